What follows belongs to an exercise in optimizing a design on an open flow for small area and a short achievable clock period; a production flow would make more cautious choices. RTL that was checked went through simulation tests only; none was proved equivalent to the original. Order is by start time. A run may have started before the one above it ended, and the first run may already hold edits. The series may have gaps, and a smaller design here may also do less where the tests do not look. The RTL of runs 1 to 3 was laid out without a check of its function. Power is estimated from default activity; no workload was simulated.

### design/flow/config.mk
export PLATFORM = sky130hd
export DESIGN_NAME = sd_sector_cache
export DESIGN_NICKNAME = sd_sector_cache
export VERILOG_FILES = /design/flow/design.v
export SDC_FILE = /design/flow/constraint.sdc
export NUM_CORES = 4
export LEC_CHECK = 0
export CAP_MARGIN = 20
export CORE_MARGIN = 2
export CORE_UTILIZATION = 50
export SLEW_MARGIN = 20
### design/flow/constraint.sdc
create_clock -name core_clock -period 3.3 [get_ports {clk400}]
set_input_delay 0.6600 -clock core_clock [delete_from_list [all_inputs] [get_ports {clk400}]]
set_output_delay 0.6600 -clock core_clock [all_outputs]
set_load 0.01 [all_outputs]
### design/flow/design.v
package sd_cache_pkg;
    localparam int SD_DEPTH = 256;
    localparam int SD_AW    = 8;
    localparam int SD_DW    = 16;
    typedef enum logic [1:0] {
        EMPTY   = 2'd0,
        FILLING = 2'd1,
        READY   = 2'd2
    } cache_state_t;
endpackage
module sd_cache_ram #(
    parameter int DEPTH = 256,
    parameter int AW    = 8,
    parameter int DW    = 16
) (
    input  logic          clk400,
    input  logic          reset_n,
    input  logic          we,
    input  logic [AW-1:0] waddr,
    input  logic [DW-1:0] wdata,
    input  logic          re,
    input  logic [AW-1:0] raddr,
    output logic [DW-1:0] rdata
);
    logic [DW-1:0] mem [DEPTH];
    always_ff @(posedge clk400) begin
        if (we) begin
            mem[waddr] <= wdata;
        end
    end
    always_ff @(posedge clk400 or negedge reset_n) begin
        if (!reset_n) begin
            rdata <= '0;
        end else if (re) begin
            rdata <= mem[raddr];
        end
    end
endmodule
module sd_sector_cache
#(
    parameter int DEPTH = sd_cache_pkg::SD_DEPTH,
    parameter int AW    = sd_cache_pkg::SD_AW,
    parameter int DW    = sd_cache_pkg::SD_DW
) (
    input  logic          clk400,
    input  logic          reset_n,
    input  logic [AW-1:0] casheAddress,
    input  logic [DW-1:0] casheValue,
    input  logic          writeCashe,
    input  logic          releaseSector,
    input  logic          rdReq,
    input  logic [AW-1:0] rdAddr,
    output logic [DW-1:0] rdData,
    output logic          rdValid,
    output logic          rdErr,
    output logic          sectorReady,
    output logic          overflow,
    output logic [AW:0]   fillCount,
    output logic [DW-1:0] checksum,
    output sd_cache_pkg::cache_state_t cacheState
);
    sd_cache_pkg::cache_state_t state;
    logic          wr_accept;
    logic          rd_hit;
    logic          zero_data;
    logic [DW-1:0] ram_q;
    always_comb begin
        wr_accept = 1'b0;
        if (writeCashe) begin
            wr_accept = (state == sd_cache_pkg::EMPTY) || ((state == sd_cache_pkg::FILLING) && !releaseSector);
        end
        rd_hit = rdReq && (state == sd_cache_pkg::READY);
    end
    sd_cache_ram #(
        .DEPTH (DEPTH),
        .AW    (AW),
        .DW    (DW)
    ) u_ram (
        .clk400  (clk400),
        .reset_n (reset_n),
        .we      (wr_accept),
        .waddr   (casheAddress),
        .wdata   (casheValue),
        .re      (rd_hit),
        .raddr   (rdAddr),
        .rdata   (ram_q)
    );
    always_ff @(posedge clk400 or negedge reset_n) begin
        if (!reset_n) begin
            state       <= sd_cache_pkg::EMPTY;
            sectorReady <= 1'b0;
            overflow    <= 1'b0;
            fillCount   <= '0;
            rdValid     <= 1'b0;
            rdErr       <= 1'b0;
            zero_data   <= 1'b0;
        end else begin
            rdValid <= rdReq;
            rdErr   <= rdReq && (state != sd_cache_pkg::READY);
            if (rdReq) begin
                zero_data <= (state != sd_cache_pkg::READY);
            end
            case (state)
                sd_cache_pkg::EMPTY: begin
                    if (writeCashe) begin
                        fillCount <= {{AW{1'b0}}, 1'b1};
                        state     <= sd_cache_pkg::FILLING;
                    end
                end
                sd_cache_pkg::FILLING: begin
                    if (releaseSector) begin
                        fillCount <= '0;
                        state     <= sd_cache_pkg::EMPTY;
                    end else if (writeCashe) begin
                        fillCount <= fillCount + 1'b1;
                        if (fillCount == (AW+1)'(DEPTH - 1)) begin
                            state       <= sd_cache_pkg::READY;
                            sectorReady <= 1'b1;
                        end
                    end
                end
                sd_cache_pkg::READY: begin
                    if (releaseSector) begin
                        fillCount   <= '0;
                        overflow    <= 1'b0;
                        sectorReady <= 1'b0;
                        state       <= sd_cache_pkg::EMPTY;
                    end else if (writeCashe) begin
                        overflow <= 1'b1;
                    end
                end
                default: begin
                    state       <= sd_cache_pkg::EMPTY;
                    sectorReady <= 1'b0;
                end
            endcase
        end
    end
    always_ff @(posedge clk400 or negedge reset_n) begin
        if (!reset_n) begin
            checksum <= '0;
        end else if (releaseSector && (state != sd_cache_pkg::EMPTY)) begin
            checksum <= '0;
        end else if (wr_accept) begin
            checksum <= checksum + casheValue;
        end
    end
    assign rdData     = zero_data ? '0 : ram_q;
    assign cacheState = state;
endmodule
### design/flow/run.sh
#!/bin/bash
# synth_recipe.tcl (not shown) runs the flow's synth.tcl, then flattens the netlist and writes it again
# the make line also repeats each setting of config.mk as NAME=value (left out here)
make -C /OpenROAD-flow-scripts/flow DESIGN_CONFIG=/design/flow/config.mk WORK_HOME=/design/flow/orfs CLKGATE_MAP_FILE= SYNTH_SCRIPT=/design/flow/synth_recipe.tcl finish
==> metrics.md, run 1 <==
| Metric | Value |
|---|---|
| Worst Hold Class | `in2reg` |
| Via Count | `74,800` |
| Drt drc | `0` |
| Crit-path most repeated cell | `buf_12` |
| Fin. Hold Viols | `0` |
| PD cells | `593 mW/mm²` |
| Core box area | `0.317 mm²` |
| Input/output buffers | `83` |
| Synth async-reset ratio | `1.16%` |
| Total power | `0.111 W` |
| Period utilization | `99.9%` |
| Slew @ Worst Pin | `1160 ps` |
| Pin count of the biggest net entering global routing | `209` |
| CP startpoint kind | `primary input` |
| Crit Path Max Fanout | `21` |
| DIE AREA | `0.323 mm²` |
| I/O pin count | `84` |
| Yosys warns | `2` |
| Die Height | `568 µm` |
| Leak Pwr | `59.0 nW` |
| CTS max path bufs | `4` |
| Share of cells above drive strength 1 | `36.0%` |
| Sink Count | `4,144` |
| Critical path class | `in2reg` |
| Dpl hpwl | `246,000 µm` |
| Max_cap viols | `0` |
| Delay-heaviest family, CP | `multiplexers` |
| Initial core utilization | `50.1%` |
| CTS tree | `built` |
| Final antenna-violating net count | `0` |
| WL/cell | `34.3 µm` |
| Via/cell ratio | `6.28` |
| Gr usage total | `25.4%` |
| Vias in the first global route | `75,500` |
| Layout Cells excl Fill | `11,900` |
| Crit-path cells | `buf_16 > buf_12 > buf_12 > buf_12 > mux4_2 > mux4_2 > mux2_2 > a22oi_1 > nand4b_1` |
| Synth top area share | `77.3%` |
| Sequential fraction of the synthesis area | `78.1%` |
| Final setup violation count | `0` |
| FILL cells | `21,900` |
| Routability congestion estimate | `0.825` |
| CP arrival | `4070 ps` |
| CP Capture Type | `flop` |
| Crit path required time | `4070 ps` |
| Fin. max-slew vios | `0` |
| DRT Pass-1 Iters | `5` |
| Nets | `7,434` |
| Top_reg_cell synth | `edfxtp_1` |
| Clock latency (worst-skew pair) | `960 ps` |
| Outcome | `no timing/DRC/antenna violations` |
| Crit path max-delay cell type | `a22oi_1` |
| RSZ-0062 raised after global routing | `false` |
| Slew margin rel. | `22.6%` |
| Fin crit period | `3300 ps` |
| Worst clock skew | `52.4 ps` |
| Post-Syn Instances | `6,483` |
| Netlist Area Pre-Place | `0.159 mm²` |
| Gr ovfl total | `0` |
| CP peak stage delay | `860 ps` |
| Top cell type by total area after synthesis | `edfxtp_1` |
| Cells after DPL | `11,100` |
| Total CTS buffers | `417` |
| Yosys reg bits | `4,144` |
| Final Core Density | `59.2%` |
| Main area contributors after synthesis | `edfxtp_1, mux4_2, dfrtp_1` |
| Area grow syn2layout | `18.0%` |
| Netlist cell types | `43` |
| Die span in x | `568 µm` |
| Avg Inst Size Synth | `24.5 µm²` |
| Fmax | `0.303 GHz` |
| Detailed Route WL | `408,000 µm` |
| EDFF count, synth | `4,096` |
| Initial antenna violation count | `33` |
| Maximum vdd drop | `0.481 mV` |
| Worst path buffer plus inverter count | `4` |
| Clk slew on worst S/H paths | `60 ps` |
| First-pass GRT wire length | `578,000 µm` |
| H-tree depth | `5` |
| DRT iter0 DRCs | `9,831` |
| Root buffer cell | `clkbuf_16` |
| Core Rows | `207` |
## area by class of cell
cell class | count | area [µm²] | area share, %
Clock buffer | 511 | 10900 | 5.81
Sequential cell | 4144 | 124000 | 66.2
Multi-Input combinational cell | 1986 | 33600 | 17.9
Timing Repair Buffer | 818 | 11200 | 5.97
Clock inverter | 263 | 2520 | 1.35
Inverter | 9 | 33.8 | 0.0180
Antenna cell | 10 | 25.0 | 0.0133
Tap cell | 4180 | 5230 | 2.79
## where the power goes
part | leakage [nW] | internal [W] | total, W | switching, W
logic | 15.0 | 0.00291 | 0.00675 | 0.00384
clock network | 6.55 | 0.0265 | 0.0464 | 0.0199
registers | 37.4 | 0.0580 | 0.0582 | 0.000150
total | 59.0 | 0.0875 | 0.111 | 0.0239
## placed cells by master, fill, tap and decap left out, types with 29 or more instances in the layout
master	count
a21oi_1	32
a22oi_1	32
buf_12	377
buf_4	353
bufinv_16	38
clkbuf_1	86
clkbuf_16	421
clkdlybuf4s50_1	60
clkinv_1	103
clkinv_2	85
dfrtp_1	48
edfxtp_1	4096
mux2_2	32
mux2i_1	32
mux4_2	1312
nand2_1	53
nor2_1	229
nor2_2	81
o21ai_0	29
## worst reg2reg max path, cell delays in order (launching register included)
cell      delay, ps
edfxtp_1        380
mux4_2          470
mux4_2          590
mux4_2          560
a22oi_1         550
buf_4           230
nand4b_1         90
## cell families after synthesis
kind of cell / share of synthesized area (%)
DFF: 78.1
muxes: 19.0
and+or+nand+nor: 1.22
buffers and inverters: 0.974
AOI/OAI and AO/OA: 0.479
adders and majority gates: 0.170
xor gates and xnor gates: 0.0661
## stage by stage
step	instance area [µm²]	TNS, ps	setup slack (ps)	hold WS (ps)
2_1_floorplan	159000	0	37.7	364
3_3_place_gp	174000	-9580	-910	484
3_5_place_dp	174000	-9650	-961	519
4_1_cts	188000	0	52.6	16.5
5_1_grt	188000	0	90.1	67.3
6_report	188000	0	2.39	87.4
## synth_stat cells, types with 3 or more instances
cell type  instances
clkbuf_1         197
and3_1             8
xnor2_1            3
o21ai_0           30
nand2_1           59
buf_4              9
buf_6              9
nand4b_1          16
buf_1             31
nor3_1             9
a22oi_1           32
mux2i_1           32
nor2_1           310
a21o_1             3
inv_1              9
nor3b_1            3
ha_1              20
dfrtp_1           48
xor2_1             9
o211ai_1           8
nor2b_1           24
nand4_1            3
nand2b_1           3
a21oi_1           33
edfxtp_1        4096
mux2_2            32
buf_2             98
nand3_1           16
mux4_2          1312
## path summary, 6_finish.rpt
path | start | to | slack [ps] | cells after the start
setup / recovery | rdAddr[0] | u_ram.rdata[10] | 2 | 9
hold / removal | casheValue[13] | u_ram.mem[207][13] | 90 | 1
setup reg to reg | u_ram.mem[215][8] | u_ram.rdata[8] | 290 | 6
hold reg to reg | checksum[11] | checksum[11] | 530 | 2
max in group asynchronous | reset_n | u_ram.rdata[7] | 2240 | 3
min in group asynchronous | reset_n | fillCount[4] | 440 | 3
## state kept, by name (all words and copies together), names as in the netlist, 2 cells and up
register / count
checksum: 16
fillCount: 9
u_ram.mem: 4096
u_ram.rdata: 16
state: 2
## what timing repair did
item / CTS / global route
gates resized for setup: 0 / 1
endpoints found under the setup margin: 0 / 1
hold endpoints to repair: 52 / 0
hold buffers: 3 / 0
setup buffers: 0 / 0
## layer usage
| layer | global-route usage, % | part of all wire (%) |
|---|---|---|
| met1 | 37.7 | 41 |
| met2 | 39.6 | 48 |
| met3 | 4.67 | 8.6 |
| met4 | 6.38 | 2.6 |
| met5 | 0 | 0.0029 |
==> inputs of run 2 (changes only) <==
--- a/design/flow/design.v
+++ b/design/flow/design.v
@@ -16,3 +16,2 @@
     input  logic          clk400,
-    input  logic          reset_n,
     input  logic          we,
@@ -20,3 +19,3 @@
     input  logic [DW-1:0] wdata,
-    input  logic          re,
+    input  logic          rd_ok,
     input  logic [AW-1:0] raddr,
@@ -24,14 +23,34 @@
 );
-    logic [DW-1:0] mem [DEPTH];
-    always_ff @(posedge clk400) begin
-        if (we) begin
-            mem[waddr] <= wdata;
+    logic [DEPTH*DW-1:0] mem;
+    for (genvar r = 0; r < DEPTH; r++) begin : g_row
+        always_ff @(posedge clk400) begin
+            if (we && (waddr == AW'(r))) begin
+                mem[r*DW +: DW] <= wdata;
+            end
         end
     end
-    always_ff @(posedge clk400 or negedge reset_n) begin
-        if (!reset_n) begin
-            rdata <= '0;
-        end else if (re) begin
-            rdata <= mem[raddr];
+    localparam int NG = 16;
+    localparam int NL = DEPTH / NG;
+    logic [NL-1:0] lsel;
+    logic [NG-1:0] gsel;
+    for (genvar j = 0; j < NL; j++) begin : g_lsel
+        assign lsel[j] = (raddr[3:0] == 4'(j));
+    end
+    for (genvar j = 0; j < NG; j++) begin : g_gsel
+        assign gsel[j] = (raddr[7:4] == 4'(j));
+    end
+    logic [DW-1:0] rdata_d;
+    for (genvar b = 0; b < DW; b++) begin : g_bit
+        logic [NG-1:0] grp;
+        for (genvar a = 0; a < NG; a++) begin : g_grp
+            logic [NL-1:0] col;
+            for (genvar j = 0; j < NL; j++) begin : g_col
+                assign col[j] = mem[(a*NL + j)*DW + b];
+            end
+            assign grp[a] = |(lsel & col);
         end
+        assign rdata_d[b] = rd_ok && |(gsel & grp);
+    end
+    always_ff @(posedge clk400) begin
+        rdata <= rdata_d;
     end
@@ -63,11 +82,8 @@
     logic          wr_accept;
-    logic          rd_hit;
-    logic          zero_data;
-    logic [DW-1:0] ram_q;
+    logic          is_ready;
     always_comb begin
-        wr_accept = 1'b0;
-        if (writeCashe) begin
-            wr_accept = (state == sd_cache_pkg::EMPTY) || ((state == sd_cache_pkg::FILLING) && !releaseSector);
-        end
-        rd_hit = rdReq && (state == sd_cache_pkg::READY);
+        is_ready  = (state == sd_cache_pkg::READY);
+        wr_accept = writeCashe &&
+                    ((state == sd_cache_pkg::EMPTY) ||
+                     ((state == sd_cache_pkg::FILLING) && !releaseSector));
     end
@@ -78,10 +94,9 @@
     ) u_ram (
-        .clk400  (clk400),
-        .reset_n (reset_n),
-        .we      (wr_accept),
-        .waddr   (casheAddress),
-        .wdata   (casheValue),
-        .re      (rd_hit),
-        .raddr   (rdAddr),
-        .rdata   (ram_q)
+        .clk400 (clk400),
+        .we     (wr_accept),
+        .waddr  (casheAddress),
+        .wdata  (casheValue),
+        .rd_ok  (sectorReady),
+        .raddr  (rdAddr),
+        .rdata  (rdData)
     );
@@ -95,9 +110,5 @@
             rdErr       <= 1'b0;
-            zero_data   <= 1'b0;
         end else begin
             rdValid <= rdReq;
-            rdErr   <= rdReq && (state != sd_cache_pkg::READY);
-            if (rdReq) begin
-                zero_data <= (state != sd_cache_pkg::READY);
-            end
+            rdErr   <= rdReq && !is_ready;
             case (state)
@@ -147,3 +158,2 @@
     end
-    assign rdData     = zero_data ? '0 : ram_q;
     assign cacheState = state;
--- a/design/flow/config.mk
+++ b/design/flow/config.mk
@@ -9,3 +9,4 @@
 export CORE_MARGIN = 2
-export CORE_UTILIZATION = 50
+export CORE_UTILIZATION = 65
+export SETUP_SLACK_MARGIN = 1.0
 export SLEW_MARGIN = 20
==> run 2 against run 1 <==
Net effect:
- worst hold slack worse by 39 ps
- count of clock-buffer cells in the layout shrank 21
- via count up 23%
- fmax grew 14%
- final cell count up 8.3%
- design area rose by 0.66%
- power is 1.6% lower
- critical endpoint is now u_ram.rdata[3]
- synthesized area decreased by 4.8%
- sequential power hardly changed
- combinational power up 2%
==> metrics.md, run 2 <==
| Metric | Value |
|---|---|
| GR Layer Usage met1 | `54.5%` |
| Slew @ Worst Pin | `1260 ps` |
| P_sw | `0.0236 W` |
| Total CTS buffers | `408` |
| Share of cells above drive strength 1 | `27.4%` |
| Pin count of the biggest net entering global routing | `165` |
| Commonest non-fill, non-tap cell in the layout | `edfxtp_1` |
| Fin. max-slew vios | `0` |
| Area grow syn2layout | `24.8%` |
| Most flop-heavy register | `u_ram.mem` |
| Synth async-reset ratio | `0.748%` |
| DRT iter0 DRCs | `17,700` |
| Power share of the clock group | `40.7%` |
| Initial antenna violation count | `24` |
| WL/cell | `36.5 µm` |
| FILL cells | `11,400` |
| Core Rows | `177` |
| CP startpoint kind | `primary input` |
| Sequential fraction of the synthesis area | `81.9%` |
| Period utilization | `87.4%` |
| Leak Pwr | `61.9 nW` |
| Outcome | `no timing/DRC/antenna violations` |
| Sink Count | `4,143` |
| Netlist cell types | `68` |
| Initial core utilization | `65.3%` |
| Final antenna-violating net count | `0` |
| EDFF count, synth | `4,096` |
| Fin crit period | `2890 ps` |
| Clk slew on worst S/H paths | `60 ps` |
| Critical path class | `in2reg` |
| Nets | `9,606` |
| Pint | `0.0860 W` |
| Vias in the first global route | `86,700` |
| CTS max path bufs | `4` |
| Worst clock skew | `40.1 ps` |
| Grt peak-use layer | `met2` |
| Fmax | `0.347 GHz` |
| Die Height | `487 µm` |
| Most frequent cells in the layout | `edfxtp_1, a22oi_1, buf_4, clkbuf_16, buf_12` |
| CP Capture Type | `flop` |
| Top_reg_cell synth | `edfxtp_1` |
| Netlist Area Pre-Place | `0.151 mm²` |
| Post-Syn Instances | `8,108` |
| Regs by FF count | `u_ram.mem: 4096 flops, checksum: 16 flops, u_ram.rdata: 16 flops` |
| Gr ovfl total | `0` |
| Gr usage total | `38.0%` |
| Top cell type by total area after synthesis | `edfxtp_1` |
| Flop pwr share | `53.0%` |
| Detailed Route WL | `471,000 µm` |
| Via Count | `92,300` |
| Maximum vdd drop | `0.586 mV` |
| Via/cell ratio | `7.15` |
| H-tree depth | `5` |
| Yosys warns | `2` |
| DRT Pass-1 Iters | `14` |
| Clock latency (worst-skew pair) | `970 ps` |
| Core box area | `0.232 mm²` |
| Max_cap viols | `0` |
| CTS tree | `built` |
| Area of the multi-input gates | `0.0284 mm²` |
| Final setup violation count | `0` |
| Yosys reg bits | `4,143` |
| R2R setup slack | `550 ps` |
| RSZ-0062 raised after global routing | `true` |
| Synth cell count leaders | `edfxtp_1, a22oi_1, nor2_1` |
| Crit path required time | `4160 ps` |
| Worst Hold Class | `in2reg` |
| Avg Inst Size Synth | `18.7 µm²` |
| Root buffer cell | `clkbuf_16` |
| Count leader, synth | `edfxtp_1` |
| GR Util met3 | `7.62%` |
| Input/output buffers | `83` |
| Die span in x | `487 µm` |
| DIE AREA | `0.237 mm²` |
| PD cells | `580 mW/mm²` |
| CP arrival | `3740 ps` |
| Crit Path Max Fanout | `43` |
| Dpl hpwl | `270,000 µm` |
| Final Core Density | `81.4%` |
| Synth top area share | `81.2%` |
| Switching Share | `21.5%` |
| Logic pwr share | `6.3%` |
| Met2 Track Usage GR | `57.3%` |
| Max reg flops | `4,096` |
| Sequential Area | `0.124 mm²` |
| Main area contributors after synthesis | `edfxtp_1, a22oi_1, a222oi_1` |
| I/O pin count | `84` |
| Fin. Hold Viols | `0` |
| Slew margin rel. | `15.8%` |
| Setup TNS | `0 ps` |
| Routability congestion estimate | `0.947` |
| Drt drc | `0` |
| First-pass GRT wire length | `636,000 µm` |
## run 2: cell types whose count changed after synthesis, sizes merged, moves of 215 or more
cell | previous run | this run
nand4 | 3 | 239
nand3 | 16 | 278
mux4 | 1312 | 60
a22oi | 32 | 1122
a222oi | 0 | 324
o21ai | 30 | 245
## run 2: final timing paths
path,startpoint,cells past startpoint,to
max,rdAddr[2],14,u_ram.rdata[3]
min,casheValue[0],3,checksum[0]
max reg2reg,state[0],12,u_ram.mem[188]
min reg2reg,fillCount[5],1,fillCount[5]
max in group asynchronous,reset_n,2,state[0]
min in group asynchronous,reset_n,2,checksum[3]
## run 2: routing by layer
layer | routed length [µm] | up-vias
met4 | 28900 | 16
met3 | 59500 | 1140
li1 | - | 37200
met2 | 214000 | 7124
met1 | 169000 | 46900
met5 | 108 | -
## run 2: cell type report
cell class / instances / area share [%]
clock inverters: 229 / 1.06
repair buffers: 1535 / 10.5
well taps: 3043 / 2.02
inverters: 12 / 0.0265
multi-input cells: 3447 / 15.0
diodes: 7 / 0.00927
flip-flops and latches: 4143 / 65.7
clock buffers: 490 / 5.62
## run 2: metrics by stage
stage | instances | setup WS (ps) | hold slack, ps | instance area, µm² | total power [W]
3_3_place_gp | 11800 | -1300 | 504 | 168000 | 0.0650
6_report | 12900 | 414 | 47.9 | 189000 | 0.110
5_1_grt | 12900 | 446 | 18.9 | 189000 | 0.112
3_5_place_dp | 11800 | -1270 | 512 | 168000 | 0.0651
4_1_cts | 12700 | 607 | 12.1 | 184000 | 0.109
2_1_floorplan | 8108 | 739 | 364 | 154000 | 0.0617
## run 2: critical path: stages
cell	delay, ps
buf_4	160
buf_12	150
nand2b_4	190
buf_4	140
nor2_4	60
buf_12	190
buf_12	250
a22oi_1	240
nand4_1	220
o21ai_1	360
buf_4	200
nand4_1	340
buf_4	270
o31a_1	230
## run 2: power groups by stage
stage	clock [W]	combinational, W	sequential, W
after CTS	0.0446	0.00623	0.0581
after global placement	0	0.00574	0.0592
after floorplan	0	0.00247	0.0593
after detailed placement	0	0.00586	0.0592
final	0.0446	0.00689	0.0581
after global routing	0.0467	0.00714	0.0581
## run 2: logic make-up (layout without fill, tap and decap cells)
kind of cell	after synthesis	after routing	share of synthesized area, %
flops	4143	4143	81.9
compound gates	2030	2030	10.2
simple gates	1070	1070	3.48
buf+inv	518	2266	1.46
mux	316	316	2.69
fa+ha+maj	22	22	0.187
xor+xnor	9	9	0.0520
other cells	0	7	0
## run 2: what timing repair did
action	4_1_cts	5_1_grt
setup endpoints to repair	4139	4162
gates cloned	22	40
gates resized for setup	306	579
setup buffers	111	186
pin swaps	132	185
hold endpoints to repair	37	0
hold buffers	4	0
==> inputs of run 3 (changes only) <==
--- a/design/flow/design.v
+++ b/design/flow/design.v
@@ -41,3 +41,3 @@
     end
-    logic [DW-1:0] rdata_d;
+    logic [DW-1:0] lo_d, hi_d, lo_q, hi_q;
     for (genvar b = 0; b < DW; b++) begin : g_bit
@@ -51,7 +51,10 @@
         end
-        assign rdata_d[b] = rd_ok && |(gsel & grp);
+        assign lo_d[b] = rd_ok && |(gsel[NG/2-1:0] & grp[NG/2-1:0]);
+        assign hi_d[b] = rd_ok && |(gsel[NG-1:NG/2] & grp[NG-1:NG/2]);
     end
     always_ff @(posedge clk400) begin
-        rdata <= rdata_d;
+        lo_q <= lo_d;
+        hi_q <= hi_d;
     end
+    assign rdata = lo_q | hi_q;
 endmodule
==> run 3 against run 2 <==
Net effect:
- non-clock buffer count fell by 52
- largest cell class unchanged
- via count rose by 9.5%
- global-route usage rose by 0.15 points
- first-iteration DRC count fell by 5.1%
- core utilization fell by 0.82 points
- power rose by 3.4%
- largest power group unchanged
- design area rose by 3.7%
- sequential share of layout area fell by 2.2 points
==> metrics.md, run 3 <==
| Metric | Value |
|---|---|
| Gr usage total | `38.1%` |
| H-tree depth | `5` |
| Sink Count | `4,159` |
| Worst Hold Class | `in2reg` |
| Layout Cells excl Fill | `14,400` |
| Worst-case reg-to-reg path depth | `12` |
| Main area contributors after synthesis | `edfxtp_1, a22oi_1, mux2i_1` |
| Count leader, synth | `edfxtp_1` |
| Period utilization | `78.3%` |
| Die span in x | `498 µm` |
| Initial antenna violation count | `11` |
| Root buffer cell | `clkbuf_16` |
| Fmax | `0.387 GHz` |
| CP startpoint kind | `flop` |
| Hold Path End | `u_ram.mem[2159]` |
| Crit Path Max Fanout | `16` |
| Fin. max-slew vios | `0` |
| DRT iter0 DRCs | `16,800` |
| Max reg flops | `4,096` |
| Commonest non-fill, non-tap cell in the layout | `edfxtp_1` |
| Final setup margin | `715 ps` |
| Top cell type by total area after synthesis | `edfxtp_1` |
| Initial core utilization | `65.3%` |
| I/O pin count | `84` |
| Top_reg_cell synth | `edfxtp_1` |
| Capturing point of the worst reg2reg path | `u_ram.mem[3404]` |
| Fin crit period | `2590 ps` |
| Yosys reg bits | `4,159` |
| Sequential fraction of the synthesis area | `78.3%` |
| DRT Pass-1 Iters | `9` |
| Area grow syn2layout | `23.4%` |
| Yosys warns | `2` |
| Slew @ Worst Pin | `1140 ps` |
| Dpl hpwl | `289,000 µm` |
| CP Capture Type | `flop` |
| Share of cells above drive strength 1 | `23.8%` |
| Routability congestion estimate | `0.919` |
| Crit-path most repeated cell | `buf_12` |
| Outcome | `no timing/DRC/antenna violations` |
| Setup TNS | `0 ps` |
| WL/cell | `34.5 µm` |
| Slew margin rel. | `23.8%` |
| Hold path cells | `1` |
| Crit path max-delay cell type | `dfrtp_2` |
| R2R setup slack | `710 ps` |
| CP peak stage delay | `420 ps` |
| Via Count | `101,000` |
| Most frequent cells in the layout | `edfxtp_1, buf_4, a22oi_1, nor2_1, mux2i_1` |
| Worst r2r src | `state[1]` |
| Nets | `10,900` |
| EDFF count, synth | `4,096` |
| Drt drc | `0` |
| Final setup violation count | `0` |
| Vias in the first global route | `95,500` |
| Input/output buffers | `83` |
| CTS tree | `built` |
| Die Height | `498 µm` |
| Netlist cell types | `62` |
| DIE AREA | `0.248 mm²` |
| Most flop-heavy register | `u_ram.mem` |
| Avg Inst Size Synth | `16.4 µm²` |
| Setup WS pre-CTS | `-1180 ps` |
| Clock latency (worst-skew pair) | `1010 ps` |
| Worst path buffer plus inverter count | `6` |
| PD cells | `578 mW/mm²` |
| Netlist Area Pre-Place | `0.159 mm²` |
| Worst clock skew | `61.4 ps` |
| CP arrival | `3260 ps` |
| Maximum vdd drop | `0.771 mV` |
| RSZ-0062 raised after global routing | `true` |
| Critical path class | `reg2reg` |
| Cells after DPL | `13,300` |
| Crit path required time | `3980 ps` |
| CTS max path bufs | `4` |
| Total power | `0.113 W` |
| Clk slew on worst S/H paths | `60 ps` |
| Via/cell ratio | `7.02` |
| Pin count of the biggest net entering global routing | `148` |
| Final antenna-violating net count | `0` |
| Synth cell count leaders | `edfxtp_1, nor2_1, a22oi_1` |
| Max_cap viols | `0` |
| Total CTS buffers | `417` |
| Hold path startpoint | `casheValue[15]` |
| Final Cell Area | `0.196 mm²` |
| Crit-path cells | `inv_2 > ha_4 > nor2b_4 > o21ai_4 > buf_4 > nor3_4 > buf_12 > buf_8 > nand2_8 > buf_16 > nor2_4 > buf_12` |
| Core Rows | `181` |
| Leak Pwr | `64.2 nW` |
| Post-Syn Instances | `9,686` |
| Synth async-reset ratio | `0.745%` |
| Fin. Hold Viols | `0` |
| Synth top area share | `77.4%` |
| Core box area | `0.243 mm²` |
| Detailed Route WL | `497,000 µm` |
| Placed cell areas | `0.174 mm²` |
| First-pass GRT wire length | `679,000 µm` |
| Gr ovfl total | `0` |
| Delay-heaviest family, CP | `buffers and inverters` |
## run 3: area by class of cell
class,count,area (µm²)
Multi-Input combinational cell,4799,35600
Tap cell,3202,4010
Fill cell,12600,47200
Sequential cell,4159,125000
Clock inverter,247,2530
Timing Repair Buffer,1483,18500
Clock buffer,499,10900
Inverter,12,50.0
Antenna cell,3,7.51
## run 3: timing repair
item                                   in CTS  in global routing
pin swaps                                 121                152
gates cloned                               10                 54
endpoints found under the hold margin      21                  1
setup buffers                             173                109
hold buffers                                4                  1
gates resized for setup                   388                612
setup endpoints to repair                4176               4159
## run 3: cell families after synthesis
logic type / share of synthesized area [%]
buf+inv: 1.90
flops: 78.3
simple gates: 3.97
fa+ha+maj: 0.178
xor+xnor: 0.0441
mux: 3.03
compound gates: 12.6
## run 3: stage by stage
step                utilization, %  hold slack [ps]
floorplan                        -              364
global placement              71.6              498
detailed placement            71.6              511
CTS                           78.6            0.518
global route                  80.6             52.0
finish                        80.6             81.1
## run 3: worst max path at each step
stage	from	to	slack [ps]	cells after the start
6_report	state[1]	u_ram.mem[3404]	710	12
5_1_grt	state[1]	u_ram.mem[3047]	690	12
3_5_place_dp	rdAddr[2]	u_ram.lo_q[3]	-1180	11
4_1_cts	checksum[5]	checksum[5]	740	1
3_3_place_gp	rdAddr[2]	u_ram.lo_q[7]	-1150	10
2_1_floorplan	state[1]	u_ram.mem[464]	790	9
## run 3: power breakdown
group          total, W  internal (W)  switching [W]
Sequential       0.0583        0.0582       0.000114
Combinational   0.00808       0.00284        0.00524
Clock            0.0469        0.0273         0.0196
Total             0.113        0.0883         0.0250
## run 3: routing by layer
metal | share of wire [%] | GRT usage (%) | vias to the layer above
met5 | 0.021 | 0 | -
met4 | 6.4 | 20.4 | 16
met3 | 11 | 6.56 | 1161
met2 | 46 | 58.0 | 7209
met1 | 36 | 53.6 | 51000
li1 | - | - | 41700
## run 3: worst reg2reg max path: stages (launching register included)
cell     delay [ps]
dfrtp_2         420
inv_2            90
ha_4            150
nor2b_4         180
o21ai_4         120
buf_4           170
nor3_4          160
buf_12          170
buf_8           120
nand2_8          90
buf_16          230
nor2_4          220
buf_12          180
==> inputs of run 4 (changes only) <==
--- a/design/flow/design.v
+++ b/design/flow/design.v
@@ -24,5 +24,10 @@
     logic [DEPTH*DW-1:0] mem;
+    logic [15:0] whi, wlo;
+    for (genvar j = 0; j < 16; j++) begin : g_wdec
+        assign whi[j] = we && (waddr[7:4] == 4'(j));
+        assign wlo[j] = (waddr[3:0] == 4'(j));
+    end
     for (genvar r = 0; r < DEPTH; r++) begin : g_row
         always_ff @(posedge clk400) begin
-            if (we && (waddr == AW'(r))) begin
+            if (whi[r/16] && wlo[r%16]) begin
                 mem[r*DW +: DW] <= wdata;
@@ -88,5 +93,3 @@
         is_ready  = (state == sd_cache_pkg::READY);
-        wr_accept = writeCashe &&
-                    ((state == sd_cache_pkg::EMPTY) ||
-                     ((state == sd_cache_pkg::FILLING) && !releaseSector));
+        wr_accept = writeCashe && !state[1] && !(state[0] && releaseSector);
     end
--- a/design/flow/config.mk
+++ b/design/flow/config.mk
@@ -10,3 +10,6 @@
 export CORE_UTILIZATION = 65
+export CTS_CLUSTER_DIAMETER = 80
+export CTS_CLUSTER_SIZE = 30
 export SETUP_SLACK_MARGIN = 1.0
 export SLEW_MARGIN = 20
+export TNS_END_PERCENT = 5
==> run 4 against run 3 <==
Net effect:
- register-to-register slack hardly changed
- fmax fell by 4.9%
- sequential share of layout area increased by 3.3 points
- largest power group unchanged
- highest routed layer unchanged
==> metrics.md, run 4 <==
| Metric | Value |
|---|---|
| Avg Inst Size Synth | `16.4 µm²` |
| Root buffer cell | `clkbuf_16` |
| Total CTS buffers | `166` |
| Share of cells above drive strength 1 | `23.2%` |
| Maximum vdd drop | `0.673 mV` |
| Crit path max-delay cell type | `nand4_1` |
| I/O pin count | `84` |
| RSZ-0062 raised after global routing | `true` |
| Fin crit period | `2720 ps` |
| CTS tree | `built` |
| Hold slack | `75.0 ps` |
| Area grow syn2layout | `17.7%` |
| Area of the multi-input gates | `0.0356 mm²` |
| Outcome | `no timing/DRC/antenna violations` |
| Hold path startpoint | `casheValue[3]` |
| Worst r2r src | `u_ram.mem[1047]` |
| Final antenna-violating net count | `0` |
| Netlist cell types | `71` |
| Worst path buffer plus inverter count | `6` |
| Max_cap viols | `0` |
| Initial core utilization | `65.2%` |
| Slew margin rel. | `20.7%` |
| Simple-gate share of the synthesized area | `3.66%` |
| Max reg flops | `4,096` |
| Worst-case reg-to-reg path depth | `8` |
| First-pass GRT wire length | `669,000 µm` |
| EDFF count, synth | `4,096` |
| Period utilization | `82.4%` |
| Crit Path Max Fanout | `23` |
| Largest family of logic cells by synthesized area | `compound AO/OA/AOI/OAI gates` |
| Fin. Hold Viols | `0` |
| R2R setup slack | `700 ps` |
| Core box area | `0.243 mm²` |
| FILL cells | `13,700` |
| Drt drc | `0` |
| Clk slew on worst S/H paths | `110 ps` |
| Gr usage total | `37.8%` |
| Fmax | `0.368 GHz` |
| DIE AREA | `0.247 mm²` |
| Final Cell Area | `0.186 mm²` |
| Core Rows | `181` |
| Slew @ Worst Pin | `1190 ps` |
| DRT iter0 DRCs | `15,700` |
| Hold path cells | `1` |
| PD cells | `497 mW/mm²` |
| Via Count | `97,900` |
| Synth cell count leaders | `edfxtp_1, a22oi_1, nor2_1` |
| Main area contributors after synthesis | `edfxtp_1, a22oi_1, mux2i_1` |
| Layout Cells excl Fill | `13,900` |
| Delay-heaviest family, CP | `compound AO/OA/AOI/OAI gates` |
| Synth async-reset ratio | `0.745%` |
| Initial antenna violation count | `21` |
| CP peak stage delay | `620 ps` |
| Sink Count | `4,159` |
| Pin count of the biggest net entering global routing | `154` |
| Crit-path cells | `buf_16 > inv_6 > and3_4 > buf_12 > buf_12 > buf_4 > a221oi_4 > a311oi_1 > buf_4 > a211oi_4 > nand4_1 > o31a_1` |
| Leak Pwr | `59.5 nW` |
| Critical path class | `in2reg` |
| Placed cell areas | `0.175 mm²` |
| Netlist Area Pre-Place | `0.158 mm²` |
| Input/output buffers | `83` |
| Hold Path End | `u_ram.mem[2067]` |
| Post-Syn Instances | `9,638` |
| Vias in the first global route | `92,600` |
| Fin. max-slew vios | `0` |
| Dpl hpwl | `293,000 µm` |
| Worst clock skew | `38.3 ps` |
| Nets | `10,700` |
| Most flop-heavy register | `u_ram.mem` |
| CTS max path bufs | `3` |
| Routability congestion estimate | `0.926` |
| H-tree depth | `4` |
| DRT Pass-1 Iters | `7` |
| Final setup violation count | `0` |
| Synth top area share | `77.7%` |
| Crit path required time | `4090 ps` |
| Die span in x | `497 µm` |
| Detailed Route WL | `477,000 µm` |
| Top_reg_cell synth | `edfxtp_1` |
| Via/cell ratio | `7.05` |
| Count leader, synth | `edfxtp_1` |
| CP Capture Type | `flop` |
| Clock latency (worst-skew pair) | `920 ps` |
| Commonest non-fill, non-tap cell in the layout | `edfxtp_1` |
| Top cell type by total area after synthesis | `edfxtp_1` |
| Yosys reg bits | `4,159` |
| Sequential Area | `0.124 mm²` |
| CP startpoint kind | `primary input` |
| CP arrival | `3510 ps` |
| Capturing point of the worst reg2reg path | `u_ram.lo_q[7]` |
| Most frequent cells in the layout | `edfxtp_1, buf_4, a22oi_1, nor2_1, mux2i_1` |
| WL/cell | `34.3 µm` |
| Worst Hold Class | `in2reg` |
| Compound-Gate Fraction of Synth Area | `12.6%` |
| Cells after DPL | `13,400` |
| Die Height | `497 µm` |
| Gr ovfl total | `0` |
| XOR/XNOR share of the synthesized area | `0.0221%` |
| Portion of netlist area occupied by mux cells | `3.06%` |
| Yosys warns | `2` |
| Area share of fa/ha/maj cells after synthesis | `0.179%` |
| Sequential fraction of the synthesis area | `78.6%` |
-- run 4: cell types whose count changed after synthesis, sizes merged, moves of 92 or more --
cell and change:
o22ai +237, a22oi +218, a22o -184, o21ai -145, clkbuf +108, buf -104
nand2 -92
-- run 4: worst max path at each step --
stage / from / endpoint / slack, ps / cells past startpoint
after floorplan: rdAddr[2] / u_ram.hi_q[0] / 790 / 12
after global placement: rdAddr[2] / u_ram.hi_q[8] / -870 / 12
after detailed placement: rdAddr[2] / u_ram.lo_q[15] / -890 / 12
after CTS: u_ram.mem[1047] / u_ram.lo_q[7] / 750 / 8
after global routing: rdAddr[2] / u_ram.lo_q[7] / 610 / 12
final: rdAddr[3] / u_ram.lo_q[15] / 580 / 12
-- run 4: timing repair --
| action | in CTS | in global routing |
|---|---|---|
| resized for setup | 630 | 188 |
| setup buffers | 114 | 68 |
| cloned | 35 | 6 |
| pin swaps | 217 | 162 |
| hold buffers | 0 | 0 |
| setup endpoints to repair | 2155 | 2673 |
-- run 4: per-layer routing --
layer	wire (µm)	track usage, %
met5	68	0
met4	22500	15.2
met3	58100	8.08
met2	220000	57.7
met1	176000	54.2
-- run 4: final cells by class --
cell class,count,share of cell area [%]
Tap cell,3202,2.15
Clock buffer,207,2.40
Timing Repair Buffer,1509,9.13
Multi-Input combinational cell,4740,19.1
Sequential cell,4159,66.8
Clock inverter,53,0.359
Antenna cell,7,0.00940
Inverter,18,0.0430
-- run 4: power by group --
part / switching (W) / leakage, nW / internal (W) / total [W]
Combinational: 0.00521 / 19.6 / 0.00293 / 0.00814
Sequential: 0.0000964 / 37.5 / 0.0581 / 0.0582
Clock: 0.0157 / 2.49 / 0.0105 / 0.0262
-- run 4: through the flow --
| stage | setup WS (ps) | power (W) | utilization, % | TNS (ps) |
|---|---|---|---|---|
| 2_1_floorplan | 792 | 0.0627 | - | 0 |
| 3_3_place_gp | -874 | 0.0664 | 72.0 | -19840 |
| 3_5_place_dp | -889 | 0.0665 | 72.0 | -20330 |
| 4_1_cts | 745 | 0.0921 | 76.0 | 0 |
| 5_1_grt | 612 | 0.0946 | 76.7 | 0 |
| 6_report | 581 | 0.0925 | 76.7 | 0 |
-- run 4: logic make-up after synthesis --
kind of cell | Yosys count
DFF | 4159
buffers and inverters | 740
AOI/OAI and AO/OA | 2818
and+or+nand+nor | 1412
xor gates and xnor gates | 4
muxes | 483
adders and majority gates | 22
==> inputs of run 5 (changes only) <==
--- a/design/flow/design.v
+++ b/design/flow/design.v
@@ -10,2 +10,59 @@
 endpackage
+module sd_cache_dec16 (
+    input  logic        en,
+    input  logic [3:0]  a,
+    output logic [15:0] y
+);
+    for (genvar j = 0; j < 16; j++) begin : g_y
+        assign y[j] = en && (a == 4'(j));
+    end
+endmodule
+module sd_cache_ao16 (
+    input  logic [15:0] s,
+    input  logic [15:0] d,
+    output logic        y
+);
+    assign y = |(s & d);
+endmodule
+module sd_cache_nor2 (
+    input  logic a,
+    input  logic b,
+    output logic y
+);
+    assign y = !(a || b);
+endmodule
+module sd_cache_nand2 (
+    input  logic a,
+    input  logic b,
+    output logic y
+);
+    assign y = !(a && b);
+endmodule
+module sd_cache_rdfin (
+    input  logic ok,
+    input  logic a_n,
+    input  logic b_n,
+    output logic y
+);
+    assign y = ok && !(a_n && b_n);
+endmodule
+module sd_cache_or16 (
+    input  logic        ok,
+    input  logic [15:0] d,
+    output logic        y
+);
+    logic [7:0] n1;
+    logic [3:0] p2;
+    logic [1:0] n3;
+    for (genvar i = 0; i < 8; i++) begin : g_l1
+        sd_cache_nor2 u (.a(d[2*i]), .b(d[2*i+1]), .y(n1[i]));
+    end
+    for (genvar i = 0; i < 4; i++) begin : g_l2
+        sd_cache_nand2 u (.a(n1[2*i]), .b(n1[2*i+1]), .y(p2[i]));
+    end
+    for (genvar i = 0; i < 2; i++) begin : g_l3
+        sd_cache_nor2 u (.a(p2[2*i]), .b(p2[2*i+1]), .y(n3[i]));
+    end
+    sd_cache_rdfin u_fin (.ok(ok), .a_n(n3[0]), .b_n(n3[1]), .y(y));
+endmodule
 module sd_cache_ram #(
@@ -23,11 +80,12 @@
 );
+    localparam int NG = 16;
+    localparam int NL = DEPTH / NG;
     logic [DEPTH*DW-1:0] mem;
-    logic [15:0] whi, wlo;
-    for (genvar j = 0; j < 16; j++) begin : g_wdec
-        assign whi[j] = we && (waddr[7:4] == 4'(j));
-        assign wlo[j] = (waddr[3:0] == 4'(j));
-    end
+    logic [NG-1:0] whi;
+    logic [NL-1:0] wlo;
+    sd_cache_dec16 u_whi (.en(we),   .a(waddr[7:4]), .y(whi));
+    sd_cache_dec16 u_wlo (.en(1'b1), .a(waddr[3:0]), .y(wlo));
     for (genvar r = 0; r < DEPTH; r++) begin : g_row
         always_ff @(posedge clk400) begin
-            if (whi[r/16] && wlo[r%16]) begin
+            if (whi[r/NL] && wlo[r%NL]) begin
                 mem[r*DW +: DW] <= wdata;
@@ -36,13 +94,11 @@
     end
-    localparam int NG = 16;
-    localparam int NL = DEPTH / NG;
-    logic [NL-1:0] lsel;
-    logic [NG-1:0] gsel;
-    for (genvar j = 0; j < NL; j++) begin : g_lsel
-        assign lsel[j] = (raddr[3:0] == 4'(j));
-    end
-    for (genvar j = 0; j < NG; j++) begin : g_gsel
-        assign gsel[j] = (raddr[7:4] == 4'(j));
-    end
-    logic [DW-1:0] lo_d, hi_d, lo_q, hi_q;
+    logic [NG-1:0] rhi;
+    logic [NL-1:0] rlo;
+    logic [DEPTH-1:0] rsel;
+    sd_cache_dec16 u_rhi (.en(1'b1),  .a(raddr[7:4]), .y(rhi));
+    sd_cache_dec16 u_rlo (.en(1'b1),  .a(raddr[3:0]), .y(rlo));
+    for (genvar r = 0; r < DEPTH; r++) begin : g_rsel
+        assign rsel[r] = rhi[r/NL] && rlo[r%NL];
+    end
+    logic [DW-1:0] rdata_d;
     for (genvar b = 0; b < DW; b++) begin : g_bit
@@ -54,12 +110,9 @@
             end
-            assign grp[a] = |(lsel & col);
-        end
-        assign lo_d[b] = rd_ok && |(gsel[NG/2-1:0] & grp[NG/2-1:0]);
-        assign hi_d[b] = rd_ok && |(gsel[NG-1:NG/2] & grp[NG-1:NG/2]);
+            sd_cache_ao16 u_ao (.s(rsel[a*NL +: NL]), .d(col), .y(grp[a]));
+        end
+        sd_cache_or16 u_or (.ok(rd_ok), .d(grp), .y(rdata_d[b]));
     end
     always_ff @(posedge clk400) begin
-        lo_q <= lo_d;
-        hi_q <= hi_d;
-    end
-    assign rdata = lo_q | hi_q;
+        rdata <= rdata_d;
+    end
 endmodule
--- a/design/flow/config.mk
+++ b/design/flow/config.mk
@@ -14,2 +14,3 @@
 export SLEW_MARGIN = 20
+export SYNTH_HIERARCHICAL = 1
 export TNS_END_PERCENT = 5
==> run 5 against run 4 <==
Net effect:
- still clean on timing, DRC and antenna
- fmax fell by 4.1%
- clock skew is 0.86 ps higher
- design area down 0.45%
- count of clock-buffer cells in the layout down 14
- critical path type unchanged
==> metrics.md, run 5 <==
| Metric | Value |
|---|---|
| Synth top area share | `78.5%` |
| Core Rows | `180` |
| Top_reg_cell synth | `edfxtp_1` |
| Top cell type by total area after synthesis | `edfxtp_1` |
| Crit-path most repeated cell | `buf_4` |
| Layout Cells excl Fill | `12,400` |
| Crit path max-delay cell type | `nand4_1` |
| Max_cap viols | `0` |
| Maximum vdd drop | `0.752 mV` |
| CP startpoint kind | `primary input` |
| WL/cell | `35.5 µm` |
| Crit path required time | `4060 ps` |
| Avg Inst Size Synth | `20.7 µm²` |
| Die Height | `495 µm` |
| Dpl hpwl | `278,000 µm` |
| Worst-case reg-to-reg path depth | `9` |
| Max reg flops | `4,096` |
| Regs by FF count | `u_ram.mem: 4096 flops, checksum: 16 flops, u_ram.rdata: 16 flops` |
| Via/cell ratio | `7.03` |
| Worst path buffer plus inverter count | `6` |
| P_sw | `0.0180 W` |
| Input/output buffers | `83` |
| Worst r2r src | `state[1]` |
| Final setup margin | `465 ps` |
| Synth cell count leaders | `edfxtp_1, a221oi_2, a22o_1` |
| Fin crit period | `2830 ps` |
| Gr ovfl total | `0` |
| Main area contributors after synthesis | `edfxtp_1, a221oi_2, a22o_1` |
| Final Cell Area | `0.185 mm²` |
| Setup WS pre-CTS | `-1780 ps` |
| Root buffer cell | `clkbuf_16` |
| CP Capture Type | `flop` |
| CP arrival | `3590 ps` |
| Slew margin rel. | `7.44%` |
| Crit-path cells | `buf_2 > buf_4 > nor3_4 > buf_12 > buf_4 > and2_1 > buf_12 > a22o_1 > a221oi_2 > nand4_1 > nor2_4 > nand2_1 > nor2_2 > buf_4 > a21boi_2` |
| DRT Pass-1 Iters | `5` |
| Sequential fraction of the synthesis area | `79.2%` |
| Critical path origin | `rdAddr[1]` |
| First-pass GRT wire length | `614,000 µm` |
| Period utilization | `85.9%` |
| Hold slack | `91.3 ps` |
| Count leader, synth | `edfxtp_1` |
| Hold Path End | `u_ram.mem[270]` |
| Hold path cells | `1` |
| I/O pin count | `84` |
| Capturing point of the worst reg2reg path | `u_ram.mem[672]` |
| Clock latency (worst-skew pair) | `880 ps` |
| Cells after DPL | `12,000` |
| Nets | `9,171` |
| CP peak stage delay | `470 ps` |
| Routability congestion estimate | `0.902` |
| Most frequent cells in the layout | `edfxtp_1, a22o_1, a221oi_2, buf_4, buf_12` |
| Vias in the first global route | `83,500` |
| Grt peak-use layer | `met2` |
| Leak Pwr | `60.8 nW` |
| Final antenna-violating net count | `0` |
| Critical path class | `in2reg` |
| Fin. Hold Viols | `0` |
| CTS tree | `built` |
| DRT iter0 DRCs | `12,200` |
| R2R setup slack | `900 ps` |
| Share of cells above drive strength 1 | `34.1%` |
| Power share of the clock group | `29.3%` |
| Worst Hold Class | `in2reg` |
| Sink Count | `4,143` |
| GR Layer Usage met1 | `52.2%` |
| DIE AREA | `0.245 mm²` |
| Most flop-heavy register | `u_ram.mem` |
| Fin. max-slew vios | `0` |
| Yosys reg bits | `4,143` |
| Area grow syn2layout | `18.3%` |
| Delay-heaviest family, CP | `simple AND/OR/NAND/NOR gates` |
| CTS max path bufs | `3` |
| Detailed Route WL | `441,000 µm` |
| Commonest non-fill, non-tap cell in the layout | `edfxtp_1` |
| Flop pwr share | `66.6%` |
| Total power | `0.0870 W` |
| RSZ-0062 raised after global routing | `true` |
| Initial antenna violation count | `52` |
| Yosys warns | `8` |
| Pint | `0.0690 W` |
| Total CTS buffers | `165` |
| GR Util met3 | `6.63%` |
| Slew @ Worst Pin | `1390 ps` |
| Met2 Track Usage GR | `54.8%` |
| Outcome | `no timing/DRC/antenna violations` |
| EDFF count, synth | `4,096` |
| Core box area | `0.240 mm²` |
| Drt drc | `0` |
| Switching Share | `20.7%` |
| Worst clock skew | `39.1 ps` |
| Logic pwr share | `4.0%` |
| Netlist cell types | `52` |
| Netlist Area Pre-Place | `0.157 mm²` |
| Die span in x | `495 µm` |
| Initial core utilization | `65.3%` |
| Via Count | `87,400` |
| Synth async-reset ratio | `0.748%` |
| Final setup violation count | `0` |
| Fmax | `0.353 GHz` |
| Post-Syn Instances | `7,579` |
| H-tree depth | `4` |
| FILL cells | `13,000` |
| Placed cell areas | `0.177 mm²` |
| Hold path startpoint | `casheValue[14]` |
| Pin count of the biggest net entering global routing | `188` |
| PD cells | `469 mW/mm²` |
| Crit Path Max Fanout | `16` |
| Clk slew on worst S/H paths | `110 ps` |
| Gr usage total | `35.6%` |
-- run 5: kinds of logic after synthesis --
family,Yosys count,synth area share (%)
AND/OR/NAND/NOR,1167,4.15
AO/OA/AOI/OAI,2152,16.0
buffers and inverters,85,0.462
other,1,0.00239
adder cells (fa/ha/maj),22,0.180
flip-flops,4143,79.2
multiplexers,1,0.00639
XOR/XNOR,8,0.0447
-- run 5: Yosys stat by module, one instance, submodules excluded, excerpt --
module	flops+latches	copies in the design
sd_cache_ao16	0	256
sd_cache_nor2	0	160
sd_cache_nand2	0	64
sd_cache_dec16	0	4
sd_cache_rdfin	0	16
sd_sector_cache	31	1
-- run 5: through the flow --
stage | TNS, ps | utilization, %
CTS | 0 | 76.8
finish | 0 | 77.3
floorplan | 0 | -
detailed placement | -24830 | 73.7
global placement | -24810 | 73.7
global route | 0 | 77.2
-- run 5: worst register-to-register path, delay by kind of cell, from the launching register on --
kind	cells	cell delay (ps)
flip-flops	1	430
AND/OR/NAND/NOR	4	890
buffers and inverters	5	780
-- run 5: worst max path at each step --
stage,endpoint,slack [ps],cells past startpoint
floorplan,u_ram.mem[128],710,9
global placement,u_ram.rdata[7],-1770,15
detailed placement,u_ram.rdata[11],-1780,15
CTS,u_ram.rdata[11],660,17
global route,u_ram.rdata[7],560,17
finish,u_ram.rdata[7],470,15
-- run 5: what timing repair did --
action | 4_1_cts | 5_1_grt
setup buffers | 67 | 32
gates resized for setup | 458 | 131
cloned | 13 | 4
hold endpoints to repair | 4 | 0
hold buffers | 1 | 0
setup endpoints to repair | 2670 | 2107
pin swaps | 163 | 116
-- run 5: layer usage --
layer	part of all wire, %	vias to the layer above
met3	11	563
met1	39	45600
met5	0.013	-
met4	3.6	8
li1	-	36200
met2	47	4966
-- run 5: power groups by stage --
stage          logic, W  clock network (W)  registers, W
6_report        0.00351             0.0255        0.0580
5_1_grt         0.00367             0.0272        0.0580
4_1_cts         0.00334             0.0256        0.0580
3_5_place_dp    0.00319                  0        0.0592
3_3_place_gp    0.00307                  0        0.0592
2_1_floorplan   0.00102                  0        0.0592
-- run 5: area by class of cell --
| class | count | area (µm²) | area share, % |
|---|---|---|---|
| clock inverters | 52 | 598 | 0.322 |
| inverters | 10 | 40.0 | 0.0216 |
| repair buffers | 1423 | 17700 | 9.53 |
| multi-input cells | 3369 | 34600 | 18.7 |
| well taps | 3185 | 3990 | 2.15 |
| diodes | 45 | 113 | 0.0607 |
| clock buffers | 193 | 4320 | 2.33 |
| flip-flops and latches | 4143 | 124000 | 66.9 |
==> inputs of run 6 (changes only) <==
--- a/design/flow/design.v
+++ b/design/flow/design.v
@@ -40,28 +40,24 @@
 endmodule
+module sd_cache_or8n (
+    input  logic       ok,
+    input  logic [7:0] d,
+    output logic       y_n
+);
+    logic [3:0] n1;
+    logic [1:0] p2;
+    for (genvar i = 0; i < 4; i++) begin : g_l1
+        sd_cache_nor2 u (.a(d[2*i]), .b(d[2*i+1]), .y(n1[i]));
+    end
+    for (genvar i = 0; i < 2; i++) begin : g_l2
+        sd_cache_nand2 u (.a(n1[2*i]), .b(n1[2*i+1]), .y(p2[i]));
+    end
+    sd_cache_rdfin u_fin (.ok(ok), .a(p2[0]), .b(p2[1]), .y_n(y_n));
+endmodule
 module sd_cache_rdfin (
     input  logic ok,
-    input  logic a_n,
-    input  logic b_n,
-    output logic y
-);
-    assign y = ok && !(a_n && b_n);
-endmodule
-module sd_cache_or16 (
-    input  logic        ok,
-    input  logic [15:0] d,
-    output logic        y
-);
-    logic [7:0] n1;
-    logic [3:0] p2;
-    logic [1:0] n3;
-    for (genvar i = 0; i < 8; i++) begin : g_l1
-        sd_cache_nor2 u (.a(d[2*i]), .b(d[2*i+1]), .y(n1[i]));
-    end
-    for (genvar i = 0; i < 4; i++) begin : g_l2
-        sd_cache_nand2 u (.a(n1[2*i]), .b(n1[2*i+1]), .y(p2[i]));
-    end
-    for (genvar i = 0; i < 2; i++) begin : g_l3
-        sd_cache_nor2 u (.a(p2[2*i]), .b(p2[2*i+1]), .y(n3[i]));
-    end
-    sd_cache_rdfin u_fin (.ok(ok), .a_n(n3[0]), .b_n(n3[1]), .y(y));
+    input  logic a,
+    input  logic b,
+    output logic y_n
+);
+    assign y_n = !(ok && (a || b));
 endmodule
@@ -85,3 +81,3 @@
     logic [NL-1:0] wlo;
-    sd_cache_dec16 u_whi (.en(we),   .a(waddr[7:4]), .y(whi));
+    sd_cache_dec16 u_whi (.en(1'b1), .a(waddr[7:4]), .y(whi));
     sd_cache_dec16 u_wlo (.en(1'b1), .a(waddr[3:0]), .y(wlo));
@@ -89,3 +85,3 @@
         always_ff @(posedge clk400) begin
-            if (whi[r/NL] && wlo[r%NL]) begin
+            if (we && whi[r/NL] && wlo[r%NL]) begin
                 mem[r*DW +: DW] <= wdata;
@@ -102,3 +98,3 @@
     end
-    logic [DW-1:0] rdata_d;
+    logic [DW-1:0] lo_d, hi_d, lo_q, hi_q;
     for (genvar b = 0; b < DW; b++) begin : g_bit
@@ -112,7 +108,18 @@
         end
-        sd_cache_or16 u_or (.ok(rd_ok), .d(grp), .y(rdata_d[b]));
+        sd_cache_or8n u_lo (.ok(rd_ok), .d(grp[NG/2-1:0]),  .y_n(lo_d[b]));
+        sd_cache_or8n u_hi (.ok(rd_ok), .d(grp[NG-1:NG/2]), .y_n(hi_d[b]));
     end
     always_ff @(posedge clk400) begin
-        rdata <= rdata_d;
-    end
+        lo_q <= lo_d;
+        hi_q <= hi_d;
+    end
+    assign rdata = ~(lo_q & hi_q);
+endmodule
+module sd_cache_wen (
+    input  logic       wr,
+    input  logic       rel,
+    input  logic [1:0] st,
+    output logic       we
+);
+    assign we = wr && !st[1] && !(st[0] && rel);
 endmodule
@@ -146,4 +153,9 @@
         is_ready  = (state == sd_cache_pkg::READY);
-        wr_accept = writeCashe && !state[1] && !(state[0] && releaseSector);
-    end
+    end
+    sd_cache_wen u_wen (
+        .wr  (writeCashe),
+        .rel (releaseSector),
+        .st  (state),
+        .we  (wr_accept)
+    );
     sd_cache_ram #(
==> run 6 against run 5 <==
Net effect:
- sequential power about the same
- register-to-register slack gained 50 ps
- die area barely moved
- design area grew 1.3%
- final cell count rose by 2.2%
- worst setup slack improved by 260 ps
- critical path type unchanged
- clock power increased by 3%
- highest routed layer unchanged
- routed wire length rose by 2.8%
==> metrics.md, run 6 <==
| Metric | Value |
|---|---|
| Final setup violation count | `0` |
| Final antenna-violating net count | `0` |
| Commonest non-fill, non-tap cell in the layout | `edfxtp_1` |
| Dpl hpwl | `289,000 µm` |
| CP peak stage delay | `370 ps` |
| RSZ-0062 raised after global routing | `true` |
| Hold slack | `81.2 ps` |
| Gr usage total | `36.3%` |
| Max reg flops | `4,096` |
| Yosys warns | `8` |
| Capturing point of the worst reg2reg path | `u_ram.mem[2115]` |
| Met2 Track Usage GR | `57.3%` |
| Yosys reg bits | `4,159` |
| Vias in the first global route | `85,300` |
| Main area contributors after synthesis | `edfxtp_1, a221oi_2, a22o_1` |
| First-pass GRT wire length | `626,000 µm` |
| Final Cell Area | `0.188 mm²` |
| R2R setup slack | `950 ps` |
| Crit-path cells | `buf_6 > buf_8 > nand3b_1 > buf_4 > nor2_4 > buf_12 > buf_16 > and2_4 > buf_12 > buf_4 > a22o_1 > a221oi_2 > nand4_1 > nor2_4 > nand2_4 > o21ai_2` |
| I/O pin count | `84` |
| Via/cell ratio | `7.04` |
| Core Rows | `180` |
| Fin. max-slew vios | `0` |
| Most frequent cells in the layout | `edfxtp_1, a22o_1, a221oi_2, buf_4, buf_12` |
| Die span in x | `495 µm` |
| Detailed Route WL | `453,000 µm` |
| Via Count | `89,400` |
| EDFF count, synth | `4,096` |
| Area grow syn2layout | `19.8%` |
| Routability congestion estimate | `0.893` |
| Hold path cells | `1` |
| CP startpoint kind | `primary input` |
| Delay-heaviest family, CP | `simple AND/OR/NAND/NOR gates` |
| Crit path required time | `4110 ps` |
| CTS tree | `built` |
| CP Capture Type | `flop` |
| H-tree depth | `4` |
| Pin count of the biggest net entering global routing | `157` |
| CTS max path bufs | `3` |
| PD cells | `470 mW/mm²` |
| Period utilization | `77.9%` |
| Outcome | `no timing/DRC/antenna violations` |
| WL/cell | `35.7 µm` |
| Worst Hold Class | `in2reg` |
| DIE AREA | `0.245 mm²` |
| CP arrival | `3390 ps` |
| Core box area | `0.240 mm²` |
| Gr ovfl total | `0` |
| Slew @ Worst Pin | `1200 ps` |
| Drt drc | `0` |
| Clock latency (worst-skew pair) | `910 ps` |
| Worst-case reg-to-reg path depth | `6` |
| Synth top area share | `78.4%` |
| Most flop-heavy register | `u_ram.mem` |
| FILL cells | `12,700` |
| Critical path class | `in2reg` |
| Crit Path Max Fanout | `8` |
| GR Layer Usage met1 | `51.0%` |
| Avg Inst Size Synth | `20.6 µm²` |
| Count leader, synth | `edfxtp_1` |
| DRT iter0 DRCs | `12,800` |
| Fin. Hold Viols | `0` |
| Hold path startpoint | `casheValue[14]` |
| Root buffer cell | `clkbuf_16` |
| Hold Path End | `u_ram.mem[462]` |
| Max_cap viols | `0` |
| Slew margin rel. | `19.8%` |
| Die Height | `495 µm` |
| Worst path buffer plus inverter count | `7` |
| Post-Syn Instances | `7,620` |
| Hold Buf Count CTS | `0` |
| Placed cell areas | `0.179 mm²` |
| Maximum vdd drop | `0.661 mV` |
| Fmax | `0.389 GHz` |
| Clk slew on worst S/H paths | `110 ps` |
| Initial antenna violation count | `50` |
| Worst r2r src | `state[0]` |
| Sink Count | `4,159` |
| Top_reg_cell synth | `edfxtp_1` |
| Fin crit period | `2570 ps` |
| Share of cells above drive strength 1 | `34.5%` |
| Leak Pwr | `63.1 nW` |
| Worst clock skew | `31.4 ps` |
| Grt peak-use layer | `met2` |
| DRT Pass-1 Iters | `8` |
| Synth cell count leaders | `edfxtp_1, a221oi_2, a22o_1` |
| Netlist Area Pre-Place | `0.157 mm²` |
| Sequential fraction of the synthesis area | `79.3%` |
| Total CTS buffers | `168` |
| Synth async-reset ratio | `0.745%` |
| Initial core utilization | `65.3%` |
| GR Util met3 | `5.53%` |
| Top cell type by total area after synthesis | `edfxtp_1` |
| Crit path max-delay cell type | `nor2_4` |
| Nets | `9,402` |
| Input/output buffers | `83` |
| Netlist cell types | `63` |
-- run 6: worst reg2reg max path, cell delays in order, from the launching register on --
cell,delay [ps]
dfrtp_2,420
buf_4,160
a211oi_4,320
buf_12,280
buf_4,340
and3_1,370
buf_12,190
-- run 6: kinds of logic (layout without fill, tap and decap cells) --
kind of cell | after synthesis | after routing | synth area share (%)
other cells | 1 | 89 | 0.00239
buf+inv | 108 | 1904 | 0.281
fa+ha+maj | 22 | 22 | 0.180
compound gates | 2169 | 2169 | 16.0
xor+xnor | 6 | 6 | 0.0335
flops | 4159 | 4159 | 79.3
mux | 5 | 5 | 0.0319
simple gates | 1150 | 1154 | 4.14
-- run 6: through the flow --
stage	worst slack (ps)	total power, W	std cells	setup TNS, ps	utilization (%)
detailed placement	-1460	0.0629	12200	-28140	74.5
CTS	766	0.0882	12500	0	77.4
floorplan	901	0.0606	7635	0	-
global placement	-1330	0.0628	12200	-27440	74.5
global route	745	0.0901	12600	0	78.1
finish	728	0.0882	12700	0	78.2
-- run 6: metal layers --
| layer | share of wire (%) | vias up |
|---|---|---|
| met5 | 0.0029 | - |
| met3 | 9.7 | 711 |
| met1 | 37 | 46600 |
| met2 | 48 | 5034 |
| met4 | 4.9 | 2 |
| li1 | - | 37000 |
-- run 6: worst max-delay path by stage --
stage | cells past startpoint | startpoint | slack (ps) | endpoint
finish | 16 | rdAddr[7] | 730 | u_ram.hi_q[10]
global route | 16 | rdAddr[7] | 750 | u_ram.hi_q[13]
CTS | 1 | fillCount[5] | 770 | fillCount[5]
detailed placement | 15 | rdAddr[0] | -1460 | u_ram.hi_q[13]
global placement | 15 | rdAddr[0] | -1330 | u_ram.hi_q[13]
floorplan | 4 | casheAddress[7] | 900 | u_ram.mem[512]
-- run 6: power breakdown --
part / total (W) / leakage, nW / switching, W / internal [W]
clock network: 0.0263 / 2.52 / 0.0158 / 0.0106
registers: 0.0581 / 37.4 / 0.0000955 / 0.0580
logic: 0.00374 / 23.1 / 0.00262 / 0.00112
total: 0.0882 / 63.1 / 0.0185 / 0.0697
-- run 6: Yosys stat by module (local to each module, per instance), a selection --
module	flip-flops and latches	cells	area [µm²]	times used
sd_cache_ao16	0	9	101	256
sd_cache_dec16	0	23	118	4
sd_cache_rdfin	0	1	5.00	32
sd_cache_nor2	0	1	3.75	128
sd_sector_cache	31	249	2220	1
sd_cache_nand2	0	1	3.75	64
sd_cache_wen	0	2	16.3	1
-- run 6: area by class of cell --
type                            count  area [µm²]  area share [%]
Tap cell                         3185        3990            2.12
Clock inverter                     59         703           0.374
Sequential cell                  4159      124000            66.3
Antenna cell                       73         183          0.0973
Clock buffer                      203        4520            2.40
Timing Repair Buffer             1634       19800            10.6
Inverter                            8        30.0          0.0160
Multi-Input combinational cell   3372       34100            18.2
-- run 6: what timing repair did --
item	in CTS	in global routing
gates cloned	3	11
setup buffers	63	69
pin swaps	87	178
gates resized for setup	319	226
setup endpoints to repair	82	856
==> inputs of run 7 (changes only) <==
--- a/design/flow/config.mk
+++ b/design/flow/config.mk
@@ -12,2 +12,3 @@
 export CTS_CLUSTER_SIZE = 30
+export GPL_TIMING_DRIVEN = 0
 export SETUP_SLACK_MARGIN = 1.0
==> run 7 against run 6 <==
Net effect:
- highest routed layer unchanged
- routed wire length decreased by 5.1%
- synthesized cell count did not move
- first-iteration DRC count shrank 10%
- sequential power is essentially flat
- register-to-register slack got worse by 290 ps
- largest power group unchanged
==> metrics.md, run 7 <==
| Metric | Value |
|---|---|
| Maximum vdd drop | `0.529 mV` |
| Sequential fraction of the synthesis area | `79.3%` |
| Pin count of the biggest net entering global routing | `116` |
| CP arrival | `3530 ps` |
| Delay-heaviest family, CP | `simple AND/OR/NAND/NOR gates` |
| Most frequent cells in the layout | `edfxtp_1, a22o_1, a221oi_2, nand4_1, and2_4` |
| Hold path startpoint | `casheValue[4]` |
| Netlist Area Pre-Place | `0.157 mm²` |
| Cells after DPL | `11,000` |
| Worst Hold Class | `in2reg` |
| Top cell type by total area after synthesis | `edfxtp_1` |
| Nets | `8,205` |
| Yosys reg bits | `4,159` |
| Via/cell ratio | `7.32` |
| Crit. path cell count | `13` |
| Slew margin rel. | `27.0%` |
| Critical path class | `in2reg` |
| Sink Count | `4,159` |
| Synth cell count leaders | `edfxtp_1, a221oi_2, a22o_1` |
| Leak Pwr | `55.0 nW` |
| Max_cap viols | `0` |
| Layout Cells excl Fill | `11,500` |
| EDFF count, synth | `4,096` |
| DIE AREA | `0.245 mm²` |
| DRT iter0 DRCs | `11,500` |
| Worst r2r src | `state[0]` |
| Fin. Hold Viols | `0` |
| Crit path required time | `4070 ps` |
| Die span in x | `495 µm` |
| Total CTS buffers | `165` |
| Detailed Route WL | `430,000 µm` |
| Netlist cell types | `63` |
| Yosys warns | `8` |
| Vias in the first global route | `79,500` |
| Area of the multi-input gates | `0.0354 mm²` |
| Count leader, synth | `edfxtp_1` |
| First-pass GRT wire length | `594,000 µm` |
| Max reg flops | `4,096` |
| CP peak stage delay | `390 ps` |
| Core Rows | `180` |
| Root buffer cell | `clkbuf_16` |
| Drt drc | `0` |
| Hold path cells | `1` |
| Crit-path cells | `buf_6 > nand3b_1 > buf_4 > nor3_4 > buf_6 > clkbuf_8 > buf_12 > and2_4 > a221oi_4 > nand4_1 > nor2_2 > nand2_1 > o21ai_2` |
| Main area contributors after synthesis | `edfxtp_1, a221oi_2, a22o_1` |
| RSZ-0062 raised after global routing | `true` |
| Gr ovfl total | `0` |
| Via Count | `83,900` |
| CTS tree | `built` |
| Initial core utilization | `65.3%` |
| PD cells | `504 mW/mm²` |
| Synth async-reset ratio | `0.745%` |
| Slew @ Worst Pin | `1100 ps` |
| Hold Path End | `u_ram.mem[1604]` |
| H-tree depth | `4` |
| Area grow syn2layout | `11.0%` |
| Gr usage total | `34.6%` |
| Final antenna-violating net count | `0` |
| Outcome | `no timing/DRC/antenna violations` |
| Total power | `0.0877 W` |
| Sequential Area | `0.124 mm²` |
| CTS max path bufs | `3` |
| Most flop-heavy register | `u_ram.mem` |
| DRT Pass-1 Iters | `7` |
| Initial antenna violation count | `46` |
| CP startpoint kind | `primary input` |
| Commonest non-fill, non-tap cell in the layout | `edfxtp_1` |
| Top_reg_cell synth | `edfxtp_1` |
| Core box area | `0.240 mm²` |
| Share of cells above drive strength 1 | `28.1%` |
| Crit-path most repeated cell | `buf_6` |
| R2R setup slack | `660 ps` |
| Die Height | `495 µm` |
| Clk slew on worst S/H paths | `110 ps` |
| Post-Syn Instances | `7,620` |
| Input/output buffers | `83` |
| Worst clock skew | `40.1 ps` |
| Final setup violation count | `0` |
| Fin crit period | `2760 ps` |
| Clock latency (worst-skew pair) | `900 ps` |
| Fin. max-slew vios | `0` |
| Crit Path Max Fanout | `9` |
| Dpl hpwl | `265,000 µm` |
| I/O pin count | `84` |
| Synth top area share | `78.4%` |
| Crit path max-delay cell type | `a221oi_4` |
| Capturing point of the worst reg2reg path | `u_ram.mem[1784]` |
| Avg Inst Size Synth | `20.6 µm²` |
| Worst-case reg-to-reg path depth | `5` |
| Routability congestion estimate | `0.876` |
| FILL cells | `14,100` |
| Fmax | `0.362 GHz` |
| CP Capture Type | `flop` |
| WL/cell | `37.6 µm` |
| Worst path buffer plus inverter count | `5` |
| Period utilization | `83.6%` |
==> run 7: how the worst max path moves through the flow <==
stage / startpoint / end / slack, ps
after CTS: u_ram.hi_q[3] / rdData[3] / 660
after global placement: casheValue[0] / checksum[10] / -8330
after global routing: casheAddress[7] / u_ram.mem[1405] / 650
final: rdAddr[2] / u_ram.lo_q[13] / 540
after floorplan: casheAddress[7] / u_ram.mem[512] / 900
after detailed placement: rdAddr[3] / u_ram.lo_q[1] / -1920
==> run 7: layer usage <==
metal	track usage, %	wire, µm	vias to the layer above
li1	-	-	34600
met1	48.9	166000	44100
met2	54.6	207000	4427
met4	13.3	18200	10
met5	0.294	168	-
met3	6.05	39500	687
==> run 7: modules after synthesis (local to each module, per instance), a selection <==
module           cells  copies in the design
sd_cache_ao16        9                   256
sd_sector_cache    249                     1
sd_cache_nor2        1                   128
sd_cache_rdfin       1                    32
sd_cache_nand2       1                    64
sd_cache_wen         2                     1
sd_cache_dec16      23                     4
==> run 7: cells by family after synthesis <==
group                    share of synthesized area, %
AO/OA/AOI/OAI                                    16.0
other                                         0.00239
XOR/XNOR                                       0.0335
multiplexers                                   0.0319
adder cells (fa/ha/maj)                         0.180
flip-flops                                       79.3
AND/OR/NAND/NOR                                  4.14
buffers and inverters                           0.281
==> run 7: layout make-up <==
type / count / share of cell area [%]
timing repair buffer: 320 / 2.53
clock inverter: 49 / 0.308
clock buffer: 201 / 2.55
sequential: 4159 / 71.5
multi-input combinational: 3392 / 20.3
buffer: 100 / 0.420
inverter: 8 / 0.0173
tap: 3185 / 2.29
antenna: 39 / 0.0561
==> run 7: through the flow <==
stage | setup WS, ps | hold slack (ps) | utilization [%] | area (µm²) | setup TNS, ps
floorplan | 901 | 364 | - | 157000 | 0
global placement | -8330 | 504 | 67.4 | 162000 | -
detailed placement | -1920 | 528 | 68.3 | 164000 | -3826990
CTS | 657 | 24.0 | 72.1 | 173000 | 0
global route | 646 | 50.9 | 72.4 | 174000 | 0
finish | 541 | 65.6 | 72.4 | 174000 | 0
==> run 7: where the power goes <==
part | switching, W | internal [W]
clock network | 0.0155 | 0.0103
logic | 0.00265 | 0.00108
registers | 0.000128 | 0.0580
==> run 7: worst reg2reg max path, delay by kind of cell (launching register included) <==
family	cells	cell delay [ps]
buffers and inverters	3	970
and+or+nand+nor	1	570
DFF	1	470
AOI/OAI and AO/OA	1	280
==> run 7: what timing repair did <==
item	in CTS	in global routing
setup buffers	142	9
resized for setup	949	151
pin swaps	153	19
cloned	11	15
hold buffers	1	0
setup endpoints to repair	4179	4189
hold endpoints to repair	31	0
==> inputs of run 8 (changes only) <==
--- a/design/flow/config.mk
+++ b/design/flow/config.mk
@@ -9,3 +9,3 @@
 export CORE_MARGIN = 2
-export CORE_UTILIZATION = 65
+export CORE_UTILIZATION = 72
 export CTS_CLUSTER_DIAMETER = 80
==> run 8 against run 7 <==
Net effect:
- still clean on timing, DRC and antenna
- synthesized area unchanged
- sequential share of layout area is 0.27 points higher
- via count is 2.3% higher
- combinational power grew 3%
- fmax decreased by 1.7%
==> metrics.md, run 8 <==
| Metric | Value |
|---|---|
| Compound-Gate Fraction of Synth Area | `16.0%` |
| Synth top area share | `78.4%` |
| Most flop-heavy register | `u_ram.mem` |
| Worst-case reg-to-reg path depth | `5` |
| Hold path startpoint | `casheValue[7]` |
| Nets | `8,189` |
| Area grow syn2layout | `10.6%` |
| Clock latency (worst-skew pair) | `880 ps` |
| Root buffer cell | `clkbuf_16` |
| Netlist cell types | `63` |
| Hold path cells | `1` |
| Input/output buffers | `83` |
| Crit path max-delay cell type | `nand4_1` |
| Worst r2r src | `state[0]` |
| Vias in the first global route | `80,000` |
| Pint | `0.0691 W` |
| Crit Path Max Fanout | `16` |
| Switching Share | `20.6%` |
| Pin count of the biggest net entering global routing | `115` |
| Total CTS buffers | `161` |
| Hold slack | `166 ps` |
| Max reg flops | `4,096` |
| Slew @ Worst Pin | `1080 ps` |
| Most frequent cells in the layout | `edfxtp_1, a22o_1, a221oi_2, nand4_1, and3_4` |
| Drt drc | `0` |
| FILL cells | `10,600` |
| Largest family of logic cells by synthesized area | `compound AO/OA/AOI/OAI gates` |
| Initial core utilization | `72.4%` |
| Final setup violation count | `0` |
| Commonest non-fill, non-tap cell in the layout | `edfxtp_1` |
| Slew margin rel. | `28.2%` |
| XOR/XNOR share of the synthesized area | `0.0335%` |
| Crit-path most repeated cell | `nand2_2` |
| Total power | `0.0870 W` |
| Capturing point of the worst reg2reg path | `u_ram.mem[871]` |
| Power share of the clock group | `28.7%` |
| Crit path required time | `4070 ps` |
| Top cell type by total area after synthesis | `edfxtp_1` |
| CP arrival | `3580 ps` |
| Critical path class | `in2reg` |
| Via Count | `85,800` |
| Main area contributors after synthesis | `edfxtp_1, a221oi_2, a22o_1` |
| Gr ovfl total | `0` |
| Synth async-reset ratio | `0.745%` |
| Gr usage total | `37.7%` |
| Core Rows | `171` |
| R2R setup slack | `680 ps` |
| Sink Count | `4,159` |
| Flop pwr share | `66.9%` |
| Outcome | `no timing/DRC/antenna violations` |
| Top_reg_cell synth | `edfxtp_1` |
| Leak Pwr | `54.6 nW` |
| CTS tree | `built` |
| Hold Path End | `u_ram.mem[1623]` |
| Clk slew on worst S/H paths | `110 ps` |
| Count leader, synth | `edfxtp_1` |
| Logic pwr share | `4.4%` |
| DIE AREA | `0.222 mm²` |
| Detailed Route WL | `428,000 µm` |
| CTS max path bufs | `3` |
| Simple-gate share of the synthesized area | `4.14%` |
| I/O pin count | `84` |
| Maximum vdd drop | `0.624 mV` |
| Avg Inst Size Synth | `20.6 µm²` |
| Die Height | `471 µm` |
| Dpl hpwl | `259,000 µm` |
| Worst clock skew | `24.5 ps` |
| RSZ-0062 raised after global routing | `true` |
| Final antenna-violating net count | `0` |
| Sequential fraction of the synthesis area | `79.3%` |
| Area share of fa/ha/maj cells after synthesis | `0.180%` |
| Worst Hold Class | `in2reg` |
| Share of cells above drive strength 1 | `27.9%` |
| EDFF count, synth | `4,096` |
| Yosys reg bits | `4,159` |
| Initial antenna violation count | `37` |
| Period utilization | `85.1%` |
| Crit-path cells | `buf_2 > nand2_2 > nor2_4 > clkbuf_2 > and2_4 > a22o_1 > a221oi_2 > nand4_1 > nor2_1 > nand2_2 > o21ai_1` |
| CP Capture Type | `flop` |
| Netlist Area Pre-Place | `0.157 mm²` |
| Fin. Hold Viols | `0` |
| Fin. max-slew vios | `0` |
| PD cells | `502 mW/mm²` |
| P_sw | `0.0179 W` |
| Routability congestion estimate | `0.881` |
| Fmax | `0.356 GHz` |
| Fin crit period | `2810 ps` |
| Post-Syn Instances | `7,620` |
| Core box area | `0.217 mm²` |
| Max_cap viols | `0` |
| Portion of netlist area occupied by mux cells | `0.0319%` |
| DRT Pass-1 Iters | `6` |
| Synth cell count leaders | `edfxtp_1, a221oi_2, a22o_1` |
| Critical path origin | `rdAddr[4]` |
| WL/cell | `38.5 µm` |
| Via/cell ratio | `7.73` |
| Die span in x | `471 µm` |
| Yosys warns | `8` |
| DRT iter0 DRCs | `13,500` |
| H-tree depth | `4` |
| CP startpoint kind | `primary input` |
| First-pass GRT wire length | `589,000 µm` |
| CP peak stage delay | `440 ps` |
## run 8: cells by family after synthesis
family	after synthesis
AND/OR/NAND/NOR	1150
multiplexers	5
other	1
AO/OA/AOI/OAI	2169
XOR/XNOR	6
buffers and inverters	108
adder cells (fa/ha/maj)	22
flip-flops	4159
## run 8: power groups by stage
stage / clock (W) / combinational, W / sequential (W)
3_3_place_gp: 0 / 0.00304 / 0.0601
2_1_floorplan: 0 / 0.00118 / 0.0594
3_5_place_dp: 0 / 0.00335 / 0.0594
5_1_grt: 0.0265 / 0.00399 / 0.0582
6_report: 0.0250 / 0.00383 / 0.0582
4_1_cts: 0.0249 / 0.00354 / 0.0582
## run 8: repair_timing
| item | in CTS | in global routing |
|---|---|---|
| gates cloned | 15 | 34 |
| setup endpoints to repair | 4180 | 4186 |
| resized for setup | 968 | 187 |
| setup buffers | 102 | 12 |
| hold buffers | 1 | 0 |
| pin swaps | 145 | 21 |
| endpoints found under the hold margin | 31 | 0 |
## run 8: how the worst max path moves through the flow
stage / endpoint / slack [ps]
floorplan: u_ram.mem[512] / 900
global placement: checksum[12] / -8250
detailed placement: u_ram.lo_q[1] / -1790
CTS: rdData[11] / 650
global route: u_ram.lo_q[8] / 630
finish: u_ram.hi_q[9] / 490
## run 8: Yosys stat by module (local to each module, per instance), a selection
module	cells inside	area, µm²	copies in the design
sd_sector_cache	249	2220	1
sd_cache_dec16	23	118	4
sd_cache_ao16	9	101	256
sd_cache_wen	2	16.3	1
sd_cache_rdfin	1	5.00	32
sd_cache_nand2	1	3.75	64
sd_cache_nor2	1	3.75	128
## run 8: metrics by stage
stage / setup TNS [ps] / setup slack (ps) / util (%) / area, µm² / cells
2_1_floorplan: 0 / 901 / - / 157000 / 7635
3_3_place_gp: - / -8250 / 74.5 / 162000 / 10600
3_5_place_dp: -3611360 / -1790 / 75.5 / 164000 / 10700
4_1_cts: 0 / 648 / 79.5 / 172000 / 11000
5_1_grt: 0 / 634 / 80.0 / 173000 / 11100
6_report: 0 / 493 / 80.0 / 173000 / 11100
## run 8: area by class of cell
cell class                      count  area, µm²  area share, %
Multi-Input combinational cell   3410      35600           20.5
Buffer                            100        736          0.424
Tap cell                         2854       3570           2.06
Antenna cell                       58        145         0.0837
Clock inverter                     26        300          0.173
Clock buffer                      203       4440           2.56
Inverter                            8       30.0         0.0173
Sequential cell                  4159     124000           71.8
Timing Repair Buffer              290       4130           2.38
## run 8: worst max-delay path, delay by kind of cell
family / cells / cell delay, ps
simple gates: 6 / 1500
compound gates: 3 / 960
buf+inv: 2 / 430
## run 8: metal layers
layer	track usage (%)	up-vias	wire [µm]
met5	0	-	434
met4	19.1	16	24100
met3	8.32	992	51000
met2	56.8	6137	199000
met1	53.2	44100	153000
li1	-	34600	-
==> inputs of run 9 (changes only) <==
--- a/design/flow/config.mk
+++ b/design/flow/config.mk
@@ -9,3 +9,3 @@
 export CORE_MARGIN = 2
-export CORE_UTILIZATION = 72
+export CORE_UTILIZATION = 65
 export CTS_CLUSTER_DIAMETER = 80
@@ -16,2 +16,2 @@
 export SYNTH_HIERARCHICAL = 1
-export TNS_END_PERCENT = 5
+export TNS_END_PERCENT = 30
==> run 9 against run 8 <==
Net effect:
- routed wire length grew 3.9%
- non-clock buffer count increased by 119
- final cell count up 4.1%
- critical endpoint is now u_ram.hi_q[2]
- count of clock-buffer cells in the layout is 1 lower
- global-route usage down 2.6 points
- core utilization decreased by 6.9 points
- first-iteration DRC count decreased by 14%
- power rose by 1.1%
- clock power is 3% higher
==> metrics.md, run 9 <==
| Metric | Value |
|---|---|
| Via Count | `85,200` |
| Share of cells above drive strength 1 | `29.4%` |
| Die Height | `495 µm` |
| Die span in x | `495 µm` |
| Netlist Area Pre-Place | `0.157 mm²` |
| Top cell type by total area after synthesis | `edfxtp_1` |
| WL/cell | `38.4 µm` |
| R2R setup slack | `740 ps` |
| Vias in the first global route | `79,700` |
| Final Core Density | `73.1%` |
| Detailed Route WL | `444,000 µm` |
| Core box area | `0.240 mm²` |
| Input/output buffers | `83` |
| Fin. Hold Viols | `0` |
| Leak Pwr | `55.6 nW` |
| Yosys reg bits | `4,159` |
| Max_cap viols | `0` |
| Worst-case reg-to-reg path depth | `4` |
| Final setup violation count | `0` |
| RSZ-0062 raised after global routing | `true` |
| Capturing point of the worst reg2reg path | `u_ram.mem[202]` |
| Final Cell Area | `0.176 mm²` |
| CTS max path bufs | `3` |
| I/O pin count | `84` |
| Outcome | `no timing/DRC/antenna violations` |
| Sink Count | `4,159` |
| EDFF count, synth | `4,096` |
| Synth cell count leaders | `edfxtp_1, a221oi_2, a22o_1` |
| Synth async-reset ratio | `0.745%` |
| DRT iter0 DRCs | `11,600` |
| Fin crit period | `2720 ps` |
| Slew @ Worst Pin | `1130 ps` |
| Avg Inst Size Synth | `20.6 µm²` |
| CP Capture Type | `flop` |
| Sequential fraction of the synthesis area | `79.3%` |
| Hold Path End | `u_ram.mem[1873]` |
| Slew margin rel. | `24.7%` |
| Post-Syn Instances | `7,620` |
| Core Rows | `180` |
| Crit path required time | `4040 ps` |
| DRT Pass-1 Iters | `6` |
| Hold path cells | `1` |
| Critical path class | `in2reg` |
| Via/cell ratio | `7.37` |
| Root buffer cell | `clkbuf_16` |
| Netlist cell types | `63` |
| Main area contributors after synthesis | `edfxtp_1, a221oi_2, a22o_1` |
| PD cells | `501 mW/mm²` |
| Initial antenna violation count | `41` |
| Worst clock skew | `34.3 ps` |
| Worst r2r src | `state[0]` |
| Commonest non-fill, non-tap cell in the layout | `edfxtp_1` |
| Crit Path Max Fanout | `16` |
| Fmax | `0.367 GHz` |
| Pin count of the biggest net entering global routing | `106` |
| Clock latency (worst-skew pair) | `890 ps` |
| Hold slack | `139 ps` |
| Top_reg_cell synth | `edfxtp_1` |
| Most flop-heavy register | `u_ram.mem` |
| Maximum vdd drop | `0.595 mV` |
| Initial core utilization | `65.3%` |
| Period utilization | `82.5%` |
| Total CTS buffers | `165` |
| Worst Hold Class | `in2reg` |
| Area grow syn2layout | `12.0%` |
| Synth top area share | `78.4%` |
| Placed cell areas | `0.164 mm²` |
| Routability congestion estimate | `0.868` |
| Gr usage total | `35.2%` |
| Nets | `8,321` |
| First-pass GRT wire length | `602,000 µm` |
| H-tree depth | `4` |
| Gr ovfl total | `0` |
| Drt drc | `0` |
| Max reg flops | `4,096` |
| Final antenna-violating net count | `0` |
| Fin. max-slew vios | `0` |
| Count leader, synth | `edfxtp_1` |
| CTS tree | `built` |
| Dpl hpwl | `272,000 µm` |
| Clk slew on worst S/H paths | `110 ps` |
| CP arrival | `3460 ps` |
| CP startpoint kind | `primary input` |
| Most frequent cells in the layout | `edfxtp_1, a22o_1, a221oi_2, nand4_1, buf_4` |
| Hold path startpoint | `casheValue[1]` |
| DIE AREA | `0.245 mm²` |
| Yosys warns | `8` |
==> run 9: cell counts after synthesis <==
Identical to the previous run, type by type.
==> run 9: critical path, stage by stage <==
cell      delay, ps
buf_8            90
nand3_4         110
buf_4           160
nor2_4          190
buf_4           400
and2_1          890
a221oi_2        250
nand4_1         200
nor2_1           70
nand2_1         250
o21ai_4         150
==> run 9: worst max path at each step <==
stage / slack (ps) / endpoint / start / depth (start not counted)
floorplan: 900 / u_ram.mem[816] / casheAddress[7] / 4
global placement: -8550 / checksum[12] / casheValue[0] / 8
detailed placement: -1860 / u_ram.hi_q[15] / rdAddr[0] / 11
CTS: 690 / u_ram.mem[1066] / casheAddress[1] / 7
global route: 670 / u_ram.hi_q[2] / rdAddr[0] / 10
finish: 580 / u_ram.hi_q[2] / rdAddr[3] / 11
==> run 9: area by class of cell <==
type / count / area [µm²]
inverters: 8 / 30.0
diodes: 39 / 97.6
well taps: 3185 / 3990
multi-input cells: 3419 / 36000
fillers: 13900 / 64600
clock buffers: 202 / 4450
repair buffers: 409 / 5280
plain buffers: 100 / 847
flip-flops and latches: 4159 / 124000
clock inverters: 44 / 547
==> run 9: cells by family after synthesis <==
logic type | share of synthesized area (%)
adder cells (fa/ha/maj) | 0.180
buffers and inverters | 0.281
flip-flops | 79.3
other | 0.00239
AO/OA/AOI/OAI | 16.0
XOR/XNOR | 0.0335
AND/OR/NAND/NOR | 4.14
multiplexers | 0.0319
==> run 9: metrics by stage <==
| step | setup TNS (ps) | std cells | setup slack [ps] | total power (W) |
|---|---|---|---|---|
| 2_1_floorplan | 0 | 7635 | 902 | 0.0606 |
| 3_3_place_gp | - | 10900 | -8550 | 0.0633 |
| 3_5_place_dp | -3574510 | 11000 | -1860 | 0.0628 |
| 4_1_cts | 0 | 11400 | 688 | 0.0878 |
| 5_1_grt | 0 | 11500 | 669 | 0.0898 |
| 6_report | 0 | 11600 | 578 | 0.0880 |
==> run 9: timing repair <==
action,CTS,global route
gates cloned,13,41
pin swaps,133,85
setup endpoints to repair,4180,4177
hold endpoints to repair,39,0
gates resized for setup,977,260
hold buffers,2,0
setup buffers,121,104
==> run 9: metal layers <==
layer,wire length (µm),track usage [%],up-vias
met5,90,0.391,-
met4,22000,15.1,14
met3,44200,7.33,834
met2,209000,54.0,4997
met1,169000,49.7,44500
li1,-,-,34900
==> run 9: Yosys stat by module, one instance, submodules excluded, a selection <==
module / area, µm² / flip-flops and latches
sd_cache_rdfin: 5.00 / 0
sd_cache_wen: 16.3 / 0
sd_sector_cache: 2220 / 31
sd_cache_nor2: 3.75 / 0
sd_cache_dec16: 118 / 0
sd_cache_nand2: 3.75 / 0
sd_cache_ao16: 101 / 0
==> run 9: report_power, final <==
part	total, W	switching [W]	internal (W)
sequential	0.0582	0.000140	0.0581
combinational	0.00397	0.00285	0.00112
clock	0.0258	0.0154	0.0104
total	0.0880	0.0184	0.0695

==> port drivers added, routing unchanged <==
Ports are ideal in the flow. The routed layouts listed here were re-timed in OpenROAD. Step 1 assumes that a clkbuf_16 drives the clock port and a buf_2 every other input. Step 2 also shifts input and output timing later by t, the mid clock arrival at the registers, as if the neighbouring blocks saw the same clock. Slacks: no drivers / after step 1 / after step 2; pairs: no drivers / after step 1.
run | t, ns | slack for setup (ns) | worst hold slack (ns) | latest minus earliest clock arrival (ns) | worst slew at a driven data input, ns
run 1 | 1.030 | 0.002 / 0.019 / -1.011 | 0.087 / 0.069 / 0.534 | 0.065 / 0.065 | 0.22
run 2 | 1.058 | 0.414 / 0.448 / -0.610 | 0.048 / -0.010 / 0.514 | 0.054 / 0.054 | 0.20
run 3 | 1.088 | 0.715 / 0.715 / -0.346 | 0.081 / 0.019 / 0.517 | 0.074 / 0.074 | 0.22
run 4 | 0.988 | 0.581 / 0.593 / -0.395 | 0.075 / 0.037 / 0.511 | 0.053 / 0.053 | 0.22
run 5 | 0.962 | 0.465 / 0.429 / -0.533 | 0.091 / 0.044 / 0.556 | 0.043 / 0.043 | 0.26
run 6 | 0.982 | 0.728 / 0.704 / -0.278 | 0.081 / 0.033 / 0.549 | 0.042 / 0.042 | 0.18
run 7 | 0.986 | 0.541 / 0.579 / -0.407 | 0.066 / 0.008 / 0.543 | 0.041 / 0.042 | 0.17
run 8 | 0.960 | 0.493 / 0.481 / -0.479 | 0.166 / 0.120 / 0.547 | 0.039 / 0.039 | 0.18
run 9 | 0.976 | 0.578 / 0.605 / -0.371 | 0.139 / 0.079 / 0.528 | 0.054 / 0.054 | 0.13
With both steps, setup timing fails in every run listed, where it was met with ideal ports. The setup slack of run 3, which loses most, moves by 0.000 ns with the drivers and by -1.061 ns with both steps.
